Context: an optimization exercise on an open-source flow, tuned for small area and a short achievable clock period. The choices shown serve that exercise and are no tape-out recipe.
Only simulation tests tie the RTL to the original design; equivalence was not proved.
Runs are listed by start time; runs that overlapped did not see each other's results, and the first one shown may already differ from the original design.
The series may have gaps, and a smaller design here may also do less where the tests do not look.
Power figures rest on the tool's default switching activity, not on a simulated workload.

[design.v]
module multicycle_datapath (
   input  logic        clk,
   input  logic        rst,
   input  logic        IorD,
   input  logic        ALUSrcA,
   input  logic [1:0]  ALUSrcB,
   input  logic [1:0]  PCSrc,
   input  logic        IRWrite,
   input  logic        PCWrite,
   input  logic        MemWrite,
   input  logic        RegDst,
   input  logic        MemtoReg,
   input  logic        RegWrite,
   input  logic        Branch,
   input  logic [1:0]  ALUOp,
   input  logic [31:0] RD,
   output logic [5:0]  OP,
   output logic [5:0]  Funct,
   output logic [31:0] ADR,
   output logic [31:0] WD,
   output logic        WE,
   output logic [31:0] outputPC,
   output logic        PCEn,
   output logic        Zero
);
   localparam logic [2:0] ALU_ADD = 3'd0;
   localparam logic [2:0] ALU_SUB = 3'd1;
   localparam logic [2:0] ALU_AND = 3'd2;
   localparam logic [2:0] ALU_OR  = 3'd3;
   localparam logic [2:0] ALU_SLT = 3'd4;
   logic [31:0] pc_q, pc_d;
   logic [31:0] instr_q, instr_d;
   logic [31:0] data_q, data_d;
   logic [31:0] a_q, a_d;
   logic [31:0] b_q, b_d;
   logic [31:0] alu_out_q, alu_out_d;
   logic [31:0] rf_q [32];
   logic [31:0] rf_d [32];
   logic [4:0]         rs, rt, a3;
   logic [31:0]        sign_imm, src_a, src_b, alu_result, pc_next, wd3;
   logic signed [31:0] src_a_s, src_b_s;
   logic [2:0]         alu_ctl;
   logic               zero, pc_en;
   assign rs       = instr_q[25:21];
   assign rt       = instr_q[20:16];
   assign a3       = RegDst ? instr_q[15:11] : instr_q[20:16];
   assign wd3      = MemtoReg ? data_q : alu_out_q;
   assign sign_imm = {{16{instr_q[15]}}, instr_q[15:0]};
   always_comb begin
      alu_ctl = ALU_ADD;
      case (ALUOp)
         2'b01:   alu_ctl = ALU_SUB;
         2'b11:   alu_ctl = ALU_OR;
         2'b10: begin
            case (instr_q[5:0])
               6'b100010: alu_ctl = ALU_SUB;
               6'b100100: alu_ctl = ALU_AND;
               6'b100101: alu_ctl = ALU_OR;
               6'b101010: alu_ctl = ALU_SLT;
               default:   alu_ctl = ALU_ADD;
            endcase
         end
         default: alu_ctl = ALU_ADD;
      endcase
   end
   always_comb begin
      src_a = ALUSrcA ? a_q : pc_q;
      case (ALUSrcB)
         2'b00:   src_b = b_q;
         2'b01:   src_b = 32'd4;
         2'b10:   src_b = sign_imm;
         default: src_b = {sign_imm[29:0], 2'b00};
      endcase
   end
   assign src_a_s = src_a;
   assign src_b_s = src_b;
   always_comb begin
      case (alu_ctl)
         ALU_SUB: alu_result = src_a - src_b;
         ALU_AND: alu_result = src_a & src_b;
         ALU_OR:  alu_result = src_a | src_b;
         ALU_SLT: alu_result = {31'd0, (src_a_s < src_b_s)};
         default: alu_result = src_a + src_b;
      endcase
   end
   assign zero  = (alu_result == 32'd0);
   assign pc_en = PCWrite | (Branch & zero);
   always_comb begin
      pc_next = alu_result;
      case (PCSrc)
         2'b01:   pc_next = alu_out_q;
         default: pc_next = alu_result;
      endcase
   end
   always_comb begin
      pc_d      = pc_en ? pc_next : pc_q;
      instr_d   = IRWrite ? RD : instr_q;
      data_d    = RD;
      a_d       = (rs == 5'd0) ? 32'd0 : rf_q[rs];
      b_d       = (rt == 5'd0) ? 32'd0 : rf_q[rt];
      alu_out_d = alu_result;
      for (int i = 0; i < 32; i++) rf_d[i] = rf_q[i];
      if (RegWrite && (a3 != 5'd0)) begin
         rf_d[a3] = wd3;
      end
   end
   always_ff @(posedge clk) begin
      if (!rst) begin
         pc_q      <= '0;
         instr_q   <= '0;
         data_q    <= '0;
         a_q       <= '0;
         b_q       <= '0;
         alu_out_q <= '0;
         for (int i = 0; i < 32; i++) rf_q[i] <= '0;
      end else begin
         pc_q      <= pc_d;
         instr_q   <= instr_d;
         data_q    <= data_d;
         a_q       <= a_d;
         b_q       <= b_d;
         alu_out_q <= alu_out_d;
         for (int i = 0; i < 32; i++) rf_q[i] <= rf_d[i];
      end
   end
   assign OP       = instr_q[31:26];
   assign Funct    = instr_q[5:0];
   assign ADR      = IorD ? alu_out_q : pc_q;
   assign WD       = b_q;
   assign WE       = MemWrite;
   assign outputPC = pc_q;
   assign PCEn     = pc_en;
   assign Zero     = zero;
endmodule
[run.sh]
#!/bin/bash
# synth_recipe.tcl (not shown) runs the flow's synth.tcl, then flattens the netlist and writes it again
# the make line also repeats each setting of config.mk as NAME=value (left out here)
make -C /OpenROAD-flow-scripts/flow DESIGN_CONFIG=/design/flow/config.mk WORK_HOME=/design/flow/orfs CLKGATE_MAP_FILE= SYNTH_SCRIPT=/design/flow/synth_recipe.tcl finish
[config.mk]
export PLATFORM = sky130hd
export DESIGN_NAME = multicycle_datapath
export DESIGN_NICKNAME = multicycle_datapath
export VERILOG_FILES = /design/flow/design.v
export SDC_FILE = /design/flow/constraint.sdc
export NUM_CORES = 4
export LEC_CHECK = 0
export CAP_MARGIN = 20
export CORE_MARGIN = 2
export CORE_UTILIZATION = 40
export SLEW_MARGIN = 20
[constraint.sdc]
create_clock -name core_clock -period 7.5 [get_ports {clk}]
set_input_delay 1.5000 -clock core_clock [delete_from_list [all_inputs] [get_ports {clk}]]
set_output_delay 1.5000 -clock core_clock [all_outputs]
set_load 0.01 [all_outputs]
==> results of run 1 <==
## power groups by stage
stage | registers [mW] | logic [mW] | clock network, mW
after global routing | 6.64 | 2.90 | 6.92
after floorplan | 6.66 | 1.30 | 0
after CTS | 6.62 | 2.63 | 6.69
after global placement | 6.76 | 2.58 | 0
after detailed placement | 6.76 | 2.59 | 0
final | 6.63 | 2.79 | 6.68
## critical path: cells and delay by family
kind / cells / cell delay, ns
AO/OA/AOI/OAI: 5 / 1.41
AND/OR/NAND/NOR: 6 / 1.25
buffers and inverters: 8 / 1.44
adder cells (fa/ha/maj): 1 / 0.26
## synth_stat cells, types with 15 or more instances
cell type,number
a21oi_1,146
nand3_1,86
and2_1,59
ha_1,96
a211oi_1,1009
a22o_1,271
dfxtp_1,1184
buf_4,15
a222oi_1,64
mux2_2,76
inv_1,103
nand2b_1,36
clkbuf_1,649
nor2b_1,18
nor3_1,85
nor4_1,19
buf_1,32
nor2_1,1279
o21ai_0,131
o211ai_1,31
a22oi_1,330
a21o_1,26
nand4_1,136
a221oi_1,263
mux2i_1,103
nand2_1,151
## cells by family after synthesis
family                   after synthesis
AO/OA/AOI/OAI                       2411
AND/OR/NAND/NOR                     1932
XOR/XNOR                               8
multiplexers                         179
adder cells (fa/ha/maj)               98
flip-flops                          1184
buffers and inverters                817
## sequential cells by signal (all words and copies together), names as in the netlist
signal     flops
data_q        32
instr_q       32
b_q           32
a_q           32
alu_out_q     32
pc_q          32
rf_q         992
## layout make-up
cell class	instances	area (sq um)
diodes	17	42.5
inverters	103	394
clock inverters	51	577
flip-flops and latches	1184	23700
fillers	13500	72800
multi-input cells	4628	31400
repair buffers	714	6200
clock buffers	183	3780
well taps	1890	2360
## what timing repair did
action                     CTS  global route
gates resized for setup     36            40
gates cloned                 0             3
pin swaps                   11            13
setup endpoints to repair    2             2
setup buffers                5             3
## path summary, 6_finish.rpt
path | cells past startpoint | startpoint | to
worst min-delay path | 2 | instr_q[29] | instr_q[29]
worst max-delay path | 20 | ALUSrcB[1] | Zero
worst min register to register | 2 | instr_q[29] | instr_q[29]
worst max register to register | 19 | instr_q[0] | pc_q[16]
## through the flow
step | total power [mW] | util | TNS, ns | cell area, sq um
3_5_place_dp | 9.35 | 0.448 | -2.34 | 63300
2_1_floorplan | 7.96 | - | 0 | 56800
3_3_place_gp | 9.34 | 0.447 | -2.40 | 63200
6_report | 16.1 | 0.484 | 0 | 68400
5_1_grt | 16.5 | 0.484 | 0 | 68400
4_1_cts | 15.9 | 0.480 | 0 | 67800
## routing by layer
metal,track usage,share of wire
met1,0.495,0.37
met2,0.579,0.41
met3,0.141,0.14
met4,0.252,0.081
met5,0.00893,0.0015
==> run_results.csv, run 1 <==
group,metric,value,unit
synthesis,synth_comb_area_leader,"compound AO/OA/AOI/OAI gates",
drt,vias,60800,
cells_and_area,drive_gt1_frac,0.156,
grt,grt_max_degree,193,
worst_setup_path,cp_max_fo,6,
pwr,power_density,235,nW/um^2
synthesis,synth_ff_type,"dfxtp_1",
worst_setup_path,endpoint_kind,"output pin",
floorplanning,initial_core_util,0.402,
placement,io_buffers,157,
drt,dr.first_iter.drc_count,12400,
cells_and_area,syn_to_final_growth,20.4,%
sta,final.setup_skew,0.0292,ns
drt,wire_per_inst,34.4,um
cells_and_area,final_common_cell,"dfxtp_1",
pwr,pwr-share-comb,0.173,
synthesis,syn_area,56800,sq um
sta,final_max_slew_viol_count,0,
synthesis,synth_cells,6629,
drt,first_pass_iters,13,
synthesis,synth_top_area_frac,0.417,
cts,root_buffer,"clkbuf_16",
grt,overflow,0,
floorplanning,die_w,381,um
synthesis,yosys.area_share.xor_xnor,0.00123,
cts,cts_sinks,1184,
sta,fin_ws,0.128,ns
cells_and_area,mostFrequentLayoutCells,"dfxtp_1, nor2_1, a211oi_1",
cts,cts_hold_buffers,0,
synthesis,synth_simple_gate_area_frac,0.148,
sta,fmax,0.136,GHz
worst_setup_path,worstPathArrival,5.87,ns
synthesis,synth_fa_ha_area_frac,0.0218,
cts,numCtsBuffers,130,
synthesis,ys_warn_count,3,
grt,antenna_found_initial,16,
placement,gp_congestion,0.991,
cts,tritoncts,"done",
placement,place_ws,-1.20,ns
sta,maxSlewHeadroom,0.0881,
placement,place_inst,8496,
synthesis,synth_edf_count,0,
synthesis,syn-num-nets,6776,
worst_setup_path,regToRegSetupSlack,2.34,ns
sta,tightestPinTransition,1.36,ns
floorplanning,die_h,381,um
drt,ant_nets,0,
drt,drc,0,
cts,htree_num_levels,4,
grt,grtUsageTotal,0.397,
floorplanning,rows,138,
grt,grt_pass1_wl,420,mm
cts,clkTransAtPathRegs,0.06,ns
pwr,power.switching,4.75,mW
cts,clock_latency,0.80,ns
worst_setup_path,start_kind,"input port",
worst_setup_path,worstPathCellList,"dlygate4sd2_1, buf_12, nor2_4, buf_4, buf_4, a22o_1, ha_4, buf_4, or3_1, o221ai_1, buf_4, nor2_2, o21a_1, a221o_1, a221oi_4, buf_4, nor4bb_4, and4_4, and2_1, clkdlybuf4s15_1",
cells_and_area,final_cells,8770,
worst_setup_path,cp.required,6.00,ns
floorplanning,coreArea,141000,sq um
status,status,"no timing/DRC/antenna violations",
floorplanning,dieArea,145000,sq um
floorplanning,ios,160,
synthesis,synth.distinct_cells,83,
drt,finalWirelength,302,mm
sta,hold_ws,0.498,ns
pwr,p_leak,22.7,nW
flow_run,drv_cap,0,
pwr,peakVddDrop,0.260,mV
synthesis,synth.ff_latch_count,1184,
cts,clk_path_buf_depth,3,
pwr,netSwitchingFraction,0.295,
pwr,pwr-share-clk,0.415,
synthesis,synth.avg_cell_area,8.57,sq um
placement,dp_hpwl,185,mm
sta,finalSetupViolations,0,
pwr,power.share.sequential,0.412,
synthesis,synthTopCellsByArea,"dfxtp_1, a211oi_1, nor2_1",
sta,rsz0062_at_grt,"no",
pwr,internal_power,11.4,mW
grt,grt_pass1_vias,56000,
synthesis,yosysTopAreaCell,"dfxtp_1",
min_path,hp-class,"reg -> reg",
worst_setup_path,crit_top_cell,"buf_4",
synthesis,synth-compound-area-share,0.324,
worst_setup_path,worstSetupPathType,"in -> out",
cells_and_area,fin_nets,6908,
synthesis,ys_seq_area_frac,0.417,
synthesis,synth-async-reset-ratio,0,
drt,routed_via_density,6.94,
worst_setup_path,slowest_delay,0.39,ns
sta,min_period,7.37,ns
worst_setup_path,cp_slowest_cell,"a221o_1",
sta,finalCritPeriodShare,0.983,
sta,hold_viol_final,0,
synthesis,synth.area.mux_share,0.0332,
==> run 2: changes to the inputs <==
==> design.v (replaced) <==
module multicycle_datapath (
   input  logic        clk,
   input  logic        rst,
   input  logic        IorD,
   input  logic        ALUSrcA,
   input  logic [1:0]  ALUSrcB,
   input  logic [1:0]  PCSrc,
   input  logic        IRWrite,
   input  logic        PCWrite,
   input  logic        MemWrite,
   input  logic        RegDst,
   input  logic        MemtoReg,
   input  logic        RegWrite,
   input  logic        Branch,
   input  logic [1:0]  ALUOp,
   input  logic [31:0] RD,
   output logic [5:0]  OP,
   output logic [5:0]  Funct,
   output logic [31:0] ADR,
   output logic [31:0] WD,
   output logic        WE,
   output logic [31:0] outputPC,
   output logic        PCEn,
   output logic        Zero
);
   logic [31:0] pc_q, instr_q, data_q, a_q, b_q, alu_out_q;
   logic [31:1][31:0] rf_q;
   logic [4:0]  rs, rt, a3;
   logic [31:0] wbus;
   logic [31:1] we, hold, sel_a, sel_b;
   assign rs   = instr_q[25:21];
   assign rt   = instr_q[20:16];
   assign a3   = RegDst ? instr_q[15:11] : instr_q[20:16];
   assign wbus = {32{rst}} & (MemtoReg ? data_q : alu_out_q);
   always_comb begin
      for (int r = 1; r < 32; r++) begin
         we[r]    = (RegWrite && a3 == r[4:0]) || !rst;
         hold[r]  = rst && !(RegWrite && a3 == r[4:0]);
         sel_a[r] = rst && rs == r[4:0];
         sel_b[r] = rst && rt == r[4:0];
      end
   end
   always_ff @(posedge clk) begin
      for (int r = 1; r < 32; r++)
         rf_q[r] <= ({32{we[r]}} & wbus) | ({32{hold[r]}} & rf_q[r]);
   end
   logic [31:0] a_d, b_d;
   always_comb begin
      a_d = '0;
      b_d = '0;
      for (int r = 1; r < 32; r++) begin
         a_d = a_d | ({32{sel_a[r]}} & rf_q[r]);
         b_d = b_d | ({32{sel_b[r]}} & rf_q[r]);
      end
   end
   logic [31:0] sign_imm, src_a, src_b, sum, alu_result, pc_next;
   logic        op_add, op_sub, op_and, op_or, op_slt;
   logic        f_sub, f_and, f_or, f_slt;
   assign sign_imm = {{16{instr_q[15]}}, instr_q[15:0]};
   assign src_a    = ALUSrcA ? a_q : pc_q;
   always_comb begin
      case (ALUSrcB)
         2'b00:   src_b = b_q;
         2'b01:   src_b = 32'd4;
         2'b10:   src_b = sign_imm;
         default: src_b = {sign_imm[29:0], 2'b00};
      endcase
   end
   assign f_sub = instr_q[5:0] == 6'b100010;
   assign f_and = instr_q[5:0] == 6'b100100;
   assign f_or  = instr_q[5:0] == 6'b100101;
   assign f_slt = instr_q[5:0] == 6'b101010;
   assign op_sub = (ALUOp == 2'b01) || (ALUOp == 2'b10 && f_sub);
   assign op_and = (ALUOp == 2'b10 && f_and);
   assign op_or  = (ALUOp == 2'b11) || (ALUOp == 2'b10 && f_or);
   assign op_slt = (ALUOp == 2'b10 && f_slt);
   assign op_add = !(op_sub || op_and || op_or || op_slt);
   logic [31:0] x, o, n;
   logic        lt;
   assign x   = src_a ^ src_b;
   assign o   = src_a | src_b;
   assign n   = src_a & src_b;
   assign sum = src_a + (src_b ^ {32{op_sub}}) + {31'd0, op_sub};
   assign lt  = (src_a[31] ^ src_b[31]) ? src_a[31] : (src_a[30:0] < src_b[30:0]);
   always_comb begin
      alu_result = sum;
      if (op_and) alu_result = n;
      if (op_or)  alu_result = o;
      if (op_slt) alu_result = {31'd0, lt};
   end
   logic z_add, z_sub, z_and, z_or;
   assign z_add = ~|(x ^ {o[30:0], 1'b0});
   assign z_sub = ~|x;
   assign z_and = ~|n;
   assign z_or  = ~|o;
   logic zero, pc_en;
   always_comb begin
      case (ALUOp)
         2'b00:   zero = z_add;
         2'b01:   zero = z_sub;
         2'b11:   zero = z_or;
         default: zero = f_sub ? z_sub : f_and ? z_and : f_or ? z_or : f_slt ? !lt : z_add;
      endcase
   end
   assign pc_en   = PCWrite | (Branch & zero);
   assign pc_next = (PCSrc == 2'b01) ? alu_out_q : alu_result;
   always_ff @(posedge clk) begin
      if (!rst) begin
         pc_q      <= '0;
         instr_q   <= '0;
         data_q    <= '0;
         a_q       <= '0;
         b_q       <= '0;
         alu_out_q <= '0;
      end else begin
         if (pc_en)   pc_q    <= pc_next;
         if (IRWrite) instr_q <= RD;
         data_q    <= RD;
         a_q       <= a_d;
         b_q       <= b_d;
         alu_out_q <= alu_result;
      end
   end
   assign OP       = instr_q[31:26];
   assign Funct    = instr_q[5:0];
   assign ADR      = IorD ? alu_out_q : pc_q;
   assign WD       = b_q;
   assign WE       = MemWrite;
   assign outputPC = pc_q;
   assign PCEn     = pc_en;
   assign Zero     = zero;
endmodule
--- a/config.mk
+++ b/config.mk
@@ -5,7 +5,9 @@
 export SDC_FILE = /design/flow/constraint.sdc
 export NUM_CORES = 4
 export LEC_CHECK = 0
+export ABC_CLOCK_PERIOD_IN_PS = 2500
 export CAP_MARGIN = 20
 export CORE_MARGIN = 2
 export CORE_UTILIZATION = 40
+export SETUP_SLACK_MARGIN = 2.5
 export SLEW_MARGIN = 20
==> run 2 against run 1 <==
  * Wire length fell by 12%
  * Worst hold slack improved by 0.0064 ns
  * Flip-flop and latch count did not move
  * Critical path type unchanged
  * Still clean on timing, DRC and antenna
  * Critical path depth fell by 4
  * Global-route usage fell by 2.1 points
  * Clock power fell by 5.7%
  * Combinational power fell by 25%
  * Largest power group is now sequential cells
  * Critical endpoint unchanged
==> run_results.csv, run 2 <==
group,metric,value,unit
status,status,"no timing/DRC/antenna violations",
synthesis,synth_ff_type,"edfxtp_1",
placement,gp_congestion,1.04,
synthesis,synth_top_area_frac,0.559,
cells_and_area,design_area,64100,sq um
pwr,p_total,16.5,mW
drt,routed_via_density,7.35,
cells_and_area,final_common_cell,"edfxtp_1",
sta,fin_ws,1.20,ns
worst_setup_path,worstPathArrival,4.80,ns
drt,vias,45200,
cts,clk_path_buf_depth,3,
drt,finalWirelength,264,mm
floorplanning,coreArea,132000,sq um
floorplanning,die_w,369,um
grt,grt_max_degree,40,
cells_and_area,syn_to_final_growth,20.2,%
synthesis,synth_most_common_cell,"edfxtp_1",
sta,final_max_slew_viol_count,0,
drt,wire_per_inst,42.9,um
pwr,pwr-share-comb,0.126,
synthesis,synth-async-reset-ratio,0,
worst_setup_path,endpoint_kind,"output pin",
grt,grtUsageTotal,0.376,
sta,rsz0062_at_grt,"yes",
placement,dp_hpwl,156,mm
pwr,pwr-share-clk,0.381,
min_path,hp-class,"reg -> reg",
synthesis,synth_edf_count,992,
cells_and_area,fin_nets,4466,
worst_setup_path,cp_max_fo,11,
pwr,power.switching,4.50,mW
cts,numCtsBuffers,115,
synthesis,syn_area,53300,sq um
drt,dr.first_iter.drc_count,10900,
floorplanning,ios,160,
drt,drc,0,
placement,place_ws,-0.155,ns
synthesis,synth_top_cells_by_count,"edfxtp_1, a22oi_1, clkbuf_1, nor2_1, nand3_1",
sta,min_period,6.30,ns
grt,grt_pass1_vias,42200,
synthesis,synth.ff_latch_count,1184,
pwr,power_density,258,nW/um^2
cts,tritoncts,"done",
floorplanning,initial_core_util,0.404,
pwr,p_leak,23.2,nW
drt,first_pass_iters,12,
cts,clkTransAtPathRegs,0.07,ns
sta,maxSlewHeadroom,0.0801,
sta,hold_ws,0.505,ns
cts,clock_latency,0.79,ns
pwr,internal_power,12.0,mW
synthesis,yosysTopAreaCell,"edfxtp_1",
synthesis,synth_cells,4048,
cts,root_buffer,"clkbuf_16",
synthesis,ys_warn_count,1,
pwr,power.share.sequential,0.493,
cells_and_area,drive_gt1_frac,0.169,
placement,io_buffers,157,
sta,finalCritPeriodShare,0.840,
cells_and_area,regArea,33600,sq um
cells_and_area,multi_input_comb_area,19700,sq um
flow_run,drv_cap,0,
floorplanning,die_h,369,um
synthesis,synth.avg_cell_area,13.2,sq um
synthesis,synthTopCellsByArea,"edfxtp_1, a22oi_1, dfxtp_1",
pwr,netSwitchingFraction,0.272,
sta,tightestPinTransition,1.38,ns
sta,fmax,0.159,GHz
drt,ant_nets,0,
cells_and_area,mostFrequentLayoutCells,"edfxtp_1, a22oi_1, nand3_1",
synthesis,syn-num-nets,4223,
cells_and_area,fill_cells,11400,
synthesis,synth.distinct_cells,82,
cts,cts_sinks,1184,
sta,final.setup_skew,0.0417,ns
grt,antenna_found_initial,11,
worst_setup_path,worstSetupPathType,"in -> out",
floorplanning,dieArea,136000,sq um
sta,finalSetupViolations,0,
synthesis,ys_seq_area_frac,0.631,
cts,htree_num_levels,3,
placement,placed_cell_area,58700,sq um
sta,hold_viol_final,0,
grt,overflow,0,
pwr,peakVddDrop,0.212,mV
floorplanning,rows,133,
worst_setup_path,start_kind,"input port",
cts,cts_hold_buffers,0,
worst_setup_path,cp.required,6.00,ns
grt,grt_pass1_wl,353,mm
-- run 2: cell types whose count changed in the layout (fill, tap and decap cells not counted), moves of 131 or more --
cell      change
nor2_1     -1033
dfxtp_1     -992
edfxtp_1    +992
a211oi_1    -991
buf_4       -307
a22oi_1     +222
nand3_1     +131
-- run 2: final timing paths --
kind	startpoint	end	slack [ns]	cells after the start
worst max register to register	instr_q[5]	pc_q[28]	3.03	18
worst max-delay path	ALUSrcB[0]	Zero	1.20	16
worst min-delay path	instr_q[26]	instr_q[26]	0.50	2
worst min register to register	instr_q[26]	instr_q[26]	0.50	2
-- run 2: layout make-up --
class                   instances  area share
inverters                      89     0.00525
clock buffers                 145      0.0502
flip-flops and latches       1184       0.525
clock inverters                73      0.0137
diodes                          7    0.000273
well taps                    1755      0.0343
repair buffers                417      0.0640
multi-input cells            2484       0.308
-- run 2: layer usage --
metal / part of all wire / global-route usage / vias to the layer above / wire length, um
li1: - / - / 17000 / -
met1: 0.34 / 0.467 / 21900 / 88600
met2: 0.41 / 0.540 / 4971 / 108000
met3: 0.18 / 0.171 / 1337 / 47000
met4: 0.078 / 0.212 / 8 / 20500
met5: 0.00038 / 0 / - / 100
-- run 2: what timing repair did --
item | 4_1_cts | 5_1_grt
resized for setup | 92 | 14
pin swaps | 30 | 7
setup buffers | 41 | 5
hold endpoints to repair | 0 | 0
cloned | 5 | 0
endpoints found under the setup margin | 46 | 22
-- run 2: cells by family (layout without fill, tap and decap cells) --
group                    after synthesis  after routing  synth area share
AO/OA/AOI/OAI                       1290           1290             0.188
XOR/XNOR                              81             81            0.0133
adder cells (fa/ha/maj)              126            126            0.0297
buffers and inverters                381            724            0.0284
flip-flops                          1184           1184             0.631
multiplexers                         148            148            0.0296
other                                  0              7                 0
AND/OR/NAND/NOR                      838            839            0.0797
-- run 2: critical path: stages --
cell and delay [ns]:
buf_6 0.09, buf_8 0.13, bufbuf_16 0.28, nand2_1 0.05
o21ai_1 0.08, a22o_4 0.25, ha_4 0.22, or4_4 0.54
nor3_4 0.24, and2_4 0.18, nand4_1 0.11, nor2b_1 0.17
mux4_2 0.50, nor2_4 0.15, o21a_1 0.16, buf_2 0.14
-- run 2: power groups by stage --
stage	clock network, mW	logic (mW)	registers (mW)
after global placement	0	1.89	8.26
final	6.30	2.09	8.16
after detailed placement	0	1.89	8.26
after floorplan	0	1.00	8.10
after CTS	6.27	1.98	8.13
after global routing	6.51	2.14	8.18
-- run 2: per-stage QoR --
| stage | cells | util | setup TNS (ns) |
|---|---|---|---|
| 4_1_cts | 6136 | 0.484 | 0 |
| 3_5_place_dp | 5872 | 0.446 | -0.308 |
| 6_report | 6154 | 0.486 | 0 |
| 2_1_floorplan | 4048 | - | 0 |
| 5_1_grt | 6149 | 0.486 | 0 |
| 3_3_place_gp | 5868 | 0.445 | -0.371 |
==> run 3: changes to the inputs <==
--- a/design.v
+++ b/design.v
@@ -88,20 +88,13 @@
       if (op_or)  alu_result = o;
       if (op_slt) alu_result = {31'd0, lt};
    end
-   logic z_add, z_sub, z_and, z_or;
-   assign z_add = ~|(x ^ {o[30:0], 1'b0});
-   assign z_sub = ~|x;
-   assign z_and = ~|n;
-   assign z_or  = ~|o;
-   logic zero, pc_en;
-   always_comb begin
-      case (ALUOp)
-         2'b00:   zero = z_add;
-         2'b01:   zero = z_sub;
-         2'b11:   zero = z_or;
-         default: zero = f_sub ? z_sub : f_and ? z_and : f_or ? z_or : f_slt ? !lt : z_add;
-      endcase
-   end
+   logic [31:0] e;
+   logic        zero, pc_en;
+   assign e    = ~(({32{op_add}} & (x ^ {o[30:0], 1'b0})) |
+                   ({32{op_sub}} & x) |
+                   ({32{op_or}}  & o) |
+                   ({32{op_and}} & n));
+   assign zero = (&e) & ~(op_slt & lt);
    assign pc_en   = PCWrite | (Branch & zero);
    assign pc_next = (PCSrc == 2'b01) ? alu_out_q : alu_result;
    always_ff @(posedge clk) begin
--- a/config.mk
+++ b/config.mk
@@ -5,9 +5,10 @@
 export SDC_FILE = /design/flow/constraint.sdc
 export NUM_CORES = 4
 export LEC_CHECK = 0
-export ABC_CLOCK_PERIOD_IN_PS = 2500
 export CAP_MARGIN = 20
 export CORE_MARGIN = 2
 export CORE_UTILIZATION = 40
-export SETUP_SLACK_MARGIN = 2.5
+export CTS_CLUSTER_DIAMETER = 80
+export CTS_CLUSTER_SIZE = 25
+export SETUP_SLACK_MARGIN = 1.5
 export SLEW_MARGIN = 20
==> run 3 against run 2 <==
  * Setup slack better by 0.31 ns
  * Critical path depth fell by 2
  * Still clean on timing, DRC and antenna
  * Critical endpoint is now PCEn
  * Sequential share of layout area is 2.8 points higher
  * Worst hold slack lost 0.0020 ns
  * Largest cell class unchanged
==> run_results.csv, run 3 <==
group,metric,value,unit
drt,vias,44500,
synthesis,synth_top_area_frac,0.563,
drt,dr.first_iter.drc_count,11100,
cells_and_area,drive_gt1_frac,0.127,
synthesis,synth_edf_count,992,
pwr,p_total,14.0,mW
floorplanning,initial_core_util,0.403,
synthesis,synthTopCellsByArea,"edfxtp_1, a22oi_1, dfxtp_1",
cells_and_area,fin_nets,4340,
sta,hold_viol_final,0,
placement,dp_hpwl,159,mm
grt,grt_pass1_wl,352,mm
cts,clock_latency,0.77,ns
sta,rsz0062_at_grt,"yes",
cts,root_buffer,"clkbuf_16",
sta,tightestPinTransition,1.39,ns
worst_setup_path,cp_max_fo,11,
drt,ant_nets,0,
drt,first_pass_iters,10,
grt,antenna_found_initial,12,
sta,final.setup_skew,0.0533,ns
cells_and_area,mostFrequentLayoutCells,"edfxtp_1, a22oi_1, nand3_1",
floorplanning,ios,160,
placement,place_inst,5832,
cts,cts_sinks,1184,
grt,grt_pass1_vias,41200,
drt,wire_per_inst,44.3,um
synthesis,synth.avg_cell_area,13.2,sq um
sta,fmax,0.167,GHz
sta,finalCritPeriodShare,0.798,
worst_setup_path,worstSetupPathType,"in -> out",
drt,finalWirelength,265,mm
synthesis,synth_most_common_cell,"edfxtp_1",
grt,overflow,0,
worst_setup_path,cp.required,6.00,ns
cells_and_area,fill_cells,11700,
cts,cts_hold_buffers,0,
cells_and_area,syn_to_final_growth,15.0,%
synthesis,synth_cells,4019,
placement,io_buffers,157,
min_path,hp-class,"reg -> reg",
cts,htree_num_levels,2,
sta,finalSetupViolations,0,
synthesis,yosysTopAreaCell,"edfxtp_1",
grt,grt_max_degree,65,
synthesis,synth.distinct_cells,70,
worst_setup_path,endpoint_kind,"output pin",
drt,drc,0,
sta,min_period,5.99,ns
drt,routed_via_density,7.45,
pwr,power_density,231,nW/um^2
status,status,"no timing/DRC/antenna violations",
placement,gp_congestion,0.996,
pwr,p_leak,21.7,nW
floorplanning,dieArea,135000,sq um
synthesis,synth-async-reset-ratio,0,
cells_and_area,final_common_cell,"edfxtp_1",
synthesis,syn_area,52900,sq um
sta,final_max_slew_viol_count,0,
cts,clkTransAtPathRegs,0.09,ns
cells_and_area,final_cells,5972,
pwr,peakVddDrop,0.223,mV
synthesis,synth_ff_type,"edfxtp_1",
synthesis,synth_top_cells_by_count,"edfxtp_1, a22oi_1, clkbuf_1, nor2_1, nand3_1",
synthesis,syn-num-nets,4194,
floorplanning,rows,133,
sta,maxSlewHeadroom,0.0712,
cts,numCtsBuffers,57,
worst_setup_path,start_kind,"input port",
cts,clk_path_buf_depth,3,
grt,grtUsageTotal,0.377,
floorplanning,die_w,368,um
cts,tritoncts,"done",
floorplanning,coreArea,131000,sq um
synthesis,synth.ff_latch_count,1184,
synthesis,ys_seq_area_frac,0.635,
floorplanning,die_h,368,um
flow_run,drv_cap,0,
worst_setup_path,worstPathArrival,4.49,ns
synthesis,ys_warn_count,1,
sta,final.setup.tns,0,ns
==> run 3: logic make-up after synthesis <==
group / Yosys count / synth area share
muxes: 155 / 0.0304
buffers and inverters: 376 / 0.0277
and+or+nand+nor: 802 / 0.0770
DFF: 1184 / 0.635
AOI/OAI and AO/OA: 1286 / 0.185
adders and majority gates: 126 / 0.0299
xor gates and xnor gates: 90 / 0.0149
==> run 3: power by group <==
part | leakage (nW) | switching (mW) | internal, mW
registers | 11.8 | 0.445 | 7.74
logic | 9.04 | 1.35 | 0.692
clock network | 0.861 | 2.26 | 1.56
==> run 3: worst paths after layout <==
kind | start | endpoint | slack (ns) | depth (start not counted)
setup / recovery | ALUSrcB[1] | PCEn | 1.51 | 14
hold / removal | instr_q[30] | instr_q[30] | 0.50 | 2
setup reg to reg | instr_q[1] | pc_q[21] | 2.59 | 14
hold reg to reg | instr_q[30] | instr_q[30] | 0.50 | 2
==> run 3: area by class of cell <==
cell class	instances	area, sq um	area share
Clock buffer	93	1580	0.0260
Tap cell	1755	2200	0.0361
Inverter	86	324	0.00532
Multi-Input combinational cell	2459	19300	0.316
Timing Repair Buffer	377	3660	0.0601
Clock inverter	14	223	0.00366
Antenna cell	4	10.0	0.000164
Sequential cell	1184	33600	0.552
==> run 3: critical path, cell delays in order <==
cell,delay (ns)
buf_12,0.13
and2_1,0.18
buf_12,0.17
a21oi_4,0.13
inv_1,0.09
ha_4,0.26
nor4_4,0.31
nand3_2,0.15
or4b_4,0.52
nor3_2,0.16
nor2_1,0.07
nor3_2,0.31
a41o_2,0.31
buf_2,0.16
==> run 3: metrics by stage <==
| step | setup slack, ns | hold slack (ns) | instance area, sq um | utilization |
|---|---|---|---|---|
| after detailed placement | 0.410 | 0.483 | 58200 | 0.443 |
| after floorplan | 1.60 | 0.457 | 53100 | - |
| after global routing | 1.47 | 0.552 | 60900 | 0.463 |
| final | 1.51 | 0.503 | 60900 | 0.463 |
| after global placement | 0.390 | 0.478 | 57900 | 0.441 |
| after CTS | 1.50 | 0.504 | 60600 | 0.461 |
==> run 3: what timing repair did <==
| action | CTS | global route |
|---|---|---|
| gates resized for setup | 72 | 28 |
| cloned | 2 | 0 |
| setup buffers | 14 | 6 |
| endpoints found under the setup margin | 2 | 2 |
| pin swaps | 8 | 10 |
==> run 3: routing by layer <==
| metal | part of all wire | vias up | GRT usage | routed length, um |
|---|---|---|---|---|
| met1 | 0.33 | 21600 | 0.458 | 87000 |
| met5 | 0.00054 | - | 0.00178 | 144 |
| met3 | 0.17 | 1278 | 0.154 | 43700 |
| li1 | - | 16600 | - | - |
| met2 | 0.42 | 4974 | 0.558 | 112000 |
| met4 | 0.083 | 18 | 0.234 | 22000 |
==> run 4: changes to the inputs <==
--- a/config.mk
+++ b/config.mk
@@ -10,5 +10,5 @@
 export CORE_UTILIZATION = 40
 export CTS_CLUSTER_DIAMETER = 80
 export CTS_CLUSTER_SIZE = 25
-export SETUP_SLACK_MARGIN = 1.5
+export SETUP_SLACK_MARGIN = 2.0
 export SLEW_MARGIN = 20
==> run 4 against run 3 <==
  * Still clean
  * Global-route usage fell by 0.48 points
  * Synthesized area did not move
  * Non-clock buffer count rose by 3
  * Setup slack improved by 0.16 ns
  * Worst hold slack got worse by 0.0049 ns
  * Utilization rose by 0.19 points
  * Wire length fell by 1.2%
  * Register-to-register slack improved by 0.13 ns
  * Die area did not move
  * Sequential share of layout area fell by 0.23 points
  * Count of clock-buffer cells in the layout fell by 1
  * Largest power group unchanged
==> run_results.csv, run 4 <==
group,metric,value,unit
sta,rsz0062_at_grt,"yes",
grt,grt_pass1_wl,348,mm
grt,antenna_found_initial,9,
drt,wl_met3,44.2,mm
synthesis,syn-num-nets,4194,
worst_setup_path,worstSetupPathType,"in -> out",
pwr,pwr-share-comb,0.149,
worst_setup_path,cp.required,6.00,ns
synthesis,synth_cells,4019,
grt,overflow,0,
cts,clkTransAtPathRegs,0.09,ns
synthesis,synth_most_common_cell,"edfxtp_1",
grt,grt_pass1_vias,41300,
pwr,peakVddDrop,0.214,mV
cts,htree_num_levels,2,
synthesis,synth.avg_cell_area,13.2,sq um
pwr,power_density,231,nW/um^2
synthesis,synth.ff_latch_count,1184,
floorplanning,rows,133,
sta,final_max_slew_viol_count,0,
synthesis,yosysTopAreaCell,"edfxtp_1",
drt,top_layer,"met5",
min_path,hold_end,"pc_q[30]",
cells_and_area,fin_nets,4345,
cts,tritoncts,"done",
floorplanning,ios,160,
worst_setup_path,worst_r2r_path_depth,14,
floorplanning,dieArea,135000,sq um
cts,cts_hold_buffers,0,
cells_and_area,final_common_cell,"edfxtp_1",
synthesis,synth_ff_type,"edfxtp_1",
sta,finalCritPeriodShare,0.777,
drt,finalWirelength,261,mm
drt,routed_via_density,7.46,
drt,dr_wl_met2,110,mm
min_path,hold_depth,2,
sta,fmax,0.172,GHz
worst_setup_path,r2r-start,"instr_q[1]",
cells_and_area,drive_gt1_frac,0.138,
sta,finalSetupViolations,0,
cts,root_buffer,"clkbuf_16",
placement,io_buffers,157,
sta,tightestPinTransition,1.30,ns
drt,ant_nets,0,
drt,met1_length,86.1,mm
synthesis,synthTopCellsByArea,"edfxtp_1, a22oi_1, dfxtp_1",
status,status,"no timing/DRC/antenna violations",
cts,cts_sinks,1184,
min_path,hp-start,"alu_out_q[30]",
worst_setup_path,worstReg2RegEnd,"pc_q[21]",
worst_setup_path,regToRegSetupSlack,2.72,ns
worst_setup_path,cp_max_fo,8,
drt,first_pass_iters,10,
sta,maxSlewHeadroom,0.130,
synthesis,ys_warn_count,1,
sta,final.setup_skew,0.0415,ns
pwr,internal_power,10.0,mW
cells_and_area,fill_cells,11600,
synthesis,synth_top_cells_by_count,"edfxtp_1, a22oi_1, clkbuf_1, nor2_1, nand3_1",
grt,grt_max_degree,65,
min_path,hp-class,"reg -> reg",
floorplanning,die_h,368,um
synthesis,synth.distinct_cells,70,
drt,drc,0,
grt,grtUsageTotal,0.372,
pwr,p_leak,21.7,nW
placement,dp_hpwl,156,mm
worst_setup_path,worstPathArrival,4.33,ns
floorplanning,coreArea,131000,sq um
cts,numCtsBuffers,58,
floorplanning,die_w,368,um
pwr,power.share.sequential,0.580,
pwr,power.switching,4.08,mW
worst_setup_path,start_kind,"input port",
flow_run,drv_cap,0,
placement,gp_congestion,0.993,
pwr,pwr-share-clk,0.271,
cells_and_area,syn_to_final_growth,15.5,%
drt,vias,44600,
synthesis,syn_area,52900,sq um
synthesis,synth-async-reset-ratio,0,
synthesis,synth_edf_count,992,
cells_and_area,mostFrequentLayoutCells,"edfxtp_1, a22oi_1, buf_4",
synthesis,ys_seq_area_frac,0.635,
cts,clock_latency,0.74,ns
pwr,netSwitchingFraction,0.290,
floorplanning,initial_core_util,0.403,
drt,wire_per_inst,43.7,um
synthesis,synth_top_area_frac,0.563,
worst_setup_path,endpoint_kind,"output pin",
drt,dr.first_iter.drc_count,11100,
cells_and_area,fin_util,0.465,
cts,clk_path_buf_depth,3,
sta,min_period,5.83,ns
sta,hold_viol_final,0,
sta,final.setup.tns,0,ns
run 4: power groups by stage:
stage	clock network (mW)	registers (mW)	logic, mW
after global placement	0	8.28	1.88
after floorplan	0	8.12	1.00
after CTS	3.79	8.14	2.01
final	3.82	8.18	2.11
after global routing	4.02	8.20	2.16
after detailed placement	0	8.28	1.89
run 4: per-stage QoR:
| step | cells | hold slack [ns] | setup slack, ns | power [mW] | cell area (sq um) |
|---|---|---|---|---|---|
| 2_1_floorplan | 4019 | 0.457 | 1.77 | 9.12 | 53400 |
| 4_1_cts | 5966 | 0.493 | 1.74 | 13.9 | 60900 |
| 3_5_place_dp | 5817 | 0.480 | 0.0734 | 10.2 | 58200 |
| 3_3_place_gp | 5814 | 0.476 | 0.0619 | 10.2 | 58100 |
| 6_report | 5980 | 0.498 | 1.67 | 14.1 | 61100 |
| 5_1_grt | 5973 | 0.526 | 1.66 | 14.4 | 61100 |
run 4: logic make-up (layout without fill, tap and decap cells):
logic type / count (synthesis) / after routing / synth area share
buf+inv: 376 / 574 / 0.0277
other cells: 0 / 7 / 0
fa+ha+maj: 126 / 126 / 0.0299
flops: 1184 / 1184 / 0.635
compound gates: 1286 / 1286 / 0.185
mux: 155 / 155 / 0.0304
xor+xnor: 90 / 90 / 0.0149
simple gates: 802 / 803 / 0.0770
run 4: area by class of cell:
cell class / count / area (sq um) / area share
Sequential cell: 1184 / 33600 / 0.550
Multi-Input combinational cell: 2460 / 19600 / 0.320
Timing Repair Buffer: 380 / 3560 / 0.0582
Tap cell: 1755 / 2200 / 0.0359
Clock buffer: 92 / 1590 / 0.0260
Inverter: 86 / 325 / 0.00532
Clock inverter: 16 / 231 / 0.00379
Antenna cell: 7 / 17.5 / 0.000287
run 4: routing by layer:
layer	vias up	track usage
met3	1367	0.160
met5	-	0.00570
li1	16600	-
met1	21800	0.451
met2	4828	0.551
met4	18	0.217
run 4: critical path, stage by stage:
cell and delay, ns:
buf_16 0.13, buf_16 0.17, mux2_4 0.35, ha_4 0.25
nor4_4 0.29, nand3_2 0.15, or4b_4 0.52, nor3_2 0.11
nor2_1 0.07, nor3_2 0.32, a41o_2 0.31, buf_6 0.12
run 4: how the worst max path moves through the flow:
| stage | startpoint | end | depth (start not counted) |
|---|---|---|---|
| 5_1_grt | ALUSrcB[1] | PCEn | 15 |
| 6_report | ALUSrcA | PCEn | 12 |
| 2_1_floorplan | ALUSrcB[1] | PCEn | 16 |
| 3_3_place_gp | ALUSrcB[0] | PCEn | 13 |
| 4_1_cts | ALUSrcA | PCEn | 13 |
| 3_5_place_dp | ALUSrcB[0] | PCEn | 13 |
run 4: what timing repair did:
action | 4_1_cts | 5_1_grt
pin swaps | 27 | 10
setup endpoints to repair | 42 | 12
setup buffers | 37 | 1
cloned | 4 | 0
resized for setup | 128 | 9
==> run 5: changes to the inputs <==
--- a/config.mk
+++ b/config.mk
@@ -7,8 +7,9 @@
 export LEC_CHECK = 0
 export CAP_MARGIN = 20
 export CORE_MARGIN = 2
-export CORE_UTILIZATION = 40
+export CORE_UTILIZATION = 30
 export CTS_CLUSTER_DIAMETER = 80
 export CTS_CLUSTER_SIZE = 25
-export SETUP_SLACK_MARGIN = 2.0
+export PLACE_DENSITY = 0.5
+export SETUP_SLACK_MARGIN = 2.2
 export SLEW_MARGIN = 20
==> run 5 against run 4 <==
  * Via count down 0.10%
  * Register-to-register slack improved by 0.02 ns
  * Critical path depth up 1
  * Highest routed layer unchanged
  * Cell area up 1.8%
  * First-iteration DRC count shrank 17%
  * Wire length is 9.0% higher
  * Critical endpoint unchanged
  * Synthesized area unchanged
  * Global-route usage decreased by 6.7 points
  * Sequential share of layout area fell by 1.0 points
==> run_results.csv, run 5 <==
group,metric,value,unit
synthesis,synth_ff_type,"edfxtp_1",
drt,finalWirelength,285,mm
floorplanning,initial_core_util,0.301,
worst_setup_path,r2r-start,"instr_q[1]",
drt,first_pass_iters,13,
floorplanning,ios,160,
sta,final.setup.tns,0,ns
drt,drc,0,
flow_run,drv_cap,0,
placement,gp_congestion,0.959,
sta,tightestPinTransition,1.30,ns
synthesis,synth_edf_count,992,
cts,clkTransAtPathRegs,0.08,ns
synthesis,synthTopCellsByArea,"edfxtp_1, a22oi_1, dfxtp_1",
synthesis,synth-async-reset-ratio,0,
floorplanning,rows,154,
placement,io_buffers,157,
pwr,peakVddDrop,0.160,mV
synthesis,ys_seq_area_frac,0.635,
worst_setup_path,cp.required,6.00,ns
worst_setup_path,worstPathArrival,4.52,ns
cells_and_area,drive_gt1_frac,0.137,
sta,final.setup_skew,0.0463,ns
sta,hold_viol_final,0,
worst_setup_path,worst_r2r_path_depth,15,
sta,final_max_slew_viol_count,0,
min_path,hold_depth,2,
cts,tritoncts,"done",
drt,wire_per_inst,43.3,um
floorplanning,die_h,424,um
cells_and_area,syn_to_final_growth,17.6,%
sta,hold_ws,0.496,ns
synthesis,synth_most_common_cell,"edfxtp_1",
floorplanning,dieArea,180000,sq um
cts,cts_sinks,1184,
synthesis,syn-num-nets,4194,
sta,maxSlewHeadroom,0.132,
cts,numCtsBuffers,68,
synthesis,syn_area,52900,sq um
worst_setup_path,endpoint,"PCEn",
grt,grt_pass1_vias,41300,
synthesis,yosysTopAreaCell,"edfxtp_1",
worst_setup_path,worstSetupPathType,"in -> out",
cells_and_area,fill_cells,17000,
sta,min_period,6.02,ns
floorplanning,coreArea,176000,sq um
drt,ant_nets,0,
synthesis,synth_top_area_frac,0.563,
drt,routed_via_density,6.77,
drt,dr.first_iter.drc_count,9194,
placement,dp_hpwl,173,mm
worst_setup_path,endpoint_kind,"output pin",
sta,rsz0062_at_grt,"yes",
cells_and_area,final_common_cell,"edfxtp_1",
floorplanning,die_w,424,um
worst_setup_path,start_kind,"input port",
status,status,"no timing/DRC/antenna violations",
worst_setup_path,cp_max_fo,19,
cts,root_buffer,"clkbuf_16",
pwr,power_density,236,nW/um^2
min_path,hp-class,"reg -> reg",
cts,clk_path_buf_depth,3,
sta,finalCritPeriodShare,0.803,
synthesis,synth.avg_cell_area,13.2,sq um
grt,grtUsageTotal,0.305,
grt,grt_max_degree,65,
synthesis,synth.ff_latch_count,1184,
grt,antenna_found_initial,15,
worst_setup_path,regToRegSetupSlack,2.74,ns
grt,overflow,0,
grt,grt_pass1_wl,374,mm
sta,fmax,0.166,GHz
synthesis,ys_warn_count,1,
drt,vias,44500,
worst_setup_path,worstReg2RegEnd,"alu_out_q[31]",
synthesis,synth_cells,4019,
synthesis,synth.distinct_cells,70,
cells_and_area,mostFrequentLayoutCells,"edfxtp_1, a22oi_1, nand3_1",
pwr,p_leak,22.0,nW
synthesis,synth_top_cells_by_count,"edfxtp_1, a22oi_1, clkbuf_1, nor2_1, nand3_1",
sta,finalSetupViolations,0,
worst_setup_path,critPathLaunch,"ALUSrcA",
cts,htree_num_levels,3,
cts,clock_latency,0.74,ns
cells_and_area,fin_nets,4358,
run 5: cell counts after synthesis:
No cell type changed its count.
run 5: cells by family (layout without fill, tap and decap cells):
group,after synthesis,after routing,synth area share
compound gates,1286,1286,0.185
xor+xnor,90,90,0.0149
fa+ha+maj,126,126,0.0299
buf+inv,376,592,0.0277
flops,1184,1184,0.635
mux,155,155,0.0304
other cells,0,7,0
simple gates,802,802,0.0770
run 5: worst min path at each step:
| stage | from | end | slack (ns) |
|---|---|---|---|
| 6_report | instr_q[29] | instr_q[29] | 0.50 |
| 5_1_grt | alu_out_q[30] | pc_q[30] | 0.53 |
| 4_1_cts | instr_q[29] | instr_q[29] | 0.50 |
| 3_5_place_dp | instr_q[29] | instr_q[29] | 0.48 |
| 3_3_place_gp | instr_q[29] | instr_q[29] | 0.48 |
| 2_1_floorplan | alu_out_q[30] | pc_q[30] | 0.46 |
run 5: per-layer routing:
metal | global-route usage | share of wire | routed length, um
met4 | 0.175 | 0.072 | 20600
met2 | 0.462 | 0.43 | 123000
met3 | 0.105 | 0.14 | 40500
met1 | 0.378 | 0.35 | 101000
met5 | 0 | 0.00042 | 120
run 5: what timing repair did:
action / CTS / global route
hold buffers: 0 / 0
setup endpoints to repair: 48 / 9
gates resized for setup: 69 / 11
pin swaps: 11 / 10
gates cloned: 1 / 0
setup buffers: 20 / 13
run 5: through the flow:
| step | std cells | util | setup WS [ns] | instance area (sq um) | power [mW] |
|---|---|---|---|---|---|
| after CTS | 6556 | 0.353 | 1.53 | 62000 | 14.6 |
| after global routing | 6575 | 0.354 | 1.44 | 62200 | 15.0 |
| after floorplan | 4019 | - | 1.77 | 53400 | 9.12 |
| final | 6582 | 0.354 | 1.48 | 62300 | 14.7 |
| after global placement | 6405 | 0.336 | -0.105 | 59000 | 10.3 |
| after detailed placement | 6413 | 0.337 | -0.0626 | 59200 | 10.3 |
run 5: area by class of cell:
type	instances	area, sq um	area share
Clock buffer	89	1850	0.0298
Timing Repair Buffer	384	3760	0.0604
Antenna cell	7	17.5	0.000281
Clock inverter	33	447	0.00717
Multi-Input combinational cell	2459	19300	0.310
Sequential cell	1184	33600	0.540
Inverter	86	325	0.00522
Tap cell	2340	2930	0.0470
run 5: where the power goes:
| group | leakage (nW) | total, mW | internal (mW) | switching (mW) |
|---|---|---|---|---|
| Clock | 1.11 | 4.42 | 1.94 | 2.48 |
| Sequential | 11.8 | 8.21 | 7.74 | 0.468 |
| Combinational | 9.12 | 2.07 | 0.689 | 1.39 |
run 5: worst max-delay path: stages:
cell and delay, ns:
buf_12 0.18, buf_4 0.15, mux2_2 0.40, ha_4 0.27, nor4_4 0.31, nand3_2 0.14
or4b_4 0.53, nor3_4 0.21, nor2_2 0.07, nor3_4 0.25, buf_4 0.16, a41o_4 0.21
buf_6 0.10
==> run 6: changes to the inputs <==
--- a/config.mk
+++ b/config.mk
@@ -7,9 +7,8 @@
 export LEC_CHECK = 0
 export CAP_MARGIN = 20
 export CORE_MARGIN = 2
-export CORE_UTILIZATION = 30
+export CORE_UTILIZATION = 40
 export CTS_CLUSTER_DIAMETER = 80
 export CTS_CLUSTER_SIZE = 25
-export PLACE_DENSITY = 0.5
-export SETUP_SLACK_MARGIN = 2.2
+export SETUP_SLACK_MARGIN = 2.6
 export SLEW_MARGIN = 20
==> run 6 against run 5 <==
  * Still clean on timing, DRC and antenna
  * Cell area fell by 1.6%
  * Sequential share of layout area rose by 0.90 points
  * Flip-flop and latch count did not move
  * Synthesized cell count did not move
  * Synthesized area did not move
  * Critical path depth rose by 1
  * Via count barely moved
  * Largest cell class unchanged
==> run_results.csv, run 6 <==
group,metric,value,unit
status,status,"no timing/DRC/antenna violations",
worst_setup_path,critPathLaunch,"ALUSrcA",
grt,overflow,0,
cells_and_area,drive_gt1_frac,0.139,
pwr,p_total,14.0,mW
synthesis,synthTopCellsByArea,"edfxtp_1, a22oi_1, dfxtp_1",
cts,root_buffer,"clkbuf_16",
cells_and_area,design_area,61200,sq um
worst_setup_path,endpoint_kind,"output pin",
drt,first_pass_iters,10,
floorplanning,die_h,368,um
worst_setup_path,r2r-start,"b_q[2]",
placement,place_ws,0.107,ns
drt,wire_per_inst,43.0,um
grt,grt_max_degree,65,
cts,cts_sinks,1184,
floorplanning,rows,133,
drt,finalWirelength,258,mm
synthesis,synth_ff_type,"edfxtp_1",
grt,antenna_found_initial,8,
drt,dr.first_iter.drc_count,10700,
cts,clk_path_buf_depth,3,
grt,grtUsageTotal,0.368,
synthesis,synth-async-reset-ratio,0,
floorplanning,ios,160,
cells_and_area,syn_to_final_growth,15.7,%
flow_run,drv_cap,0,
pwr,power_density,229,nW/um^2
floorplanning,initial_core_util,0.403,
drt,drc,0,
worst_setup_path,cp.required,6.00,ns
placement,io_buffers,157,
cts,clock_latency,0.77,ns
synthesis,yosysTopAreaCell,"edfxtp_1",
worst_setup_path,worstPathArrival,4.44,ns
drt,vias,44500,
placement,dp_hpwl,154,mm
sta,rsz0062_at_grt,"yes",
synthesis,ys_warn_count,1,
cts,cts_hold_buffers,0,
cts,clkTransAtPathRegs,0.09,ns
sta,min_period,5.94,ns
drt,ant_nets,0,
placement,placed_cell_area,58300,sq um
sta,fmax,0.168,GHz
grt,grt_pass1_vias,41200,
cells_and_area,fin_nets,4366,
worst_setup_path,cp_max_fo,7,
placement,gp_congestion,0.984,
pwr,peakVddDrop,0.256,mV
synthesis,synth_top_area_frac,0.563,
synthesis,synth.ff_latch_count,1184,
sta,maxSlewHeadroom,0.131,
grt,grt_pass1_wl,345,mm
worst_setup_path,worstReg2RegEnd,"pc_q[27]",
worst_setup_path,regToRegSetupSlack,2.90,ns
synthesis,synth_top_cells_by_count,"edfxtp_1, a22oi_1, clkbuf_1, nor2_1, nand3_1",
sta,final.setup.tns,0,ns
synthesis,synth_cells,4019,
synthesis,ys_seq_area_frac,0.635,
sta,tightestPinTransition,1.30,ns
sta,final.setup_skew,0.0597,ns
floorplanning,dieArea,135000,sq um
cts,numCtsBuffers,57,
cells_and_area,mostFrequentLayoutCells,"edfxtp_1, a22oi_1, buf_4",
sta,fin_ws,1.56,ns
floorplanning,die_w,368,um
min_path,hold_depth,2,
synthesis,syn_area,52900,sq um
synthesis,synth_edf_count,992,
cells_and_area,fin_util,0.466,
drt,routed_via_density,7.41,
synthesis,synth.distinct_cells,70,
synthesis,synth_most_common_cell,"edfxtp_1",
min_path,hp-start,"alu_out_q[19]",
sta,finalSetupViolations,0,
worst_setup_path,start_kind,"input port",
floorplanning,coreArea,131000,sq um
cts,tritoncts,"done",
synthesis,syn-num-nets,4194,
min_path,hold_end,"pc_q[19]",
synthesis,synth.avg_cell_area,13.2,sq um
pwr,p_leak,21.9,nW
sta,hold_viol_final,0,
min_path,hp-class,"reg -> reg",
sta,final_max_slew_viol_count,0,
worst_setup_path,worst_r2r_path_depth,18,
cts,htree_num_levels,2,
worst_setup_path,worstSetupPathType,"in -> out",
cells_and_area,final_common_cell,"edfxtp_1",
sta,finalCritPeriodShare,0.793,
## run 6: cell counts after synthesis
No cell type changed its count.
## run 6: worst max path at each step
stage,to,cells after the start
6_report,PCEn,14
3_5_place_dp,PCEn,14
2_1_floorplan,PCEn,16
3_3_place_gp,PCEn,14
4_1_cts,PCEn,17
5_1_grt,PCEn,17
## run 6: power breakdown
| group | leakage, nW | switching, mW | internal, mW |
|---|---|---|---|
| combinational | 9.24 | 1.35 | 0.711 |
| clock | 0.863 | 2.25 | 1.54 |
| sequential | 11.8 | 0.427 | 7.74 |
## run 6: cell type report
class / count / area [sq um]
Antenna cell: 14 / 35.0
Clock buffer: 89 / 1550
Clock inverter: 16 / 250
Fill cell: 11600 / 70200
Inverter: 86 / 324
Multi-Input combinational cell: 2459 / 19400
Sequential cell: 1184 / 33600
Tap cell: 1755 / 2200
Timing Repair Buffer: 403 / 3860
## run 6: logic make-up (layout without fill, tap and decap cells)
kind of cell	after synthesis	after routing	share of synthesized area
AOI/OAI and AO/OA	1286	1286	0.185
muxes	155	155	0.0304
xor gates and xnor gates	90	90	0.0149
DFF	1184	1184	0.635
other	0	14	0
buffers and inverters	376	594	0.0277
adders and majority gates	126	126	0.0299
and+or+nand+nor	802	802	0.0770
## run 6: critical path: stages
cell and delay, ns:
buf_12 0.11, buf_12 0.15, buf_12 0.19, mux2i_1 0.35, inv_1 0.14, ha_1 0.32
nor2_1 0.17, or4b_4 0.50, nor3_2 0.18, nor2_1 0.07, nor3_2 0.23, buf_4 0.17
a41o_4 0.24, buf_6 0.11
## run 6: through the flow
step	std cells	hold slack, ns
after global placement	5823	0.476
after detailed placement	5829	0.479
after CTS	5982	0.493
after global routing	5993	0.532
final	6006	0.497
after floorplan	4019	0.457
## run 6: repair_timing
item,4_1_cts,5_1_grt
pin swaps,28,15
gates resized for setup,105,21
setup endpoints to repair,49,22
setup buffers,44,8
gates cloned,4,0
## run 6: routing by layer
metal  global-route usage  wire length, um
met1                0.443            85600
met2                0.535           107000
met3                0.163            43400
met4                0.231            22000
met5              0.00855              272
==> run 7: changes to the inputs <==
--- a/config.mk
+++ b/config.mk
@@ -7,8 +7,9 @@
 export LEC_CHECK = 0
 export CAP_MARGIN = 20
 export CORE_MARGIN = 2
-export CORE_UTILIZATION = 40
+export CORE_UTILIZATION = 50
 export CTS_CLUSTER_DIAMETER = 80
 export CTS_CLUSTER_SIZE = 25
-export SETUP_SLACK_MARGIN = 2.6
+export PLACE_DENSITY = 0.65
+export SETUP_SLACK_MARGIN = 2.0
 export SLEW_MARGIN = 20
==> run 7 against run 6 <==
  * Still clean on timing, DRC and antenna
  * Flip-flop and latch count did not move
  * Maximum frequency rose by 2.0%
  * Register-to-register slack got worse by 0.24 ns
  * Die area fell by 20%
  * Critical endpoint unchanged
  * Largest power group unchanged
  * Highest routed layer unchanged
==> run_results.csv, run 7 <==
group,metric,value,unit
sta,min_period,5.83,ns
floorplanning,dieArea,109000,sq um
drt,wire_per_inst,45.5,um
placement,io_buffers,157,
pwr,pwr-share-comb,0.148,
synthesis,yosysTopAreaCell,"edfxtp_1",
worst_setup_path,cp.required,6.00,ns
cells_and_area,syn_to_final_growth,15.0,%
cts,cts_sinks,1184,
grt,grt_pass1_vias,41100,
cts,clkTransAtPathRegs,0.09,ns
worst_setup_path,endpoint_kind,"output pin",
drt,ant_nets,0,
synthesis,synth_most_common_cell,"edfxtp_1",
floorplanning,ios,160,
floorplanning,initial_core_util,0.504,
drt,first_pass_iters,14,
floorplanning,die_w,329,um
sta,finalSetupViolations,0,
drt,dr.first_iter.drc_count,11100,
worst_setup_path,worstPathArrival,4.33,ns
pwr,power.switching,4.02,mW
worst_setup_path,worst_r2r_path_depth,14,
pwr,netSwitchingFraction,0.285,
floorplanning,rows,119,
sta,rsz0062_at_grt,"yes",
sta,final_max_slew_viol_count,0,
sta,fmax,0.172,GHz
cts,root_buffer,"clkbuf_16",
grt,grt_pass1_wl,340,mm
sta,maxSlewHeadroom,0.108,
drt,finalWirelength,257,mm
floorplanning,die_h,329,um
cells_and_area,final_common_cell,"edfxtp_1",
cts,numCtsBuffers,57,
grt,grtUsageTotal,0.460,
grt,grt.busiest_layer,"met2",
synthesis,syn_area,52900,sq um
grt,antenna_found_initial,13,
worst_setup_path,worstPathCellList,"buf_16, buf_16, mux2_4, ha_4, nor4_4, nand3_2, or4b_4, nor3_2, nor2_1, nor3_2, a41o_2, buf_6",
placement,dp_hpwl,152,mm
sta,final.setup_skew,0.0421,ns
grt,grtUsageMet1,0.554,
synthesis,synth_top_area_frac,0.563,
drt,routed_via_density,7.93,
synthesis,synth_ff_type,"edfxtp_1",
sta,finalCritPeriodShare,0.777,
grt,grt_max_degree,65,
cells_and_area,design_area,60900,sq um
sta,hold_viol_final,0,
worst_setup_path,cp_max_fo,6,
synthesis,synth_edf_count,992,
min_path,hold_depth,2,
synthesis,ys_seq_area_frac,0.635,
cts,clk_path_buf_depth,3,
flow_run,drv_cap,0,
grt,use_met3,0.223,
cells_and_area,drive_gt1_frac,0.142,
synthesis,synth.distinct_cells,70,
cts,clock_latency,0.75,ns
synthesis,synth_top_cells_by_count,"edfxtp_1, a22oi_1, clkbuf_1, nor2_1, nand3_1",
worst_setup_path,crit_buf_inv,3,
synthesis,synth.ff_latch_count,1184,
placement,gp_congestion,1.01,
sta,final.setup.tns,0,ns
cells_and_area,fin_util,0.579,
pwr,peakVddDrop,0.241,mV
synthesis,synth-async-reset-ratio,0,
cts,tritoncts,"done",
cells_and_area,fin_nets,4371,
grt,overflow,0,
drt,drc,0,
cells_and_area,mostFrequentLayoutCells,"edfxtp_1, a22oi_1, buf_4",
drt,vias,44800,
min_path,hp-class,"reg -> reg",
worst_setup_path,worst-path-stages,12,
synthesis,syn-num-nets,4194,
pwr,p_leak,21.9,nW
placement,placed_cell_area,57800,sq um
floorplanning,coreArea,105000,sq um
pwr,power.share.sequential,0.579,
synthesis,synth.avg_cell_area,13.2,sq um
pwr,pwr-share-clk,0.273,
synthesis,ys_warn_count,1,
worst_setup_path,slowest_delay,0.52,ns
worst_setup_path,start_kind,"input port",
grt,gr-usage-met2,0.657,
worst_setup_path,worstSetupPathType,"in -> out",
worst_setup_path,critPathTopFamily,"simple AND/OR/NAND/NOR gates",
pwr,internal_power,10.1,mW
cts,htree_num_levels,2,
status,status,"no timing/DRC/antenna violations",
synthesis,synthTopCellsByArea,"edfxtp_1, a22oi_1, dfxtp_1",
pwr,power_density,232,nW/um^2
worst_setup_path,cp_slowest_cell,"or4b_4",
sta,tightestPinTransition,1.33,ns
synthesis,synth_cells,4019,
run 7: kinds of logic (layout without fill, tap and decap cells):
| group | count (synthesis) | after routing | share of synthesized area |
|---|---|---|---|
| adder cells (fa/ha/maj) | 126 | 126 | 0.0299 |
| other | 0 | 12 | 0 |
| AND/OR/NAND/NOR | 802 | 802 | 0.0770 |
| multiplexers | 155 | 155 | 0.0304 |
| XOR/XNOR | 90 | 90 | 0.0149 |
| flip-flops | 1184 | 1184 | 0.635 |
| buffers and inverters | 376 | 601 | 0.0277 |
| AO/OA/AOI/OAI | 1286 | 1286 | 0.185 |
run 7: worst paths after layout:
path | start | endpoint | slack [ns]
worst max-delay path | ALUSrcA | PCEn | 1.67
worst min-delay path | instr_q[27] | instr_q[27] | 0.51
worst max register to register | instr_q[1] | alu_out_q[31] | 2.66
worst min register to register | instr_q[27] | instr_q[27] | 0.51
run 7: per-stage QoR:
| step | setup slack [ns] | hold WS, ns | total power, mW | std cells |
|---|---|---|---|---|
| 6_report | 1.67 | 0.508 | 14.1 | 5647 |
| 5_1_grt | 1.63 | 0.543 | 14.4 | 5638 |
| 4_1_cts | 1.75 | 0.509 | 13.9 | 5612 |
| 3_5_place_dp | 0.0721 | 0.486 | 10.2 | 5474 |
| 3_3_place_gp | 0.0532 | 0.474 | 10.2 | 5471 |
| 2_1_floorplan | 1.77 | 0.457 | 9.12 | 4019 |
run 7: power by group through the flow:
| stage | sequential (mW) | combinational (mW) | clock [mW] |
|---|---|---|---|
| floorplan | 8.12 | 1.00 | 0 |
| global placement | 8.27 | 1.88 | 0 |
| detailed placement | 8.27 | 1.88 | 0 |
| CTS | 8.13 | 1.97 | 3.82 |
| global route | 8.20 | 2.15 | 4.04 |
| finish | 8.17 | 2.09 | 3.86 |
run 7: layer usage:
metal  share of wire  wire length, um
met1            0.32            81800
met2            0.41           105000
met3            0.18            47200
met4           0.089            22800
met5         0.00091              233
run 7: what timing repair did:
item	4_1_cts	5_1_grt
setup buffers	29	17
hold buffers	0	0
gates cloned	2	1
pin swaps	16	11
endpoints found under the setup margin	40	12
resized for setup	95	38
run 7: cell type report:
type                    instances  area [sq um]
fillers                      8374         44300
flip-flops and latches       1184         33600
multi-input cells            2459         19400
repair buffers                408          3840
well taps                    1391          1740
clock buffers                  95          1640
inverters                      86           324
clock inverters                12           203
diodes                         12          30.0
run 7: worst min-delay path: cells and delay by family, from the launching register on:
family | cells | cell delay, ns
mux | 1 | 0.06
flops | 1 | 0.34
simple gates | 1 | 0.08
==> run 8: changes to the inputs <==
--- a/config.mk
+++ b/config.mk
@@ -7,9 +7,9 @@
 export LEC_CHECK = 0
 export CAP_MARGIN = 20
 export CORE_MARGIN = 2
-export CORE_UTILIZATION = 50
+export CORE_UTILIZATION = 45
 export CTS_CLUSTER_DIAMETER = 80
 export CTS_CLUSTER_SIZE = 25
-export PLACE_DENSITY = 0.65
+export PLACE_DENSITY = 0.62
 export SETUP_SLACK_MARGIN = 2.0
 export SLEW_MARGIN = 20
==> run 8 against run 7 <==
  * Still clean
  * Worst hold slack lost 0.00058 ns
  * Die area grew 11%
  * Register-to-register slack gained 0.04 ns
  * Synthesized cell count is the same
  * Clock skew shrank 0.0076 ns
  * Largest cell class unchanged
  * Largest power group unchanged
==> run_results.csv, run 8 <==
group,metric,value,unit
status,status,"no timing/DRC/antenna violations",
cells_and_area,fin_nets,4358,
worst_setup_path,worstPathCellList,"buf_16, buf_2, buf_4, mux2i_1, inv_1, ha_1, xor2_1, nand4_1, nor4_2, a221oi_2, nor3_2, a41o_2, buf_6",
cts,clock_latency,0.76,ns
cts,clkTransAtPathRegs,0.10,ns
drt,routed_via_density,7.72,
min_path,hp-class,"reg -> reg",
synthesis,synthTopCellsByArea,"edfxtp_1, a22oi_1, dfxtp_1",
floorplanning,die_h,347,um
drt,dr.first_iter.drc_count,10700,
synthesis,synth_most_common_cell,"edfxtp_1",
worst_setup_path,cp_slowest_cell,"ha_1",
sta,finalCritPeriodShare,0.778,
min_path,hold_depth,2,
sta,hold_viol_final,0,
worst_setup_path,regToRegSetupSlack,2.70,ns
sta,tightestPinTransition,1.35,ns
floorplanning,dieArea,120000,sq um
worst_setup_path,slowest_delay,0.40,ns
sta,hold_ws,0.507,ns
cts,root_buffer,"clkbuf_16",
grt,antenna_found_initial,14,
placement,dp_hpwl,156,mm
placement,placed_cell_area,58000,sq um
cells_and_area,fin_util,0.523,
synthesis,yosysTopAreaCell,"edfxtp_1",
cells_and_area,mostFrequentLayoutCells,"edfxtp_1, a22oi_1, buf_4",
pwr,p_leak,21.8,nW
placement,io_buffers,157,
floorplanning,coreArea,116000,sq um
placement,place_inst,5591,
sta,final.setup_skew,0.0346,ns
synthesis,syn_area,52900,sq um
grt,grtUsageTotal,0.416,
worst_setup_path,crit_buf_inv,5,
worst_setup_path,critPathTopFamily,"simple AND/OR/NAND/NOR gates",
synthesis,synth_edf_count,992,
sta,final.setup.tns,0,ns
cts,tritoncts,"done",
cells_and_area,design_area,60800,sq um
cells_and_area,drive_gt1_frac,0.135,
sta,min_period,5.83,ns
floorplanning,ios,160,
cells_and_area,fill_cells,9812,
synthesis,synth.distinct_cells,70,
placement,gp_congestion,1.02,
placement,place_ws,0.0347,ns
grt,grt_max_degree,65,
sta,rsz0062_at_grt,"yes",
synthesis,synth_cells,4019,
drt,finalWirelength,260,mm
sta,finalSetupViolations,0,
floorplanning,initial_core_util,0.455,
grt,grt_pass1_vias,41400,
floorplanning,die_w,347,um
sta,final_max_slew_viol_count,0,
cts,clk_path_buf_depth,3,
grt,grt_pass1_wl,345,mm
worst_setup_path,worst_r2r_path_depth,15,
synthesis,synth_top_area_frac,0.563,
cts,numCtsBuffers,57,
worst_setup_path,start_kind,"input port",
sta,fmax,0.171,GHz
cts,htree_num_levels,2,
pwr,p_total,14.0,mW
cells_and_area,final_common_cell,"edfxtp_1",
cells_and_area,final_cells,5760,
pwr,peakVddDrop,0.187,mV
drt,first_pass_iters,14,
synthesis,synth-async-reset-ratio,0,
worst_setup_path,worst-path-stages,13,
pwr,power_density,231,nW/um^2
flow_run,drv_cap,0,
sta,fin_ws,1.67,ns
synthesis,synth.avg_cell_area,13.2,sq um
cells_and_area,syn_to_final_growth,14.9,%
synthesis,synth_top_cells_by_count,"edfxtp_1, a22oi_1, clkbuf_1, nor2_1, nand3_1",
synthesis,syn-num-nets,4194,
drt,ant_nets,0,
worst_setup_path,worstPathArrival,4.33,ns
cts,cts_hold_buffers,0,
worst_setup_path,endpoint_kind,"output pin",
synthesis,ys_warn_count,1,
drt,vias,44400,
worst_setup_path,cp_max_fo,6,
synthesis,synth.ff_latch_count,1184,
drt,drc,0,
drt,wire_per_inst,45.1,um
worst_setup_path,worstSetupPathType,"in -> out",
grt,overflow,0,
sta,maxSlewHeadroom,0.101,
floorplanning,rows,125,
worst_setup_path,cp.required,6.00,ns
synthesis,ys_seq_area_frac,0.635,
cts,cts_sinks,1184,
synthesis,synth_ff_type,"edfxtp_1",
==> run 8: cell counts after synthesis <==
Identical to the previous run, type by type.
==> run 8: kinds of logic after synthesis <==
group / Yosys count / synth area share
adder cells (fa/ha/maj): 126 / 0.0299
XOR/XNOR: 90 / 0.0149
buffers and inverters: 376 / 0.0277
AND/OR/NAND/NOR: 802 / 0.0770
flip-flops: 1184 / 0.635
multiplexers: 155 / 0.0304
AO/OA/AOI/OAI: 1286 / 0.185
==> run 8: layer usage <==
layer	vias to the layer above	part of all wire	track usage
li1	16600	-	-
met3	1434	0.17	0.176
met5	-	0.00081	0.00240
met2	4952	0.42	0.613
met1	21400	0.33	0.504
met4	22	0.085	0.261
==> run 8: power by group <==
| part | total (mW) | internal, mW | switching, mW |
|---|---|---|---|
| clock network | 3.78 | 1.55 | 2.23 |
| logic | 2.07 | 0.710 | 1.36 |
| registers | 8.18 | 7.74 | 0.436 |
| total | 14.0 | 10.0 | 4.03 |
==> run 8: worst min-delay path: stages, from the launching register on <==
cell and delay, ns:
dfxtp_1 0.34, nand2_1 0.06, a31oi_1 0.07
==> run 8: what timing repair did <==
item	4_1_cts	5_1_grt
resized for setup	76	37
pin swaps	15	12
setup endpoints to repair	39	9
setup buffers	34	15
gates cloned	3	0
==> run 8: layout make-up <==
cell class                      count  area (sq um)  share of cell area
Tap cell                         1524          1910              0.0313
Inverter                           86           324             0.00533
Timing Repair Buffer              394          3760              0.0618
Clock buffer                       91          1560              0.0256
Sequential cell                  1184         33600               0.553
Antenna cell                        5          12.5            0.000206
Multi-Input combinational cell   2460         19400               0.319
Clock inverter                     16           233             0.00383
==> run 8: worst paths after layout <==
check,end,startpoint
hold reg to reg,pc_q[24],alu_out_q[24]
setup reg to reg,alu_out_q[31],instr_q[1]
hold / removal,pc_q[24],alu_out_q[24]
setup / recovery,PCEn,ALUSrcA

static timing again, ports no longer ideal:
The flow's constraints put no driver on any port. The routed layouts listed below were extracted and timed again, unchanged, in two steps.
Step 1 sets driving cells, clkbuf_16 on the clock port and buf_2 on the other inputs (assumed; they add their load-dependent delay and slew).
Step 2 also shifts input and output timing later by t, the mid clock arrival at the registers, as if the neighbouring blocks saw the same clock.
Slacks: ideal / step 1 / step 2; pairs: ideal / step 1.
run | shift t [ns] | setup slack, ns | worst setup path after step 2
run 1 | 0.863 | 0.128 / 0.098 / 0.098 | input to output
run 2 | 0.847 | 1.199 / 1.164 / 1.164 | input to output
run 3 | 0.825 | 1.513 / 1.390 / 0.942 | input to register
run 4 | 0.803 | 1.670 / 1.554 / 1.391 | input to register
run 5 | 0.797 | 1.478 / 1.351 / 1.351 | input to output
run 6 | 0.825 | 1.556 / 1.484 / 1.484 | input to output
run 7 | 0.807 | 1.672 / 1.534 / 1.200 | input to register
run 8 | 0.815 | 1.666 / 1.566 / 1.259 | input to register
After both steps setup and hold are still met in every run listed. For run 3, which loses most, drivers alone change the setup slack by -0.123 ns; drivers and shift together by -0.571 ns.
